Context: an optimization exercise on an open-source flow, tuned for a short achievable clock period and few clock cycles per item. The choices shown serve that exercise and are no tape-out recipe. Only simulation tests tie the RTL to the original design; equivalence was not proved. Order is by start time. A run may have started before the one above it ended, and the first run may already hold edits. The series may have gaps, and a smaller design here may also do less where the tests do not look. Power and IR drop assume default switching activity.

==> flow/design.v <==
package riscv_pipe_pkg;
    typedef logic [31:0] word_t;
    typedef logic [4:0]  reg_addr_t;
    typedef logic [2:0]  funct3_t;
    typedef enum logic [3:0] {
        ALU_ADD,
        ALU_SUB,
        ALU_SLT,
        ALU_SLTU,
        ALU_XOR,
        ALU_OR,
        ALU_AND,
        ALU_SLL,
        ALU_SRL,
        ALU_SRA
    } alu_op_t;
    typedef struct packed {
        alu_op_t alu_op;
        logic    alu_src_imm;
        logic    mem_read;
        logic    mem_write;
        logic    reg_write;
        logic    branch;
    } ctrl_t;
endpackage
`timescale 1ns/1ps
module fetch_unit (
    input  logic                  clk,
    input  logic                  rst,
    input  logic                  stall,
    input  logic                  mem_branch_taken,
    input  riscv_pipe_pkg::word_t mem_branch_target,
    output riscv_pipe_pkg::word_t pc,
    output riscv_pipe_pkg::word_t id_pc,
    output logic                  imem_read
);
    riscv_pipe_pkg::word_t next_pc;
    assign imem_read = !stall;
    always_comb begin
        if (mem_branch_taken)
            next_pc = mem_branch_target;
        else
            next_pc = pc + 32'd4;
    end
    always_ff @(posedge clk) begin
        if (rst)
            pc <= 32'h0000_0000;
        else if (!stall)
            pc <= next_pc;
    end
    always_ff @(posedge clk) begin
        if (!stall)
            id_pc <= pc;
    end
endmodule
`timescale 1ns/1ps
module register_file (
    input  logic                      clk,
    input  logic                      rst,
    input  riscv_pipe_pkg::reg_addr_t rs1,
    input  riscv_pipe_pkg::reg_addr_t rs2,
    input  logic                      wr_en,
    input  riscv_pipe_pkg::reg_addr_t wr_addr,
    input  riscv_pipe_pkg::word_t     wr_data,
    output riscv_pipe_pkg::word_t     rs1_data,
    output riscv_pipe_pkg::word_t     rs2_data
);
    riscv_pipe_pkg::word_t regs [32];
    function automatic [31:0] read_port(input [4:0] addr);
        if (addr == 5'd0)
            read_port = 32'd0;
        else if (wr_en && wr_addr == addr)
            read_port = wr_data;
        else
            read_port = regs[addr];
    endfunction
    always_ff @(posedge clk) begin
        if (rst) begin
            for (int i = 0; i < 32; i++)
                regs[i] <= '0;
            rs1_data <= '0;
            rs2_data <= '0;
        end else begin
            if (wr_en && wr_addr != '0)
                regs[wr_addr] <= wr_data;
            rs1_data <= read_port(rs1);
            rs2_data <= read_port(rs2);
        end
    end
endmodule
`timescale 1ns/1ps
module decode_unit (
    input  logic                      clk,
    input  logic                      rst,
    input  riscv_pipe_pkg::word_t     instruction,
    input  riscv_pipe_pkg::word_t     id_pc,
    input  logic                      mem_branch_taken,
    input  logic                      wb_branch_taken,
    output logic                      stall,
    output riscv_pipe_pkg::word_t     ex_instr,
    output riscv_pipe_pkg::word_t     ex_pc,
    output riscv_pipe_pkg::word_t     ex_imm,
    output riscv_pipe_pkg::ctrl_t     ex_ctrl,
    output riscv_pipe_pkg::reg_addr_t rs1,
    output riscv_pipe_pkg::reg_addr_t rs2
);
    logic [6:0] opcode;
    logic [6:0] funct7;
    riscv_pipe_pkg::funct3_t    funct3;
    riscv_pipe_pkg::ctrl_t      id_ctrl;
    riscv_pipe_pkg::word_t      id_imm;
    logic       id_valid;
    logic       bubble;
    assign opcode = instruction[6:0];
    assign funct3 = instruction[14:12];
    assign funct7 = instruction[31:25];
    assign rs1 = (opcode == 7'b0110111) ? 5'd0 : instruction[19:15];
    assign rs2 = instruction[24:20];
    always_comb begin
        id_ctrl = '0;
        case (opcode)
            7'b0110011, 7'b0010011: begin
                id_ctrl.reg_write   = 1'b1;
                id_ctrl.alu_src_imm = (opcode == 7'b0010011);
                case (funct3)
                    3'b000: id_ctrl.alu_op = (opcode == 7'b0110011 && funct7 == 7'b0100000) ?
                                              riscv_pipe_pkg::ALU_SUB : riscv_pipe_pkg::ALU_ADD;
                    3'b001:  id_ctrl.alu_op = riscv_pipe_pkg::ALU_SLL;
                    3'b010:  id_ctrl.alu_op = riscv_pipe_pkg::ALU_SLT;
                    3'b011: id_ctrl.alu_op = riscv_pipe_pkg::ALU_SLTU;
                    3'b100:  id_ctrl.alu_op = riscv_pipe_pkg::ALU_XOR;
                    3'b101:  id_ctrl.alu_op = (funct7 == 7'b0100000) ? riscv_pipe_pkg::ALU_SRA : riscv_pipe_pkg::ALU_SRL;
                    3'b110:   id_ctrl.alu_op = riscv_pipe_pkg::ALU_OR;
                    3'b111:  id_ctrl.alu_op = riscv_pipe_pkg::ALU_AND;
                endcase
            end
            7'b0000011: begin
                if (funct3 == 3'b010) begin
                    id_ctrl.alu_src_imm = 1'b1;
                    id_ctrl.mem_read    = 1'b1;
                    id_ctrl.reg_write   = 1'b1;
                end
            end
            7'b0100011: begin
                if (funct3 == 3'b010) begin
                    id_ctrl.alu_src_imm = 1'b1;
                    id_ctrl.mem_write   = 1'b1;
                end
            end
            7'b0110111: begin
                id_ctrl.alu_src_imm = 1'b1;
                id_ctrl.reg_write   = 1'b1;
            end
            7'b1100011: id_ctrl.branch = 1'b1;
            default: ;
        endcase
    end
    always_comb begin
        case (opcode)
            7'b0100011:  id_imm = {{20{instruction[31]}}, instruction[31:25],
                                   instruction[11:7]};
            7'b1100011: id_imm = {{19{instruction[31]}}, instruction[31], instruction[7],
                                   instruction[30:25], instruction[11:8], 1'b0};
            7'b0110111:    id_imm = {instruction[31:12], 12'b0};
            default:     id_imm = {{20{instruction[31]}}, instruction[31:20]};
        endcase
    end
    assign stall = ex_ctrl.mem_read && ex_instr[11:7] != '0 &&
                   (ex_instr[11:7] == rs1 || ex_instr[11:7] == rs2) && !mem_branch_taken;
    assign bubble = stall || mem_branch_taken || wb_branch_taken || !id_valid;
    always_ff @(posedge clk) begin
        if (rst) begin
            id_valid <= 1'b0;
            ex_instr <= 32'h0000_0013;
            ex_ctrl  <= '0;
        end else begin
            id_valid <= 1'b1;
            if (bubble) begin
                ex_instr <= 32'h0000_0013;
                ex_ctrl  <= '0;
            end else begin
                ex_instr <= instruction;
                ex_ctrl  <= id_ctrl;
            end
        end
    end
    always_ff @(posedge clk) begin
        ex_pc  <= id_pc;
        ex_imm <= id_imm;
    end
endmodule
`timescale 1ns/1ps
module execute_unit (
    input  logic                      clk,
    input  logic                      rst,
    input  riscv_pipe_pkg::word_t     ex_instr,
    input  riscv_pipe_pkg::word_t     ex_pc,
    input  riscv_pipe_pkg::word_t     ex_imm,
    input  riscv_pipe_pkg::ctrl_t     ex_ctrl,
    input  riscv_pipe_pkg::word_t     rs1_data,
    input  riscv_pipe_pkg::word_t     rs2_data,
    input  logic                      wb_reg_write,
    input  riscv_pipe_pkg::reg_addr_t wb_rd,
    input  riscv_pipe_pkg::word_t     wb_data,
    output riscv_pipe_pkg::word_t     data_addr,
    output riscv_pipe_pkg::word_t     write_data,
    output logic                      mem_read,
    output logic                      mem_write,
    output riscv_pipe_pkg::reg_addr_t mem_rd,
    output logic                      mem_reg_write,
    output logic                      mem_branch_taken,
    output riscv_pipe_pkg::word_t     mem_branch_target
);
    riscv_pipe_pkg::reg_addr_t ex_rs1;
    riscv_pipe_pkg::reg_addr_t ex_rs2;
    riscv_pipe_pkg::funct3_t   ex_funct3;
    riscv_pipe_pkg::word_t     fwd_a;
    riscv_pipe_pkg::word_t     fwd_b;
    riscv_pipe_pkg::word_t     alu_b;
    riscv_pipe_pkg::word_t     alu_result;
    logic      br_eq;
    logic      br_lt;
    logic      br_ltu;
    logic      br_cond;
    assign ex_rs1    = (ex_instr[6:0] == 7'b0110111) ? 5'd0 : ex_instr[19:15];
    assign ex_rs2    = ex_instr[24:20];
    assign ex_funct3 = ex_instr[14:12];
    function automatic [31:0] forward(input [4:0] src, input [31:0] reg_value);
        if (src != 5'd0 && mem_reg_write && mem_rd == src)
            forward = data_addr;
        else if (src != 5'd0 && wb_reg_write && wb_rd == src)
            forward = wb_data;
        else
            forward = reg_value;
    endfunction
    always_comb begin
        fwd_a = forward(ex_rs1, rs1_data);
        fwd_b = forward(ex_rs2, rs2_data);
    end
    assign alu_b = ex_ctrl.alu_src_imm ? ex_imm : fwd_b;
    always_comb begin
        case (ex_ctrl.alu_op)
            riscv_pipe_pkg::ALU_ADD:  alu_result = fwd_a + alu_b;
            riscv_pipe_pkg::ALU_SUB:  alu_result = fwd_a - alu_b;
            riscv_pipe_pkg::ALU_SLT:  alu_result = {31'b0, $signed(fwd_a) < $signed(alu_b)};
            riscv_pipe_pkg::ALU_SLTU: alu_result = {31'b0, fwd_a < alu_b};
            riscv_pipe_pkg::ALU_XOR:  alu_result = fwd_a ^ alu_b;
            riscv_pipe_pkg::ALU_OR:   alu_result = fwd_a | alu_b;
            riscv_pipe_pkg::ALU_AND:  alu_result = fwd_a & alu_b;
            riscv_pipe_pkg::ALU_SLL:  alu_result = fwd_a << alu_b[4:0];
            riscv_pipe_pkg::ALU_SRL:  alu_result = fwd_a >> alu_b[4:0];
            riscv_pipe_pkg::ALU_SRA:  alu_result = $signed(fwd_a) >>> alu_b[4:0];
            default:  alu_result = fwd_a + alu_b;
        endcase
    end
    assign br_eq  = (fwd_a == fwd_b);
    assign br_lt  = ($signed(fwd_a) < $signed(fwd_b));
    assign br_ltu = (fwd_a < fwd_b);
    always_comb begin
        case (ex_funct3)
            3'b000:  br_cond = br_eq;
            3'b001:  br_cond = !br_eq;
            3'b100:  br_cond = br_lt;
            3'b101:  br_cond = !br_lt;
            3'b110: br_cond = br_ltu;
            3'b111: br_cond = !br_ltu;
            default:  br_cond = 1'b0;
        endcase
    end
    always_ff @(posedge clk) begin
        if (rst || mem_branch_taken) begin
            mem_read         <= 1'b0;
            mem_write        <= 1'b0;
            mem_reg_write    <= 1'b0;
            mem_branch_taken <= 1'b0;
        end else begin
            mem_read         <= ex_ctrl.mem_read;
            mem_write        <= ex_ctrl.mem_write;
            mem_reg_write    <= ex_ctrl.reg_write;
            mem_branch_taken <= ex_ctrl.branch && br_cond;
        end
    end
    always_ff @(posedge clk) begin
        data_addr         <= alu_result;
        write_data        <= fwd_b;
        mem_rd            <= ex_instr[11:7];
        mem_branch_target <= ex_pc + ex_imm;
    end
endmodule
`timescale 1ns/1ps
module writeback_unit (
    input  logic                      clk,
    input  logic                      rst,
    input  riscv_pipe_pkg::word_t     data_addr,
    input  logic                      mem_read,
    input  riscv_pipe_pkg::reg_addr_t mem_rd,
    input  logic                      mem_reg_write,
    input  logic                      mem_branch_taken,
    input  riscv_pipe_pkg::word_t     read_data,
    output riscv_pipe_pkg::reg_addr_t wb_rd,
    output logic                      wb_reg_write,
    output riscv_pipe_pkg::word_t     wb_data,
    output logic                      wb_branch_taken
);
    riscv_pipe_pkg::word_t wb_result;
    logic  wb_load;
    always_ff @(posedge clk) begin
        if (rst) begin
            wb_reg_write    <= 1'b0;
            wb_load         <= 1'b0;
            wb_branch_taken <= 1'b0;
        end else begin
            wb_reg_write    <= mem_reg_write;
            wb_load         <= mem_read;
            wb_branch_taken <= mem_branch_taken;
        end
    end
    always_ff @(posedge clk) begin
        wb_result <= data_addr;
        wb_rd     <= mem_rd;
    end
    assign wb_data = wb_load ? read_data : wb_result;
endmodule
`timescale 1ns/1ps
module riscv_pipeline (
    input  logic                  clk,
    input  logic                  rst,
    input  riscv_pipe_pkg::word_t instruction,
    input  riscv_pipe_pkg::word_t read_data,
    output riscv_pipe_pkg::word_t pc,
    output logic                  imem_read,
    output riscv_pipe_pkg::word_t data_addr,
    output riscv_pipe_pkg::word_t write_data,
    output logic                  mem_read,
    output logic                  mem_write,
    output riscv_pipe_pkg::word_t wb_data
);
    riscv_pipe_pkg::word_t     id_pc;
    logic      stall;
    riscv_pipe_pkg::reg_addr_t rs1;
    riscv_pipe_pkg::reg_addr_t rs2;
    riscv_pipe_pkg::word_t     ex_instr;
    riscv_pipe_pkg::word_t     ex_pc;
    riscv_pipe_pkg::word_t     ex_imm;
    riscv_pipe_pkg::ctrl_t     ex_ctrl;
    riscv_pipe_pkg::word_t     rs1_data;
    riscv_pipe_pkg::word_t     rs2_data;
    riscv_pipe_pkg::reg_addr_t mem_rd;
    logic      mem_reg_write;
    logic      mem_branch_taken;
    riscv_pipe_pkg::word_t     mem_branch_target;
    riscv_pipe_pkg::reg_addr_t wb_rd;
    logic      wb_reg_write;
    logic      wb_branch_taken;
    fetch_unit fetch0 (
        .clk(clk), .rst(rst), .stall(stall),
        .mem_branch_taken(mem_branch_taken), .mem_branch_target(mem_branch_target),
        .pc(pc), .id_pc(id_pc), .imem_read(imem_read)
    );
    register_file regs0 (
        .clk(clk), .rst(rst), .rs1(rs1), .rs2(rs2),
        .wr_en(wb_reg_write), .wr_addr(wb_rd), .wr_data(wb_data),
        .rs1_data(rs1_data), .rs2_data(rs2_data)
    );
    decode_unit decode0 (
        .clk(clk), .rst(rst), .instruction(instruction), .id_pc(id_pc),
        .mem_branch_taken(mem_branch_taken), .wb_branch_taken(wb_branch_taken),
        .stall(stall), .ex_instr(ex_instr), .ex_pc(ex_pc), .ex_imm(ex_imm),
        .ex_ctrl(ex_ctrl), .rs1(rs1), .rs2(rs2)
    );
    execute_unit execute0 (
        .clk(clk), .rst(rst), .ex_instr(ex_instr), .ex_pc(ex_pc), .ex_imm(ex_imm),
        .ex_ctrl(ex_ctrl), .rs1_data(rs1_data), .rs2_data(rs2_data),
        .wb_reg_write(wb_reg_write), .wb_rd(wb_rd), .wb_data(wb_data),
        .data_addr(data_addr), .write_data(write_data),
        .mem_read(mem_read), .mem_write(mem_write),
        .mem_rd(mem_rd), .mem_reg_write(mem_reg_write),
        .mem_branch_taken(mem_branch_taken), .mem_branch_target(mem_branch_target)
    );
    writeback_unit writeback0 (
        .clk(clk), .rst(rst), .data_addr(data_addr), .mem_read(mem_read),
        .mem_rd(mem_rd), .mem_reg_write(mem_reg_write),
        .mem_branch_taken(mem_branch_taken), .read_data(read_data),
        .wb_rd(wb_rd), .wb_reg_write(wb_reg_write), .wb_data(wb_data),
        .wb_branch_taken(wb_branch_taken)
    );
endmodule
==> flow/run.sh <==
#!/bin/bash
# synth_recipe.tcl (not shown) runs the flow's synth.tcl, then flattens the netlist and writes it again
# the make line also repeats each setting of config.mk as NAME=value (left out here)
make -C /OpenROAD-flow-scripts/flow DESIGN_CONFIG=/design/flow/config.mk WORK_HOME=/design/flow/orfs CLKGATE_MAP_FILE= SYNTH_SCRIPT=/design/flow/synth_recipe.tcl finish
==> flow/config.mk <==
export PLATFORM = sky130hd
export DESIGN_NAME = riscv_pipeline
export DESIGN_NICKNAME = riscv_pipeline
export VERILOG_FILES = /design/flow/design.v
export SDC_FILE = /design/flow/constraint.sdc
export NUM_CORES = 4
export LEC_CHECK = 0
export CAP_MARGIN = 20
export CORE_MARGIN = 2
export CORE_UTILIZATION = 40
export SLEW_MARGIN = 20
==> flow/constraint.sdc <==
create_clock -name core_clock -period 7.0 [get_ports {clk}]
set_input_delay 1.4000 -clock core_clock [delete_from_list [all_inputs] [get_ports {clk}]]
set_output_delay 1.4000 -clock core_clock [all_outputs]
set_load 0.01 [all_outputs]
==> flow_summary_export.csv, run 1 <==
group,metric,value,unit
sta,rsz0062_at_grt,"false",
pwr,cellPowerDensity,254.8,nW/um2
cells_and_area,finish.net_count,7732,
clocking,holdBufCountCts,0,
clocking,numClockSinks,1396,
cells_and_area,post_route_cells_drive_above_1_share,15.22,%
route,final_antenna_net_count,0,
route,drt-wirelength-per-cell,37.26,um
sta,post-route-min-period,6454,ps
sta,final_hold_viol_count,0,
cells_and_area,areaGrowthSynthToFinish,14.86,%
clocking,cts_post_setup_buffers_inserted,0,
placed_design,detailed_place_hpwl,245700,um
clocking,max-clock-path-buffers,3,
grt,grt_max_degree,137,
clocking,clock_latency,870,ps
floorplan,floorplan.die.width,444.0,um
clocking,tritoncts,"done",
worst_setup_path,critical_path_arrival,7190,ps
sta,final.period_utilization,92.20,%
route,drc_errors,0,
synthesis,synth_flop_cell,"sky130_fd_sc_hd__edfxtp_1",
pwr,power_report.internal_total,15.48,mW
grt,grt_overflow,0,
run_status,outcome,"no timing/DRC/antenna violations",
floorplan,initial_core_util,40.26,%
clocking,ctsRootBufferMaster,"sky130_fd_sc_hd__clkbuf_16",
clocking,cts_buffers,159,
pwr,comb_power_share,19.9,%
floorplan,boundaryPins,197,
route,drt_pass1_iterations,9,
synthesis,post_synthesis_cells,7429,
sta,fin_skew,64.00,ps
clocking,clkSlewWorstSetupHoldPaths,60,ps
job,max_cap_violation_count,0,
pwr,power.share.clock,37.3,%
placed_design,globalplace.congestion,1.056,
synthesis,post_syn_area,77450,um2
synthesis,async_flop_share,0,%
synthesis,synth_sequential_area_ratio,49.73,%
sta,setup_tns,0,ps
synthesis,synth_area_per_cell,10.43,um2
placed_design,port-buffer-count,196,
pwr,vdd.ir_drop.worst,0.2566,mV
sta,report.final.slew_viol_count,0,
synthesis,ys_types,93,
grt,grt_usage,37.42,%
sta,tightest_slew,1282,ps
pwr,power.share.switching,31.74,%
route,via_count,67650,
sta,worst_slew_margin,14.50,%
synthesis,number_of_flops_mapped_to_enable_cells_by_yosys,1056,
floorplan,overall_die_area,197200,um2
route,vias_per_cell,6.653,
cells_and_area,mostFrequentLayoutCell,"sky130_fd_sc_hd__nor2_1",
synthesis,synthesis_stage_register_bit_count,1396,
grt,grt_antenna_before_repair,15,
pwr,p_switching,7.194,mW
sta,fmax,154.9,MHz
cells_and_area,layout.cells.most_common_list,"1265 x sky130_fd_sc_hd__nor2_1, 1056 x sky130_fd_sc_hd__edfxtp_1, 791 x sky130_fd_sc_hd__nand2_1",
worst_setup_path,worst-path-max-fanout,16,
sta,setup_viol_count_final,0,
pwr,p_leak,32.97,nW
synthesis,yosysWarnings,5,
grt,first_global_vias,64600,
min_path,worstHoldPathType,"register to register",
route,wl,378900,um
route,number_of_design_rule_violations_left_by_the_first_detailed_router_iteration,11320,
clocking,htree_num_levels,4,
floorplan,floorplan.core_area,192400,um2
clocking,ctsResizeCount,0,
pwr,totalPowerFinal,22.67,mW
pwr,seqPwrFrac,42.8,%
worst_setup_path,endpoint_kind,"register",
worst_setup_path,start_kind,"register",
grt,grt_first_pass_wirelength,516000,um
worst_setup_path,worst_ep_required_time,7740,ps
floorplan,floorplan.rows,161,
worst_setup_path,timing.setup.critical_path_class,"register to register",
floorplan,die_extent_in_y,444.0,um
## layer usage
layer  up-vias  GRT usage [%]  part of all wire (%)
met3      1286          11.55                    13
met5         -              0                 0.017
met2      5597          54.54                    42
li1      27400              -                     -
met1     33350          48.05                    37
met4        10          24.34                   7.5
## Yosys cell counts (69+ instances only)
cell                       number  share of area [%]
sky130_fd_sc_hd__o22ai_1       98               0.79
sky130_fd_sc_hd__nand2_1      858                4.2
sky130_fd_sc_hd__a311oi_1      82               0.93
sky130_fd_sc_hd__xnor2_1       85               0.96
sky130_fd_sc_hd__inv_1        174               0.84
sky130_fd_sc_hd__nand3_1      233                1.5
sky130_fd_sc_hd__o211ai_1     100               0.97
sky130_fd_sc_hd__and3_1        88               0.71
sky130_fd_sc_hd__o21ai_0      245                1.6
sky130_fd_sc_hd__ha_1         161                2.6
sky130_fd_sc_hd__a211oi_1     131                1.3
sky130_fd_sc_hd__nor3_1        69               0.45
sky130_fd_sc_hd__dfxtp_1      340                8.8
sky130_fd_sc_hd__mux4_2       322                9.4
sky130_fd_sc_hd__clkbuf_1     569                2.8
sky130_fd_sc_hd__edfxtp_1    1056                 41
sky130_fd_sc_hd__nor2b_1      136                1.1
sky130_fd_sc_hd__nor2_1      1269                6.2
sky130_fd_sc_hd__a21oi_1      150               0.97
sky130_fd_sc_hd__mux2_2        75                1.1
sky130_fd_sc_hd__a31oi_1      191                1.5
sky130_fd_sc_hd__mux2i_1      293                3.8
sky130_fd_sc_hd__buf_1         78               0.38
## critical path, cell delays in order (launching register included)
cell                       delay (ps)
sky130_fd_sc_hd__dfxtp_1          640
sky130_fd_sc_hd__xor2_1           130
sky130_fd_sc_hd__nor4_1           410
sky130_fd_sc_hd__and4_2           690
sky130_fd_sc_hd__buf_4            240
sky130_fd_sc_hd__o221a_2          190
sky130_fd_sc_hd__or2_2            150
sky130_fd_sc_hd__buf_4            120
sky130_fd_sc_hd__buf_4            140
sky130_fd_sc_hd__inv_1             70
sky130_fd_sc_hd__fa_1             450
sky130_fd_sc_hd__nor2b_1          300
sky130_fd_sc_hd__o211ai_1         280
sky130_fd_sc_hd__and3_1           280
sky130_fd_sc_hd__o21ai_0          300
sky130_fd_sc_hd__a211oi_1         190
sky130_fd_sc_hd__o41a_1           470
sky130_fd_sc_hd__nor3_1           340
sky130_fd_sc_hd__o21a_1           260
sky130_fd_sc_hd__o31ai_1          100
sky130_fd_sc_hd__a21oi_1          170
sky130_fd_sc_hd__o21ai_0          100
sky130_fd_sc_hd__a211o_1          310
## final cells by class
class	count	area, um2
Fill cell	17590	103400
Multi-Input combinational cell	5202	36470
Tap cell	2526	3161
Inverter	180	675.6
Clock inverter	86	879.6
Timing Repair Buffer	563	4931
Sequential cell	1396	38530
Antenna cell	9	22.52
Clock buffer	206	4289
## power by group through the flow
stage	logic [mW]	registers [mW]	clock network, mW
after floorplan	2.33	9.61	0
after global placement	4.33	9.84	0
after detailed placement	4.33	9.85	0
after CTS	4.34	9.68	8.47
after global routing	4.63	9.71	8.79
final	4.51	9.70	8.46
## path summary, 6_finish.rpt
kind                                    start                             end  slack (ps)  depth (start not counted)
hold reg to reg     fetch0.id_pc[9]$_DFFE_PN_        decode0.ex_pc[9]$_DFF_P_         340                          0
setup reg to reg  writeback0.wb_rd[3]$_DFF_P_  execute0.data_addr[30]$_DFF_P_         550                         22
setup / recovery  writeback0.wb_rd[3]$_DFF_P_  execute0.data_addr[30]$_DFF_P_         550                         22
hold / removal      fetch0.id_pc[9]$_DFFE_PN_        decode0.ex_pc[9]$_DFF_P_         340                          0
## logic make-up (layout without fill, tap and decap cells)
kind of cell	count (synthesis)	in the layout	synth area share [%]
simple gates	2845	2845	15.77
flops	1396	1396	49.73
compound gates	1363	1363	12.07
buf+inv	862	1035	4.278
mux	691	691	14.26
fa+ha+maj	164	164	2.678
xor+xnor	107	107	1.210
other cells	1	41	0.004842
## through the flow
step	instance area, um2	hold WS (ps)	util, %	instances	worst slack, ps
5_1_grt	88930	349.0	46.23	10160	323.8
6_report	88960	339.7	46.24	10170	545.9
4_1_cts	88910	340.8	46.22	10160	825.8
2_1_floorplan	77570	323.3	-	7460	778.9
3_3_place_gp	83720	324.4	43.52	9865	205.4
3_5_place_dp	83740	326.9	43.53	9865	177.6
## state kept, by name, summed over array words and instances, names as in the netlist, 5 cells and up
signal and count:
execute0.data_addr 32, writeback0.wb_rd 5, fetch0.pc 32, regs0.rs1_data 32, decode0.ex_ctrl 9, regs0.rs2_data 32, execute0.mem_rd 5, execute0.mem_branch_target 32
decode0.ex_imm 32, decode0.ex_pc 32, decode0.ex_instr 25, fetch0.id_pc 32, writeback0.wb_result 32, execute0.write_data 32, regs0.regs 1024
Testbench counts, summed over its fixed seeds: cycles 20,998, instructions 15,718.
==> inputs of run 2 (changes only) <==
==> flow/design.v (replaced) <==
package riscv_pipe_pkg;
    typedef logic [31:0] word_t;
    typedef logic [4:0]  reg_addr_t;
    typedef logic [2:0]  funct3_t;
    typedef enum logic [3:0] {
        ALU_ADD,
        ALU_SUB,
        ALU_SLT,
        ALU_SLTU,
        ALU_XOR,
        ALU_OR,
        ALU_AND,
        ALU_SLL,
        ALU_SRL,
        ALU_SRA
    } alu_op_t;
    typedef struct packed {
        alu_op_t alu_op;
        logic    alu_src_imm;
        logic    mem_read;
        logic    mem_write;
        logic    reg_write;
        logic    branch;
    } ctrl_t;
endpackage
`timescale 1ns/1ps
module riscv_pipeline (
    input  logic                  clk,
    input  logic                  rst,
    input  riscv_pipe_pkg::word_t instruction,
    input  riscv_pipe_pkg::word_t read_data,
    output riscv_pipe_pkg::word_t pc,
    output logic                  imem_read,
    output riscv_pipe_pkg::word_t data_addr,
    output riscv_pipe_pkg::word_t write_data,
    output logic                  mem_read,
    output logic                  mem_write,
    output riscv_pipe_pkg::word_t wb_data
);
    localparam int BT_BITS = 4;
    localparam int BT_N    = 1 << BT_BITS;
    localparam int TAG_LO  = 2 + BT_BITS;
    logic [31:0] f_pc;
    logic [BT_N-1:0]    bt_v;
    logic [11:TAG_LO]   bt_tag [BT_N];
    logic [11:2]        bt_tgt [BT_N];
    logic [1:0]         bt_ctr [BT_N];
    logic        d_valid;
    logic [31:0] d_pc;
    logic        d_ptaken;
    logic [31:0] d_ptgt;
    logic        e_valid;
    logic        e_hold;
    logic [31:0] e_pc;
    logic [31:0] e_pc4;
    logic [31:0] e_tgt;
    logic        e_tgt_seq;
    logic        e_ptaken;
    logic [31:0] e_ptgt;
    logic [31:0] e_a;
    logic [31:0] e_b;
    logic [31:0] e_sd;
    logic        e_bimm;
    logic [4:0]  e_rd;
    logic        e_wr;
    logic        e_ld;
    logic        e_st;
    logic        e_br;
    logic [2:0]  e_f3;
    logic        e_sub;
    logic        e_s_add;
    logic        e_s_slt;
    logic        e_s_sltu;
    logic        e_s_xor;
    logic        e_s_or;
    logic        e_s_and;
    logic        e_s_sll;
    logic        e_s_sr;
    logic        e_sra;
    logic        e_fa_m, e_fa_w, e_la_m, e_la_w;
    logic        e_fb_m, e_fb_w;
    logic        e_fs_m, e_fs_w, e_ls_m, e_ls_w;
    logic [31:0] m_res;
    logic [31:0] m_sd;
    logic        m_rd_ld;
    logic        m_st;
    logic        m_wr;
    logic [4:0]  m_rd;
    logic [31:0] w_res;
    logic        w_ld;
    logic        w_wr;
    logic [4:0]  w_rd;
    logic [31:0] rf [1:31];
    assign pc         = f_pc;
    assign imem_read  = !e_hold;
    assign data_addr  = m_res;
    assign write_data = m_sd;
    assign mem_read   = m_rd_ld;
    assign mem_write  = m_st;
    assign wb_data    = w_ld ? read_data : w_res;
    logic [BT_BITS-1:0] f_idx;
    logic               f_pred;
    logic [31:0]        f_ptgt;
    assign f_idx  = f_pc[TAG_LO-1:2];
    assign f_pred = bt_v[f_idx] && bt_tag[f_idx] == f_pc[11:TAG_LO] && bt_ctr[f_idx][1];
    assign f_ptgt = {f_pc[31:12], bt_tgt[f_idx], 2'b00};
    logic [31:0] ins;
    logic [6:0]  opc;
    logic [2:0]  f3;
    logic        alt;
    logic        is_op, is_imm, is_lui, is_ld, is_st, is_br;
    logic [4:0]  rd, rs1, rs2;
    logic        use_a, use_2, bimm, wr;
    logic [31:0] imm_i, imm_s, imm_u, imm_b, imm;
    logic [31:0] d_tgt;
    logic        d_static;
    assign ins    = instruction;
    assign opc    = ins[6:0];
    assign f3     = ins[14:12];
    assign alt    = ins[31:25] == 7'b0100000;
    assign is_op  = opc == 7'b0110011;
    assign is_imm = opc == 7'b0010011;
    assign is_lui = opc == 7'b0110111;
    assign is_ld  = opc == 7'b0000011  && f3 == 3'b010;
    assign is_st  = opc == 7'b0100011 && f3 == 3'b010;
    assign is_br  = opc == 7'b1100011;
    assign rd     = ins[11:7];
    assign rs1    = ins[19:15];
    assign rs2    = ins[24:20];
    assign use_a  = is_op || is_imm || is_ld || is_st || is_br;
    assign use_2  = is_op || is_st || is_br;
    assign bimm   = is_imm || is_ld || is_st || is_lui;
    assign wr     = (is_op || is_imm || is_lui || is_ld) && rd != 5'd0;
    assign imm_i  = {{20{ins[31]}}, ins[31:20]};
    assign imm_s  = {{20{ins[31]}}, ins[31:25], ins[11:7]};
    assign imm_u  = {ins[31:12], 12'b0};
    assign imm_b  = {{19{ins[31]}}, ins[31], ins[7], ins[30:25], ins[11:8], 1'b0};
    assign imm    = is_st ? imm_s : is_lui ? imm_u : imm_i;
    assign d_tgt  = d_pc + imm_b;
    assign d_static = d_valid && is_br && ins[31] && !d_ptaken;
    logic [31:0] rf_a, rf_2, rd_a, rd_2;
    assign rd_a = (rs1 == 5'd0) ? 32'd0 : rf[rs1];
    assign rd_2 = (rs2 == 5'd0) ? 32'd0 : rf[rs2];
    assign rf_a = !use_a ? 32'd0 : (w_wr && w_rd == rs1) ? wb_data : rd_a;
    assign rf_2 = (w_wr && w_rd == rs2) ? wb_data : rd_2;
    logic hit_ea, hit_ma, hit_e2, hit_m2;
    assign hit_ea = use_a && e_wr && e_rd == rs1;
    assign hit_ma = use_a && m_wr && m_rd == rs1;
    assign hit_e2 = use_2 && e_wr && e_rd == rs2;
    assign hit_m2 = use_2 && m_wr && m_rd == rs2;
    logic [31:0] fa, fb, fs, fa_full, fs_full;
    logic [32:0] sum;
    logic [31:0] sll, sr;
    logic        lt, ltu;
    logic [31:0] res;
    logic        br_eq, br_lt, br_ltu, cond;
    logic        act_tk, tgt_ok, mispred, redirect, tgt_fetching, full_redirect;
    logic [31:0] fix_pc;
    assign fa = e_fa_m ? m_res : e_fa_w ? w_res : e_a;
    assign fb = e_fb_m ? m_res : e_fb_w ? w_res : e_b;
    assign fs = e_fs_m ? m_res : e_fs_w ? w_res : e_sd;
    assign fa_full = e_la_w ? read_data : fa;
    assign fs_full = e_ls_w ? read_data : fs;
    assign sum = {1'b0, fa} + {1'b0, fb ^ {32{e_sub}}} + {32'd0, e_sub};
    assign ltu = !sum[32];
    assign lt  = (fa[31] ^ fb[31]) ? fa[31] : sum[31];
    assign sll = fa << fb[4:0];
    assign sr  = $signed({e_sra && fa[31], fa}) >>> fb[4:0];
    assign res = ({32{e_s_add}}  & sum[31:0])
               | ({32{e_s_slt}}  & {31'd0, lt})
               | ({32{e_s_sltu}} & {31'd0, ltu})
               | ({32{e_s_xor}}  & (fa ^ fb))
               | ({32{e_s_or}}   & (fa | fb))
               | ({32{e_s_and}}  & (fa & fb))
               | ({32{e_s_sll}}  & sll)
               | ({32{e_s_sr}}   & sr);
    assign br_eq  = fa == fs;
    assign br_lt  = $signed(fa) < $signed(fs);
    assign br_ltu = fa < fs;
    always_comb begin
        case (e_f3)
            3'b000:  cond = br_eq;
            3'b001:  cond = !br_eq;
            3'b100:  cond = br_lt;
            3'b101:  cond = !br_lt;
            3'b110: cond = br_ltu;
            3'b111: cond = !br_ltu;
            default:  cond = 1'b0;
        endcase
    end
    assign act_tk   = e_br && cond && !e_tgt_seq;
    assign tgt_ok   = e_tgt == e_ptgt;
    assign mispred  = e_ptaken ? !(act_tk && tgt_ok) : act_tk;
    assign redirect = e_valid && !e_hold && mispred;
    assign fix_pc   = act_tk ? e_tgt : e_pc4;
    assign tgt_fetching  = e_tgt == f_pc;
    assign full_redirect = redirect && !(act_tk && tgt_fetching);
    logic d_adv;        
    logic d_redirect;   
    assign d_adv      = !e_hold;
    assign d_redirect = d_static && !redirect && !e_hold;
    always_ff @(posedge clk) begin
        if (rst) begin
            f_pc    <= 32'h0000_0000;
            d_valid <= 1'b0;
        end else if (full_redirect) begin
            f_pc    <= fix_pc;
            d_valid <= 1'b0;
        end else if (!e_hold) begin
            if (d_redirect)
                f_pc <= d_tgt;
            else if (f_pred)
                f_pc <= f_ptgt;
            else
                f_pc <= f_pc + 32'd4;
            d_valid <= !d_redirect;
        end
    end
    always_ff @(posedge clk) begin
        if (!e_hold) begin
            d_pc     <= f_pc;
            d_ptaken <= f_pred;
            d_ptgt   <= f_ptgt;
        end
    end
    always_ff @(posedge clk) begin
        if (rst) begin
            e_valid <= 1'b0;
            e_hold  <= 1'b0;
            e_wr    <= 1'b0;
            e_ld    <= 1'b0;
            e_st    <= 1'b0;
            e_br    <= 1'b0;
            e_ptaken <= 1'b0;
            e_fa_m  <= 1'b0; e_fa_w <= 1'b0; e_la_m <= 1'b0; e_la_w <= 1'b0;
            e_fb_m  <= 1'b0; e_fb_w <= 1'b0;
            e_fs_m  <= 1'b0; e_fs_w <= 1'b0; e_ls_m <= 1'b0; e_ls_w <= 1'b0;
        end else if (e_hold) begin
            e_hold  <= e_la_m || e_ls_m;
            e_fa_m  <= 1'b0; e_fa_w <= 1'b0; e_la_m <= 1'b0; e_la_w <= e_la_m;
            e_fb_m  <= 1'b0; e_fb_w <= 1'b0;
            e_fs_m  <= 1'b0; e_fs_w <= 1'b0; e_ls_m <= 1'b0; e_ls_w <= e_ls_m;
        end else begin
            logic v;
            v = d_valid && !redirect;
            e_valid  <= v;
            e_wr     <= v && wr;
            e_ld     <= v && is_ld;
            e_st     <= v && is_st;
            e_br     <= v && is_br;
            e_ptaken <= v && (d_ptaken || d_static);
            e_fa_m   <= hit_ea && !e_ld;
            e_la_m   <= v && hit_ea && e_ld;
            e_fa_w   <= !hit_ea && hit_ma && !m_rd_ld;
            e_la_w   <= v && !hit_ea && hit_ma && m_rd_ld;
            e_fb_m   <= !bimm && hit_e2 && !e_ld;
            e_fb_w   <= !bimm && !hit_e2 && hit_m2 && !m_rd_ld;
            e_fs_m   <= hit_e2 && !e_ld;
            e_ls_m   <= v && hit_e2 && e_ld;
            e_fs_w   <= !hit_e2 && hit_m2 && !m_rd_ld;
            e_ls_w   <= v && !hit_e2 && hit_m2 && m_rd_ld;
            e_hold   <= v && ((hit_ea || hit_e2) && e_ld || (hit_ma || hit_m2) && m_rd_ld);
        end
    end
    always_ff @(posedge clk) begin
        if (e_hold) begin
            e_a  <= fa_full;
            e_sd <= fs_full;
            if (!e_bimm)
                e_b <= fs_full;
        end else begin
            e_a       <= rf_a;
            e_b       <= bimm ? imm : rf_2;
            e_sd      <= rf_2;
            e_bimm    <= bimm;
            e_rd      <= rd;
            e_pc      <= d_pc;
            e_pc4     <= d_pc + 32'd4;
            e_tgt     <= d_tgt;
            e_tgt_seq <= imm_b == 32'd4;
            e_ptgt    <= d_ptaken ? d_ptgt : d_tgt;
            e_f3      <= f3;
            e_sub     <= (is_op && f3 == 3'b000 && alt) || ((is_op || is_imm) &&
                         (f3 == 3'b010 || f3 == 3'b011));
            e_s_add   <= !(is_op || is_imm) || f3 == 3'b000;
            e_s_slt   <= (is_op || is_imm) && f3 == 3'b010;
            e_s_sltu  <= (is_op || is_imm) && f3 == 3'b011;
            e_s_xor   <= (is_op || is_imm) && f3 == 3'b100;
            e_s_or    <= (is_op || is_imm) && f3 == 3'b110;
            e_s_and   <= (is_op || is_imm) && f3 == 3'b111;
            e_s_sll   <= (is_op || is_imm) && f3 == 3'b001;
            e_s_sr    <= (is_op || is_imm) && f3 == 3'b101;
            e_sra     <= alt;
        end
    end
    always_ff @(posedge clk) begin
        if (rst) begin
            m_rd_ld <= 1'b0;
            m_st    <= 1'b0;
            m_wr    <= 1'b0;
        end else begin
            m_rd_ld <= e_ld && !e_hold;
            m_st    <= e_st && !e_hold;
            m_wr    <= e_wr && !e_hold;
        end
    end
    always_ff @(posedge clk) begin
        m_res <= res;
        m_sd  <= fs;
        m_rd  <= e_rd;
    end
    always_ff @(posedge clk) begin
        if (rst) begin
            w_ld <= 1'b0;
            w_wr <= 1'b0;
        end else begin
            w_ld <= m_rd_ld;
            w_wr <= m_wr;
        end
    end
    always_ff @(posedge clk) begin
        w_res <= m_res;
        w_rd  <= m_rd;
    end
    always_ff @(posedge clk) begin
        if (rst) begin
            for (int i = 1; i < 32; i++)
                rf[i] <= 32'd0;
        end else if (w_wr) begin
            rf[w_rd] <= wb_data;
        end
    end
    logic [BT_BITS-1:0] u_idx;
    logic               u_hit;
    assign u_idx = e_pc[TAG_LO-1:2];
    assign u_hit = bt_v[u_idx] && bt_tag[u_idx] == e_pc[11:TAG_LO];
    always_ff @(posedge clk) begin
        if (rst) begin
            bt_v <= '0;
            for (int i = 0; i < BT_N; i++) begin
                bt_tag[i] <= '0;
                bt_tgt[i] <= '0;
                bt_ctr[i] <= '0;
            end
        end else if (e_br && !e_hold) begin
            if (act_tk) begin
                if (u_hit) begin
                    if (bt_ctr[u_idx] != 2'b11)
                        bt_ctr[u_idx] <= bt_ctr[u_idx] + 2'd1;
                end else begin
                    bt_v[u_idx]   <= 1'b1;
                    bt_tag[u_idx] <= e_pc[11:TAG_LO];
                    bt_tgt[u_idx] <= e_tgt[11:2];
                    bt_ctr[u_idx] <= 2'b10;
                end
            end else if (u_hit && bt_ctr[u_idx] != 2'b00) begin
                bt_ctr[u_idx] <= bt_ctr[u_idx] - 2'd1;
            end
        end
    end
endmodule
--- a/flow/config.mk
+++ b/flow/config.mk
@@ -7,2 +7,3 @@
 export LEC_CHECK = 0
+export ABC_CLOCK_PERIOD_IN_PS = 3000
 export CAP_MARGIN = 20
@@ -10,2 +11,4 @@
 export CORE_UTILIZATION = 40
+export SETUP_SLACK_MARGIN = 3.6
 export SLEW_MARGIN = 20
+export TNS_END_PERCENT = 100
==> run 2 against run 1 <==
Hold slack improved by 77 ps; clock power increased by 22%; design area increased by 34%; critical path depth unchanged; core utilization grew 3.4 points; via count is 12% higher; critical path type unchanged; critical endpoint is now bt_ctr[2][1]$_SDFFCE_PN0P_; highest routed layer unchanged.
==> flow_summary_export.csv, run 2 <==
group,metric,value,unit
placed_design,globalplace.congestion,0.9571,
sta,rsz0062_at_grt,"true",
worst_setup_path,start_kind,"register",
route,vias_per_cell,6.403,
synthesis,synthesis_stage_register_bit_count,1761,
sta,fin_ws,2691,ps
grt,grt_overflow,0,
cells_and_area,instances_no_fill,11870,
cells_and_area,area.sequential,50530,um2
worst_setup_path,critical_path_arrival,4890,ps
grt,grt_antenna_before_repair,19,
min_path,worstHoldPathType,"register to register",
synthesis,number_of_flops_mapped_to_enable_cells_by_yosys,1512,
placed_design,port-buffer-count,196,
worst_setup_path,worst_ep_required_time,7580,ps
clocking,htree_num_levels,4,
cells_and_area,finish.net_count,8745,
pwr,cellPowerDensity,234.7,nW/um2
cells_and_area,final_cell_area,119000,um2
sta,final.period_utilization,61.56,%
route,drt-wirelength-per-cell,33.81,um
pwr,vdd.ir_drop.worst,0.2440,mV
cells_and_area,layout_top_registers,"rf (1024), bt_tgt (160), bt_tag (96)",
synthesis,synth_common_cells,"1512 x sky130_fd_sc_hd__edfxtp_1, 1438 x sky130_fd_sc_hd__nor2_1, 570 x sky130_fd_sc_hd__clkbuf_1",
route,final_antenna_net_count,0,
clocking,tritoncts,"done",
cells_and_area,post_route_cells_drive_above_1_share,29.86,%
floorplan,die_extent_in_y,494.6,um
synthesis,yosysWarnings,1,
sta,report.final.slew_viol_count,0,
synthesis,synth_sequential_area_ratio,52.34,%
route,number_of_design_rule_violations_left_by_the_first_detailed_router_iteration,12080,
clocking,ctsRootBufferMaster,"sky130_fd_sc_hd__clkbuf_16",
synthesis,ys_types,79,
worst_setup_path,endpoint_kind,"register",
placed_design,detailed_place_hpwl,244000,um
synthesis,synth_area_per_cell,11.93,um2
cells_and_area,registers.top_by_ff_count,"rf",
run_status,outcome,"no timing/DRC/antenna violations",
sta,post-route-min-period,4309,ps
synthesis,synth_area_leaders,"sky130_fd_sc_hd__edfxtp_1 47%, sky130_fd_sc_hd__mux4_2 13%, sky130_fd_sc_hd__nor2_1 5.6%, sky130_fd_sc_hd__dfxtp_1 5.2%, sky130_fd_sc_hd__mux2i_1 4.6%",
sta,final_hold_viol_count,0,
route,wl,401300,um
synthesis,post-synth-top-count-cell,"sky130_fd_sc_hd__edfxtp_1",
pwr,totalPowerFinal,27.93,mW
synthesis,post_syn_area,96280,um2
cells_and_area,mostFrequentLayoutCell,"sky130_fd_sc_hd__edfxtp_1",
pwr,p_leak,44.88,nW
sta,setup_tns,0,ps
cells_and_area,areaGrowthSynthToFinish,23.59,%
placed_design,preCtsSetupSlack,964.1,ps
synthesis,synth_flop_cell,"sky130_fd_sc_hd__edfxtp_1",
synthesis,synthDominantCellAreaShare,47.16,%
clocking,clkSlewWorstSetupHoldPaths,60,ps
route,drt_pass1_iterations,7,
grt,first_global_vias,72120,
floorplan,floorplan.die.width,494.6,um
clocking,clock_latency,890,ps
cells_and_area,layout.cells.most_common_list,"1512 x sky130_fd_sc_hd__edfxtp_1, 1414 x sky130_fd_sc_hd__nor2_1, 559 x sky130_fd_sc_hd__mux4_2",
clocking,cts_buffers,194,
floorplan,boundaryPins,197,
sta,fin_skew,67.98,ps
cells_and_area,final.fill_count,20720,
sta,worst_slew_margin,27.40,%
sta,tightest_slew,1089,ps
placed_design,postPlaceCellArea,103000,um2
worst_setup_path,worst-path-max-fanout,6,
floorplan,initial_core_util,40.14,%
cells_and_area,largest_register_ffs,1024,
cells_and_area,multiInputGateArea,46510,um2
sta,setup_viol_count_final,0,
placed_design,dpl.cell_count,10990,
grt,grt_usage,31.79,%
job,max_cap_violation_count,0,
clocking,max-clock-path-buffers,3,
route,via_count,76000,
grt,grt_max_degree,85,
floorplan,overall_die_area,244600,um2
synthesis,async_flop_share,0,%
floorplan,floorplan.rows,180,
synthesis,synth_top_area_cell,"sky130_fd_sc_hd__edfxtp_1",
worst_setup_path,timing.setup.critical_path_class,"register to register",
synthesis,post_synthesis_cells,8068,
route,drc_errors,0,
clocking,numClockSinks,1761,
floorplan,floorplan.core_area,239900,um2
sta,fmax,232.1,MHz
grt,grt_first_pass_wirelength,552800,um
## run 2: logic make-up after synthesis
family	Yosys count	share of synthesized area [%]
AND/OR/NAND/NOR	2479	11.27
flip-flops	1761	52.34
AO/OA/AOI/OAI	1356	8.998
multiplexers	1137	19.26
buffers and inverters	925	3.726
XOR/XNOR	241	2.192
adder cells (fa/ha/maj)	169	2.212
## run 2: worst max-delay path, stage by stage (launching register included)
cell and delay [ps]:
sky130_fd_sc_hd__dfxtp_4 410, sky130_fd_sc_hd__buf_6 140, sky130_fd_sc_hd__buf_12 110, sky130_fd_sc_hd__buf_16 120, sky130_fd_sc_hd__buf_12 110, sky130_fd_sc_hd__mux2i_1 180
sky130_fd_sc_hd__o21a_2 190, sky130_fd_sc_hd__inv_2 80, sky130_fd_sc_hd__ha_4 270, sky130_fd_sc_hd__nand4_1 120, sky130_fd_sc_hd__nor4_4 290, sky130_fd_sc_hd__buf_4 200
sky130_fd_sc_hd__buf_6 110, sky130_fd_sc_hd__a211oi_4 80, sky130_fd_sc_hd__xnor2_4 310, sky130_fd_sc_hd__buf_4 170, sky130_fd_sc_hd__buf_6 90, sky130_fd_sc_hd__a221oi_4 70
sky130_fd_sc_hd__a311oi_4 290, sky130_fd_sc_hd__buf_6 180, sky130_fd_sc_hd__buf_12 150, sky130_fd_sc_hd__and2_4 190, sky130_fd_sc_hd__a21o_1 170
## run 2: layout make-up
type | instances | share of cell area, %
repair inverters | 4 | 0.02839
flip-flops and latches | 1761 | 42.47
repair buffers | 944 | 8.928
well taps | 3185 | 3.349
clock inverters | 108 | 0.9653
multi-input cells | 5403 | 39.09
diodes | 12 | 0.02524
clock buffers | 251 | 4.345
inverters | 202 | 0.8033
## run 2: metrics by stage
step	hold slack (ps)	utilization [%]
after floorplan	373.0	-
after global placement	411.0	42.93
after detailed placement	408.9	42.93
after CTS	408.2	48.53
after global routing	420.7	49.60
final	416.9	49.61
## run 2: timing repair
action | in CTS | in global routing
endpoints found under the hold margin | 0 | 0
cloned | 66 | 10
resized for setup | 1108 | 311
hold buffers | 0 | 0
setup endpoints to repair | 1612 | 1125
pin swaps | 170 | 110
setup buffers | 305 | 125
## run 2: worst paths after layout
| path | start | end | slack [ps] | cells after the start |
|---|---|---|---|---|
| setup / recovery | e_fa_w$_SDFF_PP0_ | bt_ctr[2][1]$_SDFFCE_PN0P_ | 2690 | 22 |
| hold / removal | m_rd[3]$_DFF_P_ | w_rd[3]$_DFF_P_ | 420 | 0 |
| setup reg to reg | e_fa_w$_SDFF_PP0_ | bt_ctr[2][1]$_SDFFCE_PN0P_ | 2690 | 22 |
| hold reg to reg | m_rd[3]$_DFF_P_ | w_rd[3]$_DFF_P_ | 420 | 0 |
## run 2: metal layers
metal / vias up / track usage (%) / share of wire, %
met3: 1000 / 8.577 / 13
met1: 38160 / 42.14 / 37
met2: 5803 / 47.32 / 44
met4: 6 / 17.42 / 6.2
li1: 31030 / - / -
met5: - / 0 / 0.030
## run 2: power breakdown
part	switching, mW	internal [mW]
Combinational	3.25	2.07
Sequential	0.438	11.8
Clock	4.60	5.74
Testbench counts for the RTL of run 2, summed over its fixed seeds: cycles 16,901, instructions 15,718.
==> inputs of run 3 (changes only) <==
==> flow/design.v (replaced) <==
package riscv_pipe_pkg;
    typedef logic [31:0] word_t;
    typedef logic [4:0]  reg_addr_t;
    typedef logic [2:0]  funct3_t;
    typedef enum logic [3:0] {
        ALU_ADD,
        ALU_SUB,
        ALU_SLT,
        ALU_SLTU,
        ALU_XOR,
        ALU_OR,
        ALU_AND,
        ALU_SLL,
        ALU_SRL,
        ALU_SRA
    } alu_op_t;
    typedef struct packed {
        alu_op_t alu_op;
        logic    alu_src_imm;
        logic    mem_read;
        logic    mem_write;
        logic    reg_write;
        logic    branch;
    } ctrl_t;
endpackage
`timescale 1ns/1ps
module riscv_pipeline (
    input  logic                  clk,
    input  logic                  rst,
    input  riscv_pipe_pkg::word_t instruction,
    input  riscv_pipe_pkg::word_t read_data,
    output riscv_pipe_pkg::word_t pc,
    output logic                  imem_read,
    output riscv_pipe_pkg::word_t data_addr,
    output riscv_pipe_pkg::word_t write_data,
    output logic                  mem_read,
    output logic                  mem_write,
    output riscv_pipe_pkg::word_t wb_data
);
    localparam int BT_BITS = 4;
    localparam int BT_N    = 1 << BT_BITS;
    localparam int TAG_LO  = 2 + BT_BITS;
    logic [31:0] f_pc;
    logic [BT_N-1:0]    bt_v;
    logic [11:TAG_LO]   bt_tag [BT_N];
    logic [11:2]        bt_tgt [BT_N];
    logic [1:0]         bt_ctr [BT_N];
    logic               u_br;
    logic               u_tk;
    logic [11:2]        u_pc;
    logic [11:2]        u_tgt;
    logic        d_valid;
    logic [31:0] d_pc;
    logic        d_ptaken;
    logic        e_valid;
    logic        e_hold;
    logic [31:0] e_pc;
    logic [31:0] e_pc4;
    logic [31:0] e_tgt;
    logic        e_ptaken;
    logic [31:0] e_a;
    logic [31:0] e_b;
    logic [31:0] e_sd;
    logic        e_bimm;
    logic [4:0]  e_rd;
    logic        e_wr;
    logic        e_ld;
    logic        e_st;
    logic        e_br;
    logic        e_c_eq, e_c_ne, e_c_lt, e_c_ge, e_c_ltu, e_c_geu;
    logic        e_sub;
    logic        e_s_add;
    logic        e_s_slt;
    logic        e_s_sltu;
    logic        e_s_xor;
    logic        e_s_or;
    logic        e_s_and;
    logic        e_s_sll;
    logic        e_s_sr;
    logic        e_sra;
    logic        e_fa_m, e_la_m, e_la_w;
    logic        e_fb_m;
    logic        e_fs_m, e_ls_m, e_ls_w;
    logic [31:0] m_res;
    logic [31:0] m_sd;
    logic        m_ld;
    logic        m_st;
    logic        m_wr;
    logic [4:0]  m_rd;
    logic [31:0] w_res;
    logic        w_ld;
    logic        w_ld_out;   
    logic        w_wr;
    logic [4:0]  w_rd;
    logic [31:0] rf [1:31];
    assign pc         = f_pc;
    assign imem_read  = !e_hold;
    assign data_addr  = m_res;
    assign write_data = m_sd;
    assign mem_read   = m_ld;
    assign mem_write  = m_st;
    assign wb_data    = w_ld_out ? read_data : w_res;
    logic [31:0] w_val;
    assign w_val = w_ld ? read_data : w_res;
    logic [BT_BITS-1:0] f_idx;
    logic               f_pred;
    logic [31:0]        f_ptgt;
    logic [31:0]        f_seq;
    assign f_idx  = f_pc[TAG_LO-1:2];
    assign f_pred = bt_v[f_idx] && bt_tag[f_idx] == f_pc[11:TAG_LO] && bt_ctr[f_idx][1] &&
                    f_pc[31:12] == 20'd0;
    assign f_ptgt = {20'd0, bt_tgt[f_idx], 2'b00};
    assign f_seq  = f_pred ? f_ptgt : f_pc + 32'd4;
    logic [31:0] ins;
    logic [6:0]  opc;
    logic [2:0]  f3;
    logic        alt;
    logic        is_op, is_imm, is_alu, is_lui, is_ld, is_st, is_br;
    logic [4:0]  rd, rs1, rs2;
    logic        use_a, use_2, bimm, wr;
    logic [31:0] imm_i, imm_s, imm_u, imm_b, imm;
    logic [31:0] d_tgt;
    logic        d_static;
    assign ins    = instruction;
    assign opc    = ins[6:0];
    assign f3     = ins[14:12];
    assign alt    = ins[31:25] == 7'b0100000;
    assign is_op  = opc == 7'b0110011;
    assign is_imm = opc == 7'b0010011;
    assign is_alu = is_op || is_imm;
    assign is_lui = opc == 7'b0110111;
    assign is_ld  = opc == 7'b0000011  && f3 == 3'b010;
    assign is_st  = opc == 7'b0100011 && f3 == 3'b010;
    assign is_br  = opc == 7'b1100011;
    assign rd     = ins[11:7];
    assign rs1    = ins[19:15];
    assign rs2    = ins[24:20];
    assign use_a  = is_alu || is_ld || is_st || is_br;
    assign use_2  = is_op || is_st || is_br;
    assign bimm   = is_imm || is_ld || is_st || is_lui;
    assign wr     = (is_alu || is_lui || is_ld) && rd != 5'd0;
    assign imm_i  = {{20{ins[31]}}, ins[31:20]};
    assign imm_s  = {{20{ins[31]}}, ins[31:25], ins[11:7]};
    assign imm_u  = {ins[31:12], 12'b0};
    assign imm_b  = {{19{ins[31]}}, ins[31], ins[7], ins[30:25], ins[11:8], 1'b0};
    assign imm    = is_st ? imm_s : is_lui ? imm_u : imm_i;
    assign d_tgt  = d_pc + imm_b;
    assign d_static = d_valid && is_br && ins[31] && !d_ptaken;
    logic hit_ea, hit_ma, hit_wa, hit_e2, hit_m2, hit_w2;
    assign hit_ea = use_a && e_wr && e_rd == rs1;
    assign hit_ma = use_a && m_wr && m_rd == rs1;
    assign hit_wa = w_wr && w_rd == rs1;
    assign hit_e2 = use_2 && e_wr && e_rd == rs2;
    assign hit_m2 = use_2 && m_wr && m_rd == rs2;
    assign hit_w2 = w_wr && w_rd == rs2;
    logic [31:0] rd_a, rd_2, rf_a, rf_2;
    assign rd_a = (rs1 == 5'd0) ? 32'd0 : rf[rs1];
    assign rd_2 = (rs2 == 5'd0) ? 32'd0 : rf[rs2];
    assign rf_a = !use_a ? 32'd0 : hit_ma ? m_res : hit_wa ? w_val : rd_a;
    assign rf_2 = hit_m2 ? m_res : hit_w2 ? w_val : rd_2;
    logic [31:0] fa, fb, fs;
    logic [32:0] sum;
    logic [31:0] sll, sr;
    logic        lt, ltu;
    logic [31:0] res;
    logic        br_eq, br_lt, br_ltu, cond;
    logic        act_tk, redirect, tgt_fetching, full_redirect, part_redirect;
    logic [31:0] fix_pc;
    assign fa = e_fa_m ? m_res : e_a;
    assign fb = e_fb_m ? m_res : e_b;
    assign fs = e_fs_m ? m_res : e_sd;
    assign sum = {1'b0, fa} + {1'b0, fb ^ {32{e_sub}}} + {32'd0, e_sub};
    assign ltu = !sum[32];
    assign lt  = (fa[31] ^ fb[31]) ? fa[31] : sum[31];
    assign sll = fa << fb[4:0];
    assign sr  = $signed({e_sra && fa[31], fa}) >>> fb[4:0];
    assign res = ({32{e_s_add}}  & sum[31:0])
               | ({32{e_s_slt}}  & {31'd0, lt})
               | ({32{e_s_sltu}} & {31'd0, ltu})
               | ({32{e_s_xor}}  & (fa ^ fb))
               | ({32{e_s_or}}   & (fa | fb))
               | ({32{e_s_and}}  & (fa & fb))
               | ({32{e_s_sll}}  & sll)
               | ({32{e_s_sr}}   & sr);
    logic eq_rr, eq_mr, eq_rm, lt_rr, lt_mr, lt_rm, ltu_rr, ltu_mr, ltu_rm;
    assign eq_rr  = e_a == e_sd;
    assign eq_mr  = m_res == e_sd;
    assign eq_rm  = e_a == m_res;
    assign lt_rr  = $signed(e_a) < $signed(e_sd);
    assign lt_mr  = $signed(m_res) < $signed(e_sd);
    assign lt_rm  = $signed(e_a) < $signed(m_res);
    assign ltu_rr = e_a < e_sd;
    assign ltu_mr = m_res < e_sd;
    assign ltu_rm = e_a < m_res;
    always_comb begin
        case ({e_fa_m, e_fs_m})
            2'b00: begin br_eq = eq_rr; br_lt = lt_rr; br_ltu = ltu_rr; end
            2'b10: begin br_eq = eq_mr; br_lt = lt_mr; br_ltu = ltu_mr; end
            2'b01: begin br_eq = eq_rm; br_lt = lt_rm; br_ltu = ltu_rm; end
            default: begin br_eq = 1'b1; br_lt = 1'b0; br_ltu = 1'b0; end
        endcase
    end
    assign cond = (e_c_eq && br_eq) || (e_c_ne && !br_eq) || (e_c_lt && br_lt) ||
                  (e_c_ge && !br_lt) || (e_c_ltu && br_ltu) || (e_c_geu && !br_ltu);
    assign act_tk   = e_br && cond;
    assign redirect = e_valid && !e_hold && (e_ptaken != act_tk);
    assign fix_pc   = e_ptaken ? e_pc4 : e_tgt;
    assign tgt_fetching  = e_tgt == f_pc;
    assign full_redirect = redirect && !(!e_ptaken && tgt_fetching);
    assign part_redirect = redirect && !e_ptaken && tgt_fetching;
    always_ff @(posedge clk) begin
        if (rst) begin
            f_pc    <= 32'h0000_0000;
            d_valid <= 1'b0;
        end else if (!e_hold) begin
            if (full_redirect) begin
                f_pc    <= fix_pc;
                d_valid <= 1'b0;
            end else if (part_redirect) begin
                f_pc    <= f_seq;
                d_valid <= 1'b1;
            end else begin
                f_pc    <= d_static ? d_tgt : f_seq;
                d_valid <= !d_static;
            end
        end
    end
    always_ff @(posedge clk) begin
        if (!e_hold) begin
            d_pc     <= f_pc;
            d_ptaken <= f_pred;
        end
    end
    always_ff @(posedge clk) begin
        if (rst) begin
            e_valid  <= 1'b0;
            e_hold   <= 1'b0;
            e_wr     <= 1'b0;
            e_ld     <= 1'b0;
            e_st     <= 1'b0;
            e_br     <= 1'b0;
            e_ptaken <= 1'b0;
            e_fa_m   <= 1'b0; e_la_m <= 1'b0; e_la_w <= 1'b0;
            e_fb_m   <= 1'b0;
            e_fs_m   <= 1'b0; e_ls_m <= 1'b0; e_ls_w <= 1'b0;
        end else if (e_hold) begin
            e_hold   <= e_la_m || e_ls_m;
            e_fa_m   <= 1'b0; e_la_m <= 1'b0; e_la_w <= e_la_m;
            e_fb_m   <= 1'b0;
            e_fs_m   <= 1'b0; e_ls_m <= 1'b0; e_ls_w <= e_ls_m;
        end else begin
            logic v;
            v = d_valid && !redirect;
            e_valid  <= v;
            e_wr     <= v && wr;
            e_ld     <= v && is_ld;
            e_st     <= v && is_st;
            e_br     <= v && is_br;
            e_ptaken <= v && (d_ptaken || d_static);
            e_fa_m   <= hit_ea && !e_ld;
            e_la_m   <= v && hit_ea && e_ld;
            e_la_w   <= v && !hit_ea && hit_ma && m_ld;
            e_fb_m   <= !bimm && hit_e2 && !e_ld;
            e_fs_m   <= hit_e2 && !e_ld;
            e_ls_m   <= v && hit_e2 && e_ld;
            e_ls_w   <= v && !hit_e2 && hit_m2 && m_ld;
            e_hold   <= v && ((hit_ea || hit_e2) && e_ld ||
                              (!hit_ea && hit_ma || !hit_e2 && hit_m2) && m_ld);
        end
    end
    always_ff @(posedge clk) begin
        if (e_hold) begin
            e_a  <= e_la_w ? read_data : fa;
            e_sd <= e_ls_w ? read_data : fs;
            if (!e_bimm)
                e_b <= e_ls_w ? read_data : fs;
        end else begin
            e_a       <= rf_a;
            e_b       <= bimm ? imm : rf_2;
            e_sd      <= rf_2;
            e_bimm    <= bimm;
            e_rd      <= rd;
            e_pc      <= d_pc;
            e_pc4     <= d_pc + 32'd4;
            e_tgt     <= d_tgt;
            e_c_eq    <= f3 == 3'b000  && imm_b != 32'd4;
            e_c_ne    <= f3 == 3'b001  && imm_b != 32'd4;
            e_c_lt    <= f3 == 3'b100  && imm_b != 32'd4;
            e_c_ge    <= f3 == 3'b101  && imm_b != 32'd4;
            e_c_ltu   <= f3 == 3'b110 && imm_b != 32'd4;
            e_c_geu   <= f3 == 3'b111 && imm_b != 32'd4;
            e_sub     <= (is_op && f3 == 3'b000 && alt) ||
                         (is_alu && (f3 == 3'b010 || f3 == 3'b011));
            e_s_add   <= !is_alu || f3 == 3'b000;
            e_s_slt   <= is_alu && f3 == 3'b010;
            e_s_sltu  <= is_alu && f3 == 3'b011;
            e_s_xor   <= is_alu && f3 == 3'b100;
            e_s_or    <= is_alu && f3 == 3'b110;
            e_s_and   <= is_alu && f3 == 3'b111;
            e_s_sll   <= is_alu && f3 == 3'b001;
            e_s_sr    <= is_alu && f3 == 3'b101;
            e_sra     <= alt;
        end
    end
    always_ff @(posedge clk) begin
        if (rst) begin
            m_ld <= 1'b0;
            m_st <= 1'b0;
            m_wr <= 1'b0;
        end else begin
            m_ld <= e_ld && !e_hold;
            m_st <= e_st && !e_hold;
            m_wr <= e_wr && !e_hold;
        end
    end
    always_ff @(posedge clk) begin
        m_res <= res;
        m_sd  <= fs;
        m_rd  <= e_rd;
    end
    always_ff @(posedge clk) begin
        if (rst) begin
            w_ld <= 1'b0;
            w_wr <= 1'b0;
        end else begin
            w_ld <= m_ld;
            w_wr <= m_wr;
        end
    end
    always_ff @(posedge clk) begin
        w_res    <= m_res;
        w_rd     <= m_rd;
        w_ld_out <= m_ld;
    end
    always_ff @(posedge clk) begin
        if (rst) begin
            for (int i = 1; i < 32; i++)
                rf[i] <= 32'd0;
        end else if (w_wr) begin
            rf[w_rd] <= w_val;
        end
    end
    always_ff @(posedge clk) begin
        if (rst) begin
            u_br <= 1'b0;
        end else begin
            u_br <= e_br && !e_hold && e_pc[31:12] == 20'd0 && e_tgt[31:12] == 20'd0;
        end
    end
    always_ff @(posedge clk) begin
        u_tk  <= act_tk;
        u_pc  <= e_pc[11:2];
        u_tgt <= e_tgt[11:2];
    end
    logic [BT_BITS-1:0] u_idx;
    logic               u_hit;
    assign u_idx = u_pc[TAG_LO-1:2];
    assign u_hit = bt_v[u_idx] && bt_tag[u_idx] == u_pc[11:TAG_LO];
    always_ff @(posedge clk) begin
        if (rst) begin
            bt_v <= '0;
            for (int i = 0; i < BT_N; i++) begin
                bt_tag[i] <= '0;
                bt_tgt[i] <= '0;
                bt_ctr[i] <= '0;
            end
        end else if (u_br) begin
            if (u_tk) begin
                if (u_hit) begin
                    if (bt_ctr[u_idx] != 2'b11)
                        bt_ctr[u_idx] <= bt_ctr[u_idx] + 2'd1;
                end else begin
                    bt_v[u_idx]   <= 1'b1;
                    bt_tag[u_idx] <= u_pc[11:TAG_LO];
                    bt_tgt[u_idx] <= u_tgt;
                    bt_ctr[u_idx] <= 2'b10;
                end
            end else if (u_hit && bt_ctr[u_idx] != 2'b00) begin
                bt_ctr[u_idx] <= bt_ctr[u_idx] - 2'd1;
            end
        end
    end
endmodule
==> run 3 against run 2 <==
Clock-buffer cell count is 9 higher; highest routed layer unchanged; synthesized cell count decreased by 5.3%; sequential power hardly changed; clock power barely moved; critical endpoint is now f_pc[12]$_SDFFE_PP0N_; largest power group unchanged; non-clock buffer count down 62; final cell count is 3.8% lower.
==> flow_summary_export.csv, run 3 <==
group,metric,value,unit
worst_setup_path,timing.setup.critical_path_class,"register to register",
clocking,tritoncts,"done",
synthesis,synth_area_per_cell,12.56,um2
grt,grt_usage,30.29,%
sta,post-route-min-period,3986,ps
worst_setup_path,cp_top_family,"simple AND/OR/NAND/NOR gates",
floorplan,die_extent_in_y,493.9,um
worst_setup_path,rr_worst_depth,14,
floorplan,initial_core_util,40.29,%
sta,final.period_utilization,56.95,%
synthesis,ys_types,89,
sta,worst_slew_margin,19.46,%
worst_setup_path,critPathMostFrequentCell,"sky130_fd_sc_hd__buf_12",
synthesis,synthDominantCellAreaShare,46.67,%
cells_and_area,mostFrequentLayoutCell,"sky130_fd_sc_hd__edfxtp_1",
min_path,hold-path-endpoint,"u_pc[7]$_DFF_P_",
sta,report.final.slew_viol_count,0,
clocking,numClockSinks,1757,
clocking,ctsRootBufferMaster,"sky130_fd_sc_hd__clkbuf_16",
clocking,clock_latency,920,ps
placed_design,postPlaceCellArea,102700,um2
placed_design,globalplace.congestion,0.9930,
synthesis,synth_common_cells,"1492 x sky130_fd_sc_hd__edfxtp_1, 1325 x sky130_fd_sc_hd__nor2_1, 743 x sky130_fd_sc_hd__mux4_2",
synthesis,synth_area_leaders,"sky130_fd_sc_hd__edfxtp_1 47%, sky130_fd_sc_hd__mux4_2 17%, sky130_fd_sc_hd__dfxtp_1 5.5%, sky130_fd_sc_hd__nor2_1 5.2%, sky130_fd_sc_hd__ha_1 3.0%",
cells_and_area,utilization,50.21,%
pwr,vdd.ir_drop.worst,0.2541,mV
sta,final_hold_viol_count,0,
clocking,cts_buffers,192,
clocking,holdBufCountCts,0,
placed_design,detailed_place_hpwl,225300,um
route,final_antenna_net_count,0,
worst_setup_path,setup_slack_of_the_most_critical_reg_to_reg_path,3010,ps
worst_setup_path,worst_ep_required_time,7750,ps
worst_setup_path,slowest_stage,"sky130_fd_sc_hd__or4_1",
sta,fin_skew,117.2,ps
floorplan,floorplan.die.width,493.9,um
cells_and_area,final_cell_area,119700,um2
sta,fmax,250.9,MHz
cells_and_area,areaGrowthSynthToFinish,24.63,%
grt,grt_antenna_before_repair,21,
sta,rsz0062_at_grt,"true",
floorplan,boundaryPins,197,
floorplan,floorplan.rows,179,
grt,grt_max_degree,76,
route,drt_pass1_iterations,8,
route,via_count,73790,
route,number_of_design_rule_violations_left_by_the_first_detailed_router_iteration,10910,
synthesis,post-synth-top-count-cell,"sky130_fd_sc_hd__edfxtp_1",
worst_setup_path,max_stage_delay,510,ps
min_path,worstHoldPathType,"register to register",
synthesis,synth_sequential_area_ratio,52.19,%
cells_and_area,post_route_cells_drive_above_1_share,33.39,%
worst_setup_path,start_kind,"register",
clocking,clkSlewWorstSetupHoldPaths,60,ps
route,drt-wirelength-per-cell,33.71,um
cells_and_area,layout.cells.most_common_list,"1492 x sky130_fd_sc_hd__edfxtp_1, 1274 x sky130_fd_sc_hd__nor2_1, 743 x sky130_fd_sc_hd__mux4_2",
clocking,max-clock-path-buffers,3,
synthesis,async_flop_share,0,%
synthesis,synth_flop_cell,"sky130_fd_sc_hd__edfxtp_1",
cells_and_area,registers.top_by_ff_count,"rf",
route,wl,385000,um
sta,tightest_slew,1204,ps
grt,grt_overflow,0,
synthesis,synthesis_stage_register_bit_count,1757,
cells_and_area,largest_register_ffs,1024,
clocking,htree_num_levels,4,
floorplan,floorplan.core_area,238300,um2
run_status,outcome,"no timing/DRC/antenna violations",
sta,setup_tns,0,ps
route,drc_errors,0,
worst_setup_path,worst-path-max-fanout,7,
synthesis,yosysWarnings,1,
floorplan,overall_die_area,244000,um2
worst_setup_path,endpoint_kind,"register",
worst_setup_path,critical_path.n_buffers_inverters,3,
cells_and_area,layout_top_registers,"rf (1024), bt_tgt (160), bt_tag (96)",
cells_and_area,finish.net_count,8376,
pwr,p_leak,44.21,nW
worst_setup_path,rr_startpoint,"m_res[15]$_DFF_P_",
min_path,hold_depth,0,
pwr,cellPowerDensity,234.3,nW/um2
worst_setup_path,timing.rr.end,"f_pc[12]$_SDFFE_PP0N_",
grt,first_global_vias,71190,
synthesis,post_syn_area,96010,um2
synthesis,synth_top_area_cell,"sky130_fd_sc_hd__edfxtp_1",
grt,grt_first_pass_wirelength,529300,um
route,vias_per_cell,6.460,
job,max_cap_violation_count,0,
min_path,worstHoldStart,"e_pc[7]$_DFFE_PN_",
synthesis,number_of_flops_mapped_to_enable_cells_by_yosys,1492,
sta,setup_viol_count_final,0,
worst_setup_path,crit_chain,"buf_4, ha_4, nand4_4, nor4_4, a21oi_1, o211ai_1, mux2_4, a21o_1, o41ai_4, buf_12, mux2i_4, buf_12, nor2_4, or4_1",
synthesis,post_synthesis_cells,7641,
worst_setup_path,critical_path_arrival,4740,ps
placed_design,port-buffer-count,196,
==> run 3: logic make-up (layout without fill, tap and decap cells) <==
| family | Yosys count | count (layout) | share of synthesized area, % |
|---|---|---|---|
| AOI/OAI and AO/OA | 1110 | 1110 | 7.475 |
| xor gates and xnor gates | 206 | 206 | 1.879 |
| adders and majority gates | 233 | 233 | 3.052 |
| buffers and inverters | 885 | 1480 | 3.529 |
| DFF | 1757 | 1757 | 52.19 |
| muxes | 1062 | 1066 | 20.86 |
| other | 0 | 10 | 0 |
| and+or+nand+nor | 2388 | 2393 | 11.01 |
==> run 3: area by class of cell <==
type / count / area, um2
clock buffer: 260 / 5283
inverter: 234 / 908.4
multi-input combinational: 5008 / 47580
tap: 3167 / 3963
timing repair buffer: 882 / 10340
fill: 20200 / 118600
sequential: 1757 / 50350
clock inverter: 102 / 1186
antenna: 10 / 25.02
timing repair inverter: 2 / 17.52
==> run 3: metrics by stage <==
stage               cells  hold WS, ps  worst slack (ps)  power (mW)
detailed placement  10550        328.1              1677       16.77
global route        11420        335.7              2817       28.67
floorplan            7641        323.3              3240       14.92
global placement    10550        330.2              1619       16.71
CTS                 11220        321.5              3121       27.53
finish              11420        329.0              3014       28.04
==> run 3: power by group <==
group	switching (mW)	total (mW)	internal, mW
clock network	4.62	10.5	5.93
registers	0.516	12.3	11.8
logic	3.13	5.18	2.05
total	8.27	28.0	19.8
==> run 3: worst max-delay path by stage <==
stage | startpoint | endpoint | slack [ps] | depth (start not counted)
after detailed placement | m_res[3]$_DFF_P_ | f_pc[30]$_SDFFE_PP0N_ | 1680 | 12
after global placement | m_res[3]$_DFF_P_ | f_pc[30]$_SDFFE_PP0N_ | 1620 | 12
after floorplan | instruction[20] | e_b[26]$_DFFE_PP_ | 3240 | 10
after global routing | e_fb_m$_SDFF_PP0_ | m_res[29]$_DFF_P_ | 2820 | 18
after CTS | m_res[11]$_DFF_P_ | f_pc[12]$_SDFFE_PP0N_ | 3120 | 16
final | m_res[15]$_DFF_P_ | f_pc[12]$_SDFFE_PP0N_ | 3010 | 14
==> run 3: per-layer routing <==
metal / vias up / track usage, % / part of all wire [%]
li1: 29780 / - / -
met1: 37680 / 40.20 / 37
met2: 5239 / 46.64 / 45
met3: 1075 / 6.848 / 12
met4: 10 / 15.52 / 6.1
met5: - / 0 / 0.018
==> run 3: what timing repair did <==
item                                    in CTS  in global routing
gates cloned                                42                 22
endpoints found under the setup margin    1194               1014
pin swaps                                  160                142
resized for setup                         1104                500
setup buffers                              271                157
Testbench counts for the RTL of run 3, summed over its fixed seeds: cycles 16,893, instructions 15,718.
==> inputs of run 4 (changes only) <==
--- a/flow/design.v
+++ b/flow/design.v
@@ -49,2 +49,4 @@
     logic               u_tk;
+    logic               u_hit;
+    logic [1:0]         u_ctr;
     logic [11:2]        u_pc;
@@ -62,4 +64,5 @@
     logic [31:0] e_b;
-    logic [31:0] e_sd;
+    logic [31:0] e_c;
     logic        e_bimm;
+    logic        e_cimm;
     logic [4:0]  e_rd;
@@ -80,5 +83,4 @@
     logic        e_sra;
-    logic        e_fa_m, e_la_m, e_la_w;
-    logic        e_fb_m;
-    logic        e_fs_m, e_ls_m, e_ls_w;
+    logic        e_la_m, e_la_w;
+    logic        e_l2_m, e_l2_w;
     logic [31:0] m_res;
@@ -119,3 +121,3 @@
     logic [4:0]  rd, rs1, rs2;
-    logic        use_a, use_2, bimm, wr;
+    logic        use_a, use_2, bimm, cimm, wr;
     logic [31:0] imm_i, imm_s, imm_u, imm_b, imm;
@@ -140,2 +142,3 @@
     assign bimm   = is_imm || is_ld || is_st || is_lui;
+    assign cimm   = is_imm;
     assign wr     = (is_alu || is_lui || is_ld) && rd != 5'd0;
@@ -160,44 +163,22 @@
     assign rf_2 = hit_m2 ? m_res : hit_w2 ? w_val : rd_2;
-    logic [31:0] fa, fb, fs;
-    logic [32:0] sum;
+    logic [31:0] sum;
     logic [31:0] sll, sr;
-    logic        lt, ltu;
-    logic [31:0] res;
+    logic [31:0] res, res_other;
     logic        br_eq, br_lt, br_ltu, cond;
-    logic        act_tk, redirect, tgt_fetching, full_redirect, part_redirect;
+    logic        act_tk, mispred, redirect, tgt_fetching;
     logic [31:0] fix_pc;
-    assign fa = e_fa_m ? m_res : e_a;
-    assign fb = e_fb_m ? m_res : e_b;
-    assign fs = e_fs_m ? m_res : e_sd;
-    assign sum = {1'b0, fa} + {1'b0, fb ^ {32{e_sub}}} + {32'd0, e_sub};
-    assign ltu = !sum[32];
-    assign lt  = (fa[31] ^ fb[31]) ? fa[31] : sum[31];
-    assign sll = fa << fb[4:0];
-    assign sr  = $signed({e_sra && fa[31], fa}) >>> fb[4:0];
-    assign res = ({32{e_s_add}}  & sum[31:0])
-               | ({32{e_s_slt}}  & {31'd0, lt})
-               | ({32{e_s_sltu}} & {31'd0, ltu})
-               | ({32{e_s_xor}}  & (fa ^ fb))
-               | ({32{e_s_or}}   & (fa | fb))
-               | ({32{e_s_and}}  & (fa & fb))
-               | ({32{e_s_sll}}  & sll)
-               | ({32{e_s_sr}}   & sr);
-    logic eq_rr, eq_mr, eq_rm, lt_rr, lt_mr, lt_rm, ltu_rr, ltu_mr, ltu_rm;
-    assign eq_rr  = e_a == e_sd;
-    assign eq_mr  = m_res == e_sd;
-    assign eq_rm  = e_a == m_res;
-    assign lt_rr  = $signed(e_a) < $signed(e_sd);
-    assign lt_mr  = $signed(m_res) < $signed(e_sd);
-    assign lt_rm  = $signed(e_a) < $signed(m_res);
-    assign ltu_rr = e_a < e_sd;
-    assign ltu_mr = m_res < e_sd;
-    assign ltu_rm = e_a < m_res;
-    always_comb begin
-        case ({e_fa_m, e_fs_m})
-            2'b00: begin br_eq = eq_rr; br_lt = lt_rr; br_ltu = ltu_rr; end
-            2'b10: begin br_eq = eq_mr; br_lt = lt_mr; br_ltu = ltu_mr; end
-            2'b01: begin br_eq = eq_rm; br_lt = lt_rm; br_ltu = ltu_rm; end
-            default: begin br_eq = 1'b1; br_lt = 1'b0; br_ltu = 1'b0; end
-        endcase
-    end
+    assign sum = e_a + (e_b ^ {32{e_sub}}) + {31'd0, e_sub};
+    assign sll = e_a << e_b[4:0];
+    assign sr  = $signed({e_sra && e_a[31], e_a}) >>> e_b[4:0];
+    assign br_eq  = e_a == e_c;
+    assign br_lt  = $signed(e_a) < $signed(e_c);
+    assign br_ltu = e_a < e_c;
+    assign res_other = ({32{e_s_slt}}  & {31'd0, br_lt})
+                     | ({32{e_s_sltu}} & {31'd0, br_ltu})
+                     | ({32{e_s_xor}}  & (e_a ^ e_b))
+                     | ({32{e_s_or}}   & (e_a | e_b))
+                     | ({32{e_s_and}}  & (e_a & e_b))
+                     | ({32{e_s_sll}}  & sll)
+                     | ({32{e_s_sr}}   & sr);
+    assign res = e_s_add ? sum : res_other;
     assign cond = (e_c_eq && br_eq) || (e_c_ne && !br_eq) || (e_c_lt && br_lt) ||
@@ -205,23 +186,27 @@
     assign act_tk   = e_br && cond;
-    assign redirect = e_valid && !e_hold && (e_ptaken != act_tk);
+    assign mispred  = e_ptaken != act_tk;
     assign fix_pc   = e_ptaken ? e_pc4 : e_tgt;
-    assign tgt_fetching  = e_tgt == f_pc;
-    assign full_redirect = redirect && !(!e_ptaken && tgt_fetching);
-    assign part_redirect = redirect && !e_ptaken && tgt_fetching;
-    always_ff @(posedge clk) begin
+    assign tgt_fetching = !e_ptaken && e_tgt == f_pc;
+    assign redirect = e_valid && !rst && mispred;
+    logic [31:0] f_next, f_nored;
+    logic        dv_nored;
+    always_comb begin
         if (rst) begin
-            f_pc    <= 32'h0000_0000;
-            d_valid <= 1'b0;
-        end else if (!e_hold) begin
-            if (full_redirect) begin
-                f_pc    <= fix_pc;
-                d_valid <= 1'b0;
-            end else if (part_redirect) begin
-                f_pc    <= f_seq;
-                d_valid <= 1'b1;
-            end else begin
-                f_pc    <= d_static ? d_tgt : f_seq;
-                d_valid <= !d_static;
-            end
+            f_nored  = 32'h0000_0000;
+            dv_nored = 1'b0;
+        end else if (e_hold) begin
+            f_nored  = f_pc;
+            dv_nored = d_valid;
+        end else if (d_static) begin
+            f_nored  = d_tgt;
+            dv_nored = 1'b0;
+        end else begin
+            f_nored  = f_seq;
+            dv_nored = 1'b1;
         end
+        f_next = !redirect ? f_nored : tgt_fetching ? f_seq : fix_pc;
+    end
+    always_ff @(posedge clk) begin
+        f_pc    <= f_next;
+        d_valid <= redirect ? tgt_fetching : dv_nored;
     end
@@ -242,14 +227,18 @@
             e_ptaken <= 1'b0;
-            e_fa_m   <= 1'b0; e_la_m <= 1'b0; e_la_w <= 1'b0;
-            e_fb_m   <= 1'b0;
-            e_fs_m   <= 1'b0; e_ls_m <= 1'b0; e_ls_w <= 1'b0;
+            e_la_m   <= 1'b0; e_la_w <= 1'b0;
+            e_l2_m   <= 1'b0; e_l2_w <= 1'b0;
         end else if (e_hold) begin
-            e_hold   <= e_la_m || e_ls_m;
-            e_fa_m   <= 1'b0; e_la_m <= 1'b0; e_la_w <= e_la_m;
-            e_fb_m   <= 1'b0;
-            e_fs_m   <= 1'b0; e_ls_m <= 1'b0; e_ls_w <= e_ls_m;
+            e_valid <= !(e_la_m || e_l2_m);
+            e_hold  <= e_la_m || e_l2_m;
+            e_la_m  <= 1'b0; e_la_w <= e_la_m;
+            e_l2_m  <= 1'b0; e_l2_w <= e_l2_m;
         end else begin
-            logic v;
-            v = d_valid && !redirect;
-            e_valid  <= v;
+            logic v, la_m, la_w, l2_m, l2_w;
+            v    = d_valid && !redirect;
+            la_m = hit_ea && e_ld;
+            la_w = !hit_ea && hit_ma && m_ld;
+            l2_m = hit_e2 && e_ld;
+            l2_w = !hit_e2 && hit_m2 && m_ld;
+            e_valid  <= v && !(la_m || la_w || l2_m || l2_w);
+            e_hold   <= v && (la_m || la_w || l2_m || l2_w);
             e_wr     <= v && wr;
@@ -259,11 +248,4 @@
             e_ptaken <= v && (d_ptaken || d_static);
-            e_fa_m   <= hit_ea && !e_ld;
-            e_la_m   <= v && hit_ea && e_ld;
-            e_la_w   <= v && !hit_ea && hit_ma && m_ld;
-            e_fb_m   <= !bimm && hit_e2 && !e_ld;
-            e_fs_m   <= hit_e2 && !e_ld;
-            e_ls_m   <= v && hit_e2 && e_ld;
-            e_ls_w   <= v && !hit_e2 && hit_m2 && m_ld;
-            e_hold   <= v && ((hit_ea || hit_e2) && e_ld ||
-                              (!hit_ea && hit_ma || !hit_e2 && hit_m2) && m_ld);
+            e_la_m   <= la_m; e_la_w <= la_w;
+            e_l2_m   <= l2_m; e_l2_w <= l2_w;
         end
@@ -272,11 +254,20 @@
         if (e_hold) begin
-            e_a  <= e_la_w ? read_data : fa;
-            e_sd <= e_ls_w ? read_data : fs;
-            if (!e_bimm)
-                e_b <= e_ls_w ? read_data : fs;
+            if (e_la_w)
+                e_a <= read_data;
+            if (e_l2_w) begin
+                if (!e_cimm)
+                    e_c <= read_data;
+                if (!e_bimm)
+                    e_b <= read_data;
+            end
         end else begin
-            e_a       <= rf_a;
-            e_b       <= bimm ? imm : rf_2;
-            e_sd      <= rf_2;
-            e_bimm    <= bimm;
+            e_a    <= hit_ea ? res : rf_a;
+            e_b    <= bimm ? imm : hit_e2 ? res : rf_2;
+            e_c    <= cimm ? imm : hit_e2 ? res : rf_2;
+            e_bimm <= bimm;
+            e_cimm <= cimm;
+        end
+    end
+    always_ff @(posedge clk) begin
+        if (!e_hold) begin
             e_rd      <= rd;
@@ -285,10 +276,9 @@
             e_tgt     <= d_tgt;
-            e_c_eq    <= f3 == 3'b000  && imm_b != 32'd4;
-            e_c_ne    <= f3 == 3'b001  && imm_b != 32'd4;
-            e_c_lt    <= f3 == 3'b100  && imm_b != 32'd4;
-            e_c_ge    <= f3 == 3'b101  && imm_b != 32'd4;
-            e_c_ltu   <= f3 == 3'b110 && imm_b != 32'd4;
-            e_c_geu   <= f3 == 3'b111 && imm_b != 32'd4;
-            e_sub     <= (is_op && f3 == 3'b000 && alt) ||
-                         (is_alu && (f3 == 3'b010 || f3 == 3'b011));
+            e_c_eq    <= is_br && f3 == 3'b000  && imm_b != 32'd4;
+            e_c_ne    <= is_br && f3 == 3'b001  && imm_b != 32'd4;
+            e_c_lt    <= is_br && f3 == 3'b100  && imm_b != 32'd4;
+            e_c_ge    <= is_br && f3 == 3'b101  && imm_b != 32'd4;
+            e_c_ltu   <= is_br && f3 == 3'b110 && imm_b != 32'd4;
+            e_c_geu   <= is_br && f3 == 3'b111 && imm_b != 32'd4;
+            e_sub     <= is_op && f3 == 3'b000 && alt;
             e_s_add   <= !is_alu || f3 == 3'b000;
@@ -310,5 +300,5 @@
         end else begin
-            m_ld <= e_ld && !e_hold;
-            m_st <= e_st && !e_hold;
-            m_wr <= e_wr && !e_hold;
+            m_ld <= e_valid && e_ld;
+            m_st <= e_valid && e_st;
+            m_wr <= e_valid && e_wr;
         end
@@ -317,3 +307,3 @@
         m_res <= res;
-        m_sd  <= fs;
+        m_sd  <= e_c;
         m_rd  <= e_rd;
@@ -342,2 +332,5 @@
     end
+    logic [BT_BITS-1:0] e_idx, u_idx;
+    assign e_idx = e_pc[TAG_LO-1:2];
+    assign u_idx = u_pc[TAG_LO-1:2];
     always_ff @(posedge clk) begin
@@ -346,3 +339,3 @@
         end else begin
-            u_br <= e_br && !e_hold && e_pc[31:12] == 20'd0 && e_tgt[31:12] == 20'd0;
+            u_br <= e_valid && e_br && e_pc[31:12] == 20'd0 && e_tgt[31:12] == 20'd0;
         end
@@ -353,7 +346,5 @@
         u_tgt <= e_tgt[11:2];
+        u_hit <= bt_v[e_idx] && bt_tag[e_idx] == e_pc[11:TAG_LO];
+        u_ctr <= bt_ctr[e_idx];
     end
-    logic [BT_BITS-1:0] u_idx;
-    logic               u_hit;
-    assign u_idx = u_pc[TAG_LO-1:2];
-    assign u_hit = bt_v[u_idx] && bt_tag[u_idx] == u_pc[11:TAG_LO];
     always_ff @(posedge clk) begin
@@ -369,4 +360,4 @@
                 if (u_hit) begin
-                    if (bt_ctr[u_idx] != 2'b11)
-                        bt_ctr[u_idx] <= bt_ctr[u_idx] + 2'd1;
+                    if (u_ctr != 2'b11)
+                        bt_ctr[u_idx] <= u_ctr + 2'd1;
                 end else begin
@@ -377,4 +368,4 @@
                 end
-            end else if (u_hit && bt_ctr[u_idx] != 2'b00) begin
-                bt_ctr[u_idx] <= bt_ctr[u_idx] - 2'd1;
+            end else if (u_hit && u_ctr != 2'b00) begin
+                bt_ctr[u_idx] <= u_ctr - 2'd1;
             end
==> run 4 against run 3 <==
Sequential power about the same; maximum frequency rose by 6.3%; clock skew decreased by 50 ps; global-route usage increased by 0.29 points; core utilization fell by 1.1 points; non-clock buffer count fell by 51; synthesized area shrank 0.56%; final cell count down 4.7%; sequential share of layout area rose by 1.8 points; flip-flop and latch count up 5; first-iteration DRC count grew 1.6%; via count is 3.8% lower; critical endpoint is now e_c[16]$_DFFE_PP_; highest routed layer unchanged.
==> flow_summary_export.csv, run 4 <==
group,metric,value,unit
sta,rsz0062_at_grt,"true",
worst_setup_path,slowest_stage,"sky130_fd_sc_hd__edfxtp_1",
grt,groute.layer.met2.usage,45.78,%
floorplan,die_extent_in_y,492.5,um
cells_and_area,final_cell_area,116800,um2
synthesis,synth_common_cells,"1590 x sky130_fd_sc_hd__edfxtp_1, 1300 x sky130_fd_sc_hd__nor2_1, 822 x sky130_fd_sc_hd__mux4_2",
placed_design,detailed_place_hpwl,226600,um
sta,tightest_slew,1176,ps
placed_design,postPlaceCellArea,101800,um2
route,via_count,70960,
sta,report.final.slew_viol_count,0,
job,max_cap_violation_count,0,
route,number_of_design_rule_violations_left_by_the_first_detailed_router_iteration,11090,
sta,setup_tns,0,ps
sta,worst_slew_margin,20.03,%
sta,final_hold_viol_count,0,
worst_setup_path,cp-startpoint,"e_sub$_DFFE_PN_",
cells_and_area,largest_register_ffs,1024,
sta,final.period_utilization,53.59,%
run_status,outcome,"no timing/DRC/antenna violations",
synthesis,post_synthesis_cells,7126,
route,final_antenna_net_count,0,
clocking,holdBufCountCts,0,
cells_and_area,instances_no_fill,10890,
floorplan,overall_die_area,242600,um2
clocking,cts_buffers,191,
cells_and_area,layout_top_registers,"rf (1024), bt_tgt (160), bt_tag (96)",
synthesis,synth_area_leaders,"sky130_fd_sc_hd__edfxtp_1 50%, sky130_fd_sc_hd__mux4_2 19%, sky130_fd_sc_hd__nor2_1 5.1%, sky130_fd_sc_hd__dfxtp_1 3.6%, sky130_fd_sc_hd__ha_1 2.2%",
min_path,worstHoldStart,"e_pc[11]$_DFFE_PN_",
route,drt-wirelength-per-cell,35.16,um
pwr,p_leak,42.81,nW
cells_and_area,registers.top_by_ff_count,"rf",
pwr,vdd.ir_drop.worst,0.2072,mV
worst_setup_path,critPathMostFrequentCell,"sky130_fd_sc_hd__a21oi_4",
grt,first_global_vias,67970,
synthesis,ys_types,100,
worst_setup_path,timing.setup.critical_path_class,"register to register",
min_path,worstHoldPathType,"register to register",
clocking,numClockSinks,1762,
cells_and_area,finish.net_count,7782,
synthesis,async_flop_share,0,%
worst_setup_path,max_stage_delay,470,ps
grt,grt_usage,30.58,%
synthesis,synth_area_per_cell,13.40,um2
worst_setup_path,worst-path-max-fanout,6,
clocking,clkSlewWorstSetupHoldPaths,60,ps
worst_setup_path,crit_chain,"buf_6, buf_16, buf_8, xor2_4, fa_2, a21o_1, a21oi_4, o21ai_4, and4_4, or3_4, a21oi_4, xor2_2, a22oi_2, a221oi_2, a211oi_1",
sta,post-route-min-period,3751,ps
cells_and_area,mostFrequentLayoutCell,"sky130_fd_sc_hd__edfxtp_1",
worst_setup_path,rr_startpoint,"e_sub$_DFFE_PN_",
synthesis,post_syn_area,95470,um2
grt,grt_overflow,0,
pwr,totalPowerFinal,27.27,mW
grt,gr-max-usage-layer,"met2",
cells_and_area,post_route_cells_drive_above_1_share,31.89,%
sta,fmax,266.6,MHz
synthesis,synth_sequential_area_ratio,53.62,%
clocking,htree_num_levels,4,
floorplan,floorplan.rows,179,
placed_design,dpl.cell_count,10120,
worst_setup_path,worst_ep_required_time,7590,ps
synthesis,synth_top_area_cell,"sky130_fd_sc_hd__edfxtp_1",
floorplan,boundaryPins,197,
floorplan,floorplan.core_area,237600,um2
clocking,clock_latency,880,ps
clocking,tritoncts,"done",
cells_and_area,layout.cells.most_common_list,"1590 x sky130_fd_sc_hd__edfxtp_1, 1282 x sky130_fd_sc_hd__nor2_1, 822 x sky130_fd_sc_hd__mux4_2",
clocking,max-clock-path-buffers,3,
synthesis,yosysWarnings,1,
placed_design,port-buffer-count,196,
cells_and_area,utilization,49.14,%
floorplan,initial_core_util,40.18,%
route,wl,382700,um
synthesis,synth_flop_cell,"sky130_fd_sc_hd__edfxtp_1",
worst_setup_path,endpoint_kind,"register",
grt,grt_use_met3,8.479,%
sta,setup_viol_count_final,0,
grt,groute.layer.met1.usage,40.22,%
grt,grt_max_degree,81,
worst_setup_path,start_kind,"register",
worst_setup_path,critical_path_arrival,4340,ps
synthesis,number_of_flops_mapped_to_enable_cells_by_yosys,1590,
synthesis,synthDominantCellAreaShare,50.01,%
route,drt_pass1_iterations,9,
synthesis,synthesis_stage_register_bit_count,1762,
grt,grt_antenna_before_repair,10,
grt,grt_first_pass_wirelength,524500,um
route,vias_per_cell,6.518,
cells_and_area,areaGrowthSynthToFinish,22.31,%
sta,fin_skew,67.40,ps
floorplan,floorplan.die.width,492.5,um
clocking,ctsRootBufferMaster,"sky130_fd_sc_hd__clkbuf_16",
synthesis,post-synth-top-count-cell,"sky130_fd_sc_hd__edfxtp_1",
route,drc_errors,0,
pwr,cellPowerDensity,233.5,nW/um2
placed_design,globalplace.congestion,0.9572,
run 4: changes by cell type after synthesis, moves of 58 or more:
cell,delta
sky130_fd_sc_hd__dfxtp_1,-93
sky130_fd_sc_hd__mux2i_1,-58
sky130_fd_sc_hd__clkbuf_1,-75
sky130_fd_sc_hd__edfxtp_1,+98
sky130_fd_sc_hd__mux4_2,+79
sky130_fd_sc_hd__o21ai_0,-167
sky130_fd_sc_hd__ha_1,-65
sky130_fd_sc_hd__nand2_1,-86
run 4: per-stage QoR:
step,setup WS [ps],hold slack (ps)
2_1_floorplan,3167,346.2
3_3_place_gp,1555,385.2
3_5_place_dp,1521,384.9
4_1_cts,3217,387.2
5_1_grt,3156,384.4
6_report,3249,392.3
run 4: cells by family after synthesis:
logic type	after synthesis	synth area share, %
buffers and inverters	815	3.599
AOI/OAI and AO/OA	892	6.468
and+or+nand+nor	2230	10.33
muxes	1052	21.87
DFF	1762	53.62
xor gates and xnor gates	207	1.899
adders and majority gates	168	2.218
run 4: worst paths after layout:
check	endpoint	slack, ps	cells past startpoint
worst max-delay path	e_c[16]$_DFFE_PP_	3250	15
worst min-delay path	u_pc[11]$_DFF_P_	390	0
worst max register to register	e_c[16]$_DFFE_PP_	3250	15
worst min register to register	u_pc[11]$_DFF_P_	390	0
run 4: worst max-delay path, delay by kind of cell (launching register included):
kind            cells  cell delay [ps]
flops               1              470
xor+xnor            2              340
compound gates      7             1260
simple gates        2              590
buf+inv             3              470
fa+ha+maj           1              350
run 4: repair_timing:
| action | in CTS | in global routing |
|---|---|---|
| resized for setup | 866 | 345 |
| gates cloned | 47 | 19 |
| pin swaps | 120 | 122 |
| endpoints found under the setup margin | 900 | 331 |
| setup buffers | 228 | 109 |
| hold endpoints to repair | 0 | 0 |
run 4: report_power, final:
group	internal (mW)	switching, mW	total [mW]
sequential	11.9	0.490	12.4
clock	5.88	4.59	10.5
combinational	1.81	2.60	4.41
total	19.6	7.68	27.3
run 4: per-layer routing:
| metal | vias to the layer above | share of wire [%] | wire (um) |
|---|---|---|---|
| met4 | 4 | 6.7 | 25720 |
| met3 | 1048 | 13 | 50820 |
| li1 | 28170 | - | - |
| met1 | 36200 | 36 | 136400 |
| met5 | - | 0.0084 | 32 |
| met2 | 5538 | 44 | 169800 |
run 4: area by class of cell:
cell class | count | area (um2)
fill | 20110 | 120900
sequential | 1762 | 51230
multi-input combinational | 4562 | 45040
timing repair buffer | 831 | 9273
clock buffer | 244 | 5140
tap | 3167 | 3963
clock inverter | 114 | 1313
inverter | 198 | 780.7
timing repair inverter | 2 | 17.52
antenna | 6 | 15.01
Testbench counts for the RTL of run 4, summed over its fixed seeds: cycles 16,893, instructions 15,718.

static timing again, ports no longer ideal:
How much do the figures lean on ideal ports? The routed layouts below were timed once more, with nothing changed but the port constraints.
Step 1 sets driving cells, clkbuf_16 on the clock port and buf_2 on the other inputs (assumed; they add their load-dependent delay and slew).
Step 2 adds t to the input delays and takes it off the output delays; t is the mean of the earliest and latest rising clock arrival at the registers after step 1. Input paths then give back, and output paths get back, about the clock's delay inside the block.
a / b / c = ideal / step 1 / step 2; a / b = the first two.
run	shift t [ns]	setup slack, ns	worst setup path after step 2	slew at the worst register clock pin (ns)
run 1	0.934	0.546 / 0.546 / -0.054	input to register	0.07 / 0.07
run 2	0.956	2.691 / 2.691 / 2.292	input to register	0.07 / 0.07
run 3	0.946	3.014 / 3.014 / 2.369	input to register	0.08 / 0.08
run 4	0.943	3.249 / 3.095 / 2.152	input to register	0.07 / 0.07
Met with ideal ports but missed after step 2: setup timing in run 1. For run 4, which loses most, drivers alone change the setup slack by -0.154 ns; drivers and shift together by -1.097 ns.
